Source: an optimization exercise on an open RTL-to-GDS flow (aim: small area). Production flows keep margins and buffers that such runs may drop.
In this exercise RTL edits were held to simulation tests only and were not proved equivalent to the original.
Runs are listed by start time; runs that overlapped did not see each other's results, and the first one shown may already differ from the original design.
Not every run is shown, and edits may drop behaviour that the tests do not exercise.
The flow treats the clock pin as an ideal source, which a real chip does not have.
Power is estimated from default activity; no workload was simulated.

File: flow/config.mk
export PLATFORM = sky130hd
export DESIGN_NAME = quantizer
export DESIGN_NICKNAME = quantizer
export VERILOG_FILES = /design/flow/design.v
export SDC_FILE = /design/flow/constraint.sdc
export NUM_CORES = 4
export LEC_CHECK = 0
export CAP_MARGIN = 20
export CORE_AREA = 10 10 510 510
export DIE_AREA = 0 0 520 520
export SLEW_MARGIN = 20
File: flow/constraint.sdc
create_clock -name core_clock -period 5.0 [get_ports {clk}]
set_input_delay 1.0000 -clock core_clock [delete_from_list [all_inputs] [get_ports {clk}]]
set_output_delay 1.0000 -clock core_clock [all_outputs]
set_load 0.01 [all_outputs]
File: flow/design.v
localparam int coef_w      = 11;               
localparam int block_len   = 64;
localparam int block_dim   = 8;                
localparam int pipe_depth  = 3;
localparam logic qm_table_a = 1'b0;
localparam logic qm_table_b = 1'b1;
function automatic int shift_of(input logic m, input int idx);
	int row;
	int col;
	int sh;
	row = idx / block_dim;
	col = idx % block_dim;
	if (row == 0 && col < 3) sh = 4 + col;                   
	else if (row == 0 && col == 3) sh = (m == qm_table_a) ? 7 : 6;
	else if (row == 1 && col < 2) sh = 5 + col;              
	else if (row == 1 && col == 2 && m == qm_table_b) sh = 6;
	else if (row == 2 && col == 0) sh = 6;
	else if (row == 4 && col == 4 && m == qm_table_a) sh = 4;
	else sh = 9;
	shift_of = sh;
endfunction
`timescale 1ns/1ps
`default_nettype none
module quant_valid_pipe (
	input  wire        clk,
	input  wire        srst_n,
	input  wire        enable,
	output logic [2:0] stage_en
);
localparam int coef_w      = 11;               
localparam int block_len   = 64;
localparam int block_dim   = 8;                
localparam int pipe_depth  = 3;
localparam logic qm_table_a = 1'b0;
localparam logic qm_table_b = 1'b1;
function automatic int shift_of(input logic m, input int idx);
	int row;
	int col;
	int sh;
	row = idx / block_dim;
	col = idx % block_dim;
	if (row == 0 && col < 3) sh = 4 + col;                   
	else if (row == 0 && col == 3) sh = (m == qm_table_a) ? 7 : 6;
	else if (row == 1 && col < 2) sh = 5 + col;              
	else if (row == 1 && col == 2 && m == qm_table_b) sh = 6;
	else if (row == 2 && col == 0) sh = 6;
	else if (row == 4 && col == 4 && m == qm_table_a) sh = 4;
	else sh = 9;
	shift_of = sh;
endfunction
	always_ff @(posedge clk) begin
		if (!srst_n) begin
			stage_en <= '0;
		end else begin
			stage_en <= {stage_en[pipe_depth-2:0], enable};
		end
	end
endmodule
`default_nettype wire
`timescale 1ns/1ps
`default_nettype none
module quant_input_stage #(
	parameter int idx = 0
) (
	input  wire         clk,
	input  wire         mode,
	input  wire [10:0]  c,
	output wire [10:0]  q
);
localparam int coef_w      = 11;               
localparam int block_len   = 64;
localparam int block_dim   = 8;                
localparam int pipe_depth  = 3;
localparam logic qm_table_a = 1'b0;
localparam logic qm_table_b = 1'b1;
function automatic int shift_of(input logic m, input int idx);
	int row;
	int col;
	int sh;
	row = idx / block_dim;
	col = idx % block_dim;
	if (row == 0 && col < 3) sh = 4 + col;                   
	else if (row == 0 && col == 3) sh = (m == qm_table_a) ? 7 : 6;
	else if (row == 1 && col < 2) sh = 5 + col;              
	else if (row == 1 && col == 2 && m == qm_table_b) sh = 6;
	else if (row == 2 && col == 0) sh = 6;
	else if (row == 4 && col == 4 && m == qm_table_a) sh = 4;
	else sh = 9;
	shift_of = sh;
endfunction
	localparam int sh_a  = shift_of(qm_table_a, idx);
	localparam int sh_b  = shift_of(qm_table_b, idx);
	localparam int res_w = 12 - ((sh_a < sh_b) ? sh_a : sh_b);
	logic [res_w-1:0] r0;
	logic [res_w-1:0] r1;
	logic [res_w-1:0] r2;
	logic [res_w-1:0] r3;
	quant_round_stage #(.sh_a(sh_a), .sh_b(sh_b), .res_w(res_w)) u_round (
		.c    (c),
		.mode (mode),
		.r    (r0)
	);
	always_ff @(posedge clk) begin
		r1 <= r0;
		r2 <= r1;
		r3 <= r2;
	end
	assign q = {{(11-res_w){r3[res_w-1]}}, r3};
endmodule
`default_nettype wire
`timescale 1ns/1ps
`default_nettype none
module quant_round_stage #(
	parameter int sh_a  = 9,   
	parameter int sh_b  = 9,   
	parameter int res_w = 3    
) (
	input  wire [10:0]        c,
	input  wire               mode,
	output logic [res_w-1:0]  r
);
	logic signed [res_w-1:0] r_a;
	logic signed [res_w-1:0] r_b;
	assign r_a = $signed(c[10:sh_a]) + $signed({1'b0, c[sh_a-1]});
	assign r_b = $signed(c[10:sh_b]) + $signed({1'b0, c[sh_b-1]});
	generate
		if (sh_a == sh_b) begin : g_fixed
			assign r = r_a;
		end else begin : g_mode
			assign r = mode ? r_b : r_a;
		end
	endgenerate
endmodule
`default_nettype wire
`timescale 1ns/1ps
`default_nettype none
module quantizer (
	input  wire              clk,
	input  wire              srst_n,
	input  wire              enable,
	input  wire              mode,
	input  wire [64*11-1:0]  dct,
	output wire [64*11-1:0]  q,
	output wire              valid
);
localparam int coef_w      = 11;               
localparam int block_len   = 64;
localparam int block_dim   = 8;                
localparam int pipe_depth  = 3;
localparam logic qm_table_a = 1'b0;
localparam logic qm_table_b = 1'b1;
function automatic int shift_of(input logic m, input int idx);
	int row;
	int col;
	int sh;
	row = idx / block_dim;
	col = idx % block_dim;
	if (row == 0 && col < 3) sh = 4 + col;                   
	else if (row == 0 && col == 3) sh = (m == qm_table_a) ? 7 : 6;
	else if (row == 1 && col < 2) sh = 5 + col;              
	else if (row == 1 && col == 2 && m == qm_table_b) sh = 6;
	else if (row == 2 && col == 0) sh = 6;
	else if (row == 4 && col == 4 && m == qm_table_a) sh = 4;
	else sh = 9;
	shift_of = sh;
endfunction
	logic [pipe_depth-1:0] stage_en;
	quant_valid_pipe u_valid_pipe (
		.clk      (clk),
		.srst_n   (srst_n),
		.enable   (enable),
		.stage_en (stage_en)
	);
	assign valid = stage_en[pipe_depth-1];  
	for (genvar i = 0; i < block_len; i++) begin : g_lane
		quant_input_stage #(.idx(i)) u_lane (
			.clk  (clk),
			.mode (mode),
			.c    (dct[i*coef_w +: coef_w]),
			.q    (q[i*coef_w +: coef_w])
		);
	end
endmodule
`default_nettype wire
File: flow/run.sh
#!/bin/bash
# synth_recipe.tcl (not shown) runs the flow's synth.tcl, then flattens the netlist and writes it again
# the make line also repeats each setting of config.mk as NAME=value (left out here)
make -C /OpenROAD-flow-scripts/flow DESIGN_CONFIG=/design/flow/config.mk WORK_HOME=/design/flow/orfs CLKGATE_MAP_FILE= SYNTH_SCRIPT=/design/flow/synth_recipe.tcl finish
==> flow_metrics.tcl, run 1 <==
set metrics [dict create \
    grt_pass1_wl_um 119000 \
    start_util 0.0806 \
    nets 2906 \
    syn2layout_area_growth_pct 63.8 \
    cts_made_buffers 85 \
    htree_levels 3 \
    ys_types 30 \
    die_width_um 520 \
    routedWlPerCell_um 17.1 \
    post_drt_via_cell_ratio 2.15 \
    synth_nets 2365 \
    critical_path_arrival_ns 2.59 \
    hp-class "reg -> reg" \
    max_freq_mhz 278 \
    critical-path-slowest-cell "dfxtp_1" \
    skew_ns 0.0330 \
    endpoint_kind "primary output" \
    die_y_um 520 \
    fin_crit_sh 0.718 \
    required_ns 4.00 \
    ctsLongestPathBuffers 3 \
    routed_wl_um 93600 \
    numClockSinks 678 \
    p_clk_frac 0.447 \
    cts_tree "built" \
    p_comb_frac 0.115 \
    syn_avg_cell_area_um2 13.2 \
    path_clk_slew_ns 0.06 \
    rows 183 \
    met3_usage 0.0503 \
    p_switching_mw 3.56 \
    power_density_nw_per_um2 427 \
    setup_tns_ns 0 \
    finalHoldViolCount 0 \
    post_cts_buffers 0 \
    seq_area_frac_synth 0.677 \
    fin_crit_ns 3.59 \
    drt_pass1_iterations 4 \
    crit_buf_inv 2 \
    leakagePower_nw 12.4 \
    grt_max_degree 25 \
    worstSkewPairLatency_ns 0.69 \
    ir_drop_mv 0.196 \
    synthCells 1523 \
    p_int_mw 10.5 \
    synth.ff_latch_count 678 \
    floorplan.die_area_um2 270000 \
    antenna_found_initial 90 \
    layout-drive-gt1-share 0.0714 \
    max_stage_delay_ns 1.04 \
    io_pins 1413 \
    gp_congestion 0.782 \
    portBuffers 933 \
    first_global_vias 12650 \
    start_kind "flop" \
    rsz0062_at_grt "false" \
    pwr-share-seq 0.438 \
    critPathTopFamily "flip-flops" \
    netSwitchingFraction 0.254 \
    drtIter0Drc 370 \
    critPathMaxFanout 5 \
    worstPathCellList "buf_4, clkdlybuf4s50_1" \
    grt.met2_usage 0.102 \
    gr-total-overflow 0 \
    relSlewSlack 0.250 \
    setup_viol 0 \
    core_um2 249000 \
    cts_hold_repair.buffers 0 \
    report.final.slew_viol_count 0 \
    hold_ws_ns 0.307 \
    root_buffer "clkbuf_16" \
    ant_nets 0 \
    vias 11754 \
    dp_hpwl_um 79700 \
    max_cap_violations 0 \
    critPathKind "reg -> out" \
    fillerInstances 27874 \
    grt-busiest-layer "met2" \
    met1_usage 0.0656 \
    syn_area_um2 20000 \
    ys.warnings.count 65 \
    grtUsageTotal 0.0658 \
    drcViolationCount 0 \
    status "no timing/DRC/antenna violations" \
    cts_resized 0 \
    worstMarginPinSlew_ns 1.12 \
]
stage by stage:
stage / power [mW] / instance area [um2] / util / std cells / worst slack, ns
final: 14.0 / 32800 / 0.132 / 5476 / 1.41
after global routing: 14.8 / 32800 / 0.132 / 5465 / 1.28
after floorplan: 6.85 / 20000 / - / 1523 / 3.14
after global placement: 7.93 / 30000 / 0.120 / 5307 / 2.13
after detailed placement: 7.94 / 30000 / 0.120 / 5307 / 2.09
after CTS: 14.5 / 32800 / 0.132 / 5459 / 1.29
power groups by stage:
stage | Sequential, mW | Combinational, mW | Clock (mW)
2_1_floorplan | 6.25 | 0.601 | 0
3_3_place_gp | 6.26 | 1.67 | 0
3_5_place_dp | 6.27 | 1.67 | 0
4_1_cts | 6.16 | 1.68 | 6.64
5_1_grt | 6.20 | 1.76 | 6.81
6_report | 6.14 | 1.61 | 6.26
synthesized netlist by cell type:
cell type,count,area [um2]
ha_1,134,1680
nand2b_1,1,6.26
nor3_1,1,5.00
a41oi_1,2,17.5
nand2_1,7,26.3
and2_1,3,18.8
a21boi_1,1,7.51
xor2_1,13,114
a211oi_1,2,15.0
nand3b_1,1,7.51
o21a_1,3,22.5
a31o_2,1,8.76
a21o_1,1,7.51
buf_2,1,5.00
nor2_1,7,26.3
mux2_2,4,45.0
xnor2_1,17,149
a21boi_0,6,45.0
inv_1,119,447
a311oi_1,1,8.76
nand2_2,1,6.26
o31a_1,1,8.76
a31oi_1,1,6.26
nand3_1,20,100
buf_4,480,3600
o21ai_0,6,30.0
nand4_1,3,18.8
a21oi_1,7,35.0
and3_1,1,6.26
dfxtp_1,678,13600
routing by layer:
layer	routed length [um]	up-vias
met5	47	-
met3	15600	232
met1	33400	5226
li1	-	5385
met4	4390	8
met2	40100	903
kinds of logic after synthesis:
family / count (synthesis) / synth area share
flops: 678 / 0.677
buf+inv: 600 / 0.202
simple gates: 45 / 0.0110
compound gates: 32 / 0.0106
mux: 4 / 0.00225
fa+ha+maj: 134 / 0.0836
xor+xnor: 30 / 0.0131
sequential cells by signal (all words and copies together) (netlist names):
signal,cells
g_lane.u_lane.r1,225
g_lane.u_lane.r2,225
u_valid_pipe.stage_en,3
g_lane.u_lane.r3,225
layout by cell type, fill, tap and decap left out, types with 11 or more instances in the layout:
cell	n
ha_1	134
clkbuf_16	86
diode_2	17
inv_6	15
xnor2_1	17
dfxtp_1	678
inv_1	119
clkinv_4	11
nand3_1	20
xor2_1	13
clkdlybuf4s50_1	933
area by class of cell:
class / count / area, um2 / area share
tap: 3330 / 4170 / 0.127
timing repair buffer: 935 / 9350 / 0.285
antenna: 17 / 42.5 / 0.00130
multi-input combinational: 245 / 2420 / 0.0736
inverter: 119 / 447 / 0.0136
clock inverter: 50 / 551 / 0.0168
sequential: 678 / 13600 / 0.413
clock buffer: 102 / 2290 / 0.0698
final timing paths:
path / endpoint / start / slack (ns) / depth (start not counted)
setup reg to reg: g_lane[27].u_lane.r2[2] / g_lane[27].u_lane.r1[2] / 4.41 / 0
hold reg to reg: g_lane[48].u_lane.r2[0] / g_lane[48].u_lane.r1[0] / 0.31 / 0
setup / recovery: q[64] / g_lane[5].u_lane.r3[2] / 1.41 / 2
hold / removal: g_lane[48].u_lane.r2[0] / g_lane[48].u_lane.r1[0] / 0.31 / 0
==> inputs of run 2 (changes only) <==
--- a/flow/design.v
+++ b/flow/design.v
@@ -121,8 +121,18 @@
 );
 	logic signed [res_w-1:0] r_a;
 	logic signed [res_w-1:0] r_b;
-	assign r_a = $signed(c[10:sh_a]) + $signed({1'b0, c[sh_a-1]});
-	assign r_b = $signed(c[10:sh_b]) + $signed({1'b0, c[sh_b-1]});
+	assign r_a = round_of(c, sh_a);
+	assign r_b = round_of(c, sh_b);
+	function automatic logic [res_w-1:0] round_of(input logic [10:0] v, input int sh);
+		logic [res_w-1:0] a;
+		logic             carry;
+		a = res_w'($signed(v) >>> sh);
+		carry = v[sh-1];
+		for (int i = 0; i < res_w; i++) begin
+			round_of[i] = a[i] ^ carry;
+			carry = carry & a[i];
+		end
+	endfunction
 	generate
 		if (sh_a == sh_b) begin : g_fixed
 			assign r = r_a;
==> flow/flow/run.sh (new file) <==
#!/bin/bash
# Standard ORFS layout with smaller port buffers, a leaner clock tree and
# no adder extraction (ABC maps the few increments on its own).
set -euo pipefail
cd "$(dirname "$0")/.."
bash standard.sh \
	ADDER_MAP_FILE= \
	BUFFER_PORTS_ARGS="-buffer_cell sky130_fd_sc_hd__buf_1" \
	CTS_ARGS="-sink_clustering_enable -repair_clock_nets -buf_list sky130_fd_sc_hd__clkbuf_4 -dont_use_dummy_load" \
	finish > standard.log 2>&1
==> flow/standard.sh (new file) <==
#!/bin/bash
# synth_recipe.tcl (not shown) runs the flow's synth.tcl, then flattens the netlist and writes it again
# the make line also repeats each setting of config.mk as NAME=value (left out here)
make -C /OpenROAD-flow-scripts/flow DESIGN_CONFIG=/design/flow/config.mk WORK_HOME=/design/flow/orfs CLKGATE_MAP_FILE= SYNTH_SCRIPT=/design/flow/synth_recipe.tcl "${@:-finish}"
removed: flow/run.sh
==> run 2 against run 1 <==
  * Worst hold slack lost 0.061 ns
  * Synthesized area shrank 1.7%
  * Cell count up 7.1%
  * Clock-buffer cell count is 88 higher
  * Fmax down 1.5%
  * Routed wire length increased by 1.7%
  * Total power is 20% lower
  * Core utilization decreased by 1.7 points
  * Sequential cell count did not move
  * Register-to-register slack worse by 0.03 ns
==> flow_metrics.tcl, run 2 <==
set metrics [dict create \
    status "no timing/DRC/antenna violations" \
    hp-class "reg -> reg" \
    grt_pass1_wl_um 124000 \
    final_cell_mix "buf_1 (933), dfxtp_1 (678), dlygate4sd3_1 (338), clkbuf_4 (190)" \
    post_cts_buffers 0 \
    antenna_found_initial 64 \
    dp_hpwl_um 79900 \
    drtIter0Drc 366 \
    cts_made_buffers 190 \
    syn2layout_area_growth_pct 45.2 \
    fillerInstances 28312 \
    required_ns 4.00 \
    gp_congestion 0.837 \
    ys_types 33 \
    post_drt_via_cell_ratio 2.35 \
    place_inst 5315 \
    first_global_vias 15104 \
    syn_avg_cell_area_um2 12.9 \
    max_stage_delay_ns 0.91 \
    skew_ns 0.121 \
    final_common_cell "buf_1" \
    seq_area_frac_synth 0.689 \
    multiInputGateArea_um2 2500 \
    rsz0062_at_grt "false" \
    drcViolationCount 0 \
    p_switching_mw 3.12 \
    critPathMaxFanout 9 \
    start_kind "flop" \
    pwr-share-seq 0.547 \
    finalHoldViolCount 0 \
    syn_area_um2 19700 \
    gr-total-overflow 0 \
    max_cap_violations 0 \
    synth.top_cells.by_count "dfxtp_1 (678), buf_4 (479), xnor2_1 (79), xor2_1 (79), nand2_1 (75)" \
    portBuffers 933 \
    setup_viol 0 \
    ctsLongestPathBuffers 3 \
    rows 183 \
    p_clk_frac 0.337 \
    critPathKind "reg -> out" \
    cts_resized 0 \
    yosysMostFrequentCell "dfxtp_1" \
    critical-path-slowest-cell "dfxtp_1" \
    yosysTopAreaCellShare 0.689 \
    synth_nets 2242 \
    power_density_nw_per_um2 393 \
    synthTopCellsByArea "dfxtp_1 (69%), buf_4 (18%), xnor2_1 (3.5%), xor2_1 (3.5%), and2_1 (2.0%)" \
    layout-drive-gt1-share 0.0780 \
    setup_tns_ns 0 \
    grt_max_degree 21 \
    power_mw 11.2 \
    htree_levels 4 \
    nets 3223 \
    ant_nets 0 \
    seq_area_um2 13600 \
    critPathTopFamily "flip-flops" \
    worstMarginPinSlew_ns 0.906 \
    grtUsageTotal 0.0674 \
    synth.ff_latch_count 678 \
    crit_buf_inv 1 \
    numClockSinks 678 \
    cts_tree "built" \
    endpoint_kind "primary output" \
    routed_wl_um 95200 \
    path_clk_slew_ns 0.06 \
    report.final.slew_viol_count 0 \
    yosysTopAreaCell "dfxtp_1" \
    core_um2 249000 \
    synth_ff_type "dfxtp_1" \
    p_int_mw 8.13 \
    io_pins 1413 \
    fin_cells 5863 \
    netSwitchingFraction 0.277 \
    p_comb_frac 0.116 \
    synthCells 1534 \
    drt_pass1_iterations 4 \
    floorplan.die_area_um2 270000 \
    synthArstFlopShare 0 \
    max_freq_mhz 274 \
    die_width_um 520 \
    ys.warnings.count 72 \
    fin_crit_sh 0.729 \
    critical_path_arrival_ns 2.65 \
    synth-edff-count 0 \
    start_util 0.0793 \
    worstPathCellList "buf_1" \
    die_y_um 520 \
    leakagePower_nw 10.1 \
    root_buffer "clkbuf_4" \
    worstSkewPairLatency_ns 1.18 \
    relSlewSlack 0.395 \
    routedWlPerCell_um 16.2 \
    reg_top3 "g_lane.u_lane.r1 x225, g_lane.u_lane.r2 x225, g_lane.u_lane.r3 x225" \
    ir_drop_mv 0.166 \
    fin_crit_ns 3.65 \
    vias 13802 \
]
==> run 2: cell types whose count changed after synthesis, sizes merged, moves of 3 or more <==
cell,previous run,this run
nand2,8,76
and2,3,64
ha,134,0
mux2,4,0
nor3,1,4
xor2,13,79
inv,119,5
a21boi,7,0
and4,0,7
mux2i,0,3
xnor2,17,79
==> run 2: cells by family after synthesis <==
kind of cell / share of synthesized area
buffers and inverters: 0.185
and+or+nand+nor: 0.0482
AOI/OAI and AO/OA: 0.00698
muxes: 0.00152
DFF: 0.689
xor gates and xnor gates: 0.0702
==> run 2: area by class of cell <==
class / count / share of cell area
well taps: 3330 / 0.146
clock buffers: 190 / 0.0498
flip-flops and latches: 678 / 0.474
repair buffers: 1272 / 0.241
diodes: 20 / 0.00175
inverters: 5 / 0.000743
multi-input cells: 368 / 0.0874
==> run 2: per-stage QoR <==
step           worst slack, ns  utilization  cell area (um2)  hold slack (ns)
6_report                  1.35        0.115            28600            0.246
5_1_grt                  0.965        0.115            28600           0.0957
4_1_cts                   1.02        0.115            28600        0.0000381
3_5_place_dp              2.47       0.0956            23800            0.312
3_3_place_gp              2.49       0.0956            23800            0.310
2_1_floorplan             3.18            -            19700            0.310
==> run 2: metal layers <==
metal  track usage  wire [um]  part of all wire
met1        0.0707      36100              0.38
met2         0.105      41400              0.43
met3        0.0457      13900              0.15
met4        0.0294       3690             0.039
met5             0         76           0.00080
==> run 2: worst paths after layout <==
kind | startpoint | to | slack [ns] | cells after the start
hold / removal | g_lane[18].u_lane.r1[1] | g_lane[18].u_lane.r2[1] | 0.25 | 0
setup / recovery | g_lane[31].u_lane.r3[2] | q[343] | 1.35 | 1
setup reg to reg | g_lane[32].u_lane.r1[2] | g_lane[32].u_lane.r2[2] | 4.38 | 0
hold reg to reg | g_lane[18].u_lane.r1[1] | g_lane[18].u_lane.r2[1] | 0.25 | 0
==> run 2: repair_timing <==
item	CTS	global route
hold buffers	338	0
setup endpoints to repair	0	0
endpoints found under the hold margin	219	0
==> run 2: power groups by stage <==
| stage | logic [mW] | registers, mW | clock network [mW] |
|---|---|---|---|
| floorplan | 0.624 | 6.24 | 0 |
| global placement | 1.05 | 6.26 | 0 |
| global route | 1.45 | 6.20 | 4.39 |
| detailed placement | 1.04 | 6.27 | 0 |
| CTS | 1.37 | 6.16 | 4.15 |
| finish | 1.31 | 6.15 | 3.79 |
==> inputs of run 3 (changes only) <==
==> flow/flow/run.sh (replaced) <==
#!/bin/bash
# Standard ORFS layout (standard.sh) with three changes:
#  - ports get the smallest buffer (buf_1) instead of the default pick;
#  - a leaner clock tree: larger sink clusters, clkbuf_16 only, no dummy loads;
#  - no half/full-adder extraction, so ABC maps the few increments itself.
# All tool output goes to standard.log in this folder (and ORFS's own logs
# under orfs/logs).
set -euo pipefail
cd "$(dirname "$0")/.."
bash standard.sh \
	ADDER_MAP_FILE= \
	BUFFER_PORTS_ARGS="-buffer_cell sky130_fd_sc_hd__buf_1" \
	CTS_ARGS="-sink_clustering_enable -repair_clock_nets -dont_use_dummy_load -buf_list sky130_fd_sc_hd__clkbuf_16 -sink_clustering_size 40 -sink_clustering_max_diameter 60" \
	finish > standard.log 2>&1
--- a/flow/config.mk
+++ b/flow/config.mk
@@ -6,6 +6,6 @@
 export NUM_CORES = 4
 export LEC_CHECK = 0
 export CAP_MARGIN = 20
-export CORE_AREA = 10 10 510 510
-export DIE_AREA = 0 0 520 520
+export CORE_AREA = 125 125 295 295
+export DIE_AREA = 0 0 420 420
 export SLEW_MARGIN = 20
==> run 3 against run 2 <==
  * Still clean
  * Sequential cell count is the same
  * First-iteration DRC count increased to 2.9 times the previous value
  * Non-clock buffer count down 339
  * Combinational power grew 27%
  * Critical path depth unchanged
  * Clock power decreased by 32%
  * Core utilization up 62 points
  * Largest cell class unchanged
  * Largest power group unchanged
  * Highest routed layer unchanged
==> flow_metrics.tcl, run 3 <==
set metrics [dict create \
    status "no timing/DRC/antenna violations" \
    critPathKind "reg -> out" \
    report.final.slew_viol_count 0 \
    portBuffers 933 \
    first_global_vias 11113 \
    fillerInstances 2057 \
    synth-edff-count 0 \
    synth_compound_area_frac 0.00698 \
    worstMarginPinSlew_ns 0.922 \
    numClockSinks 678 \
    worstReg2RegEnd "u_valid_pipe.stage_en[2]" \
    start_util 0.689 \
    ant_nets 0 \
    io_pins 1413 \
    critPathMaxFanout 9 \
    vias 12624 \
    drtIter0Drc 1068 \
    die_y_um 420 \
    r2r_slack_ns 4.46 \
    drt_pass1_iterations 6 \
    skew_ns 0.0631 \
    fin_cells 2421 \
    path_clk_slew_ns 0.12 \
    relSlewSlack 0.385 \
    syn_avg_cell_area_um2 12.9 \
    yosysMostFrequentCell "dfxtp_1" \
    layout-drive-gt1-share 0.0179 \
    worstHoldStart "g_lane[36].u_lane.r1[4]" \
    seq_area_frac_synth 0.689 \
    root_buffer "clkbuf_16" \
    ys.warnings.count 72 \
    rsz0062_at_grt "false" \
    cts_made_buffers 31 \
    max_cap_violations 0 \
    crit_buf_inv 1 \
    finalHoldViolCount 0 \
    min_to "g_lane[36].u_lane.r2[4]" \
    endpoint_kind "primary output" \
    core_um2 28600 \
    ys_types 33 \
    grt_pass1_wl_um 219000 \
    ctsLongestPathBuffers 3 \
    synth.ff_latch_count 678 \
    synth_nets 2242 \
    setup_viol 0 \
    power_density_nw_per_um2 495 \
    yosysTopAreaCell "dfxtp_1" \
    max_stage_delay_ns 0.70 \
    post_cts_buffers 0 \
    synth-xor-area-share 0.0702 \
    max_freq_mhz 350 \
    synth_mux_area_frac 0.00152 \
    leakagePower_nw 8.21 \
    htree_levels 1 \
    cts_resized 0 \
    die_width_um 420 \
    cts_hold_repair.buffers 0 \
    synthAdderAreaFrac 0 \
    dp_hpwl_um 188000 \
    setup_tns_ns 0 \
    place_inst 2368 \
    fin_crit_ns 2.86 \
    worstSkewPairLatency_ns 0.61 \
    ir_drop_mv 0.427 \
    worstPathCellList "buf_1" \
    floorplan.die_area_um2 176000 \
    rows 62 \
    yosysTopAreaCellShare 0.689 \
    reg_top3 "g_lane.u_lane.r1 x225, g_lane.u_lane.r2 x225, g_lane.u_lane.r3 x225" \
    synthCells 1534 \
    hp-class "reg -> reg" \
    r2r_cells 1 \
    seq_area_um2 13600 \
    synth-simple-area-share 0.0482 \
    drcViolationCount 0 \
    critPathTopFamily "flip-flops" \
    gr-total-overflow 0 \
    antenna_found_initial 208 \
    gp_congestion 0.938 \
    start_kind "flop" \
    multiInputGateArea_um2 2500 \
    grt_max_degree 40 \
    syn2layout_area_growth_pct 6.07 \
    cts_tree "built" \
    synth.top_cells.by_count "dfxtp_1 (678), buf_4 (479), xnor2_1 (79), xor2_1 (79), nand2_1 (75)" \
    final_common_cell "buf_1" \
    synthTopCellsByArea "dfxtp_1 (69%), buf_4 (18%), xnor2_1 (3.5%), xor2_1 (3.5%), and2_1 (2.0%)" \
    hold_depth 0 \
    critical_path_arrival_ns 1.86 \
    synth_ff_type "dfxtp_1" \
    nets 2725 \
    fin_crit_sh 0.571 \
    routed_wl_um 198000 \
    required_ns 4.00 \
    final_cell_mix "buf_1 (933), dfxtp_1 (678), xnor2_1 (79), xor2_1 (79), nand2_1 (75)" \
    synth_comb_area_leader "buffers and inverters" \
    post_drt_via_cell_ratio 5.21 \
    syn_area_um2 19700 \
    critical-path-slowest-cell "dfxtp_1" \
    routedWlPerCell_um 81.6 \
    timing.rr.start "u_valid_pipe.stage_en[1]" \
    grtUsageTotal 0.186 \
    synthArstFlopShare 0 \
]
==> run 3: cell counts after synthesis <==
No cell type changed its count.
==> run 3: worst max path at each step <==
stage / from / endpoint / slack (ns) / cells past startpoint
2_1_floorplan: dct[39] / g_lane[3].u_lane.r1[4] / 3.18 / 4
3_5_place_dp: mode / g_lane[10].u_lane.r1[4] / 2.40 / 4
4_1_cts: g_lane[42].u_lane.r3[2] / q[472] / 2.04 / 1
5_1_grt: g_lane[42].u_lane.r3[2] / q[472] / 2.08 / 1
6_report: g_lane[42].u_lane.r3[2] / q[471] / 2.14 / 1
3_3_place_gp: mode / g_lane[10].u_lane.r1[4] / 2.47 / 4
==> run 3: layout make-up <==
type / count / share of cell area
Antenna cell: 22 / 0.00263
Clock buffer: 31 / 0.0371
Inverter: 5 / 0.00102
Multi-Input combinational cell: 368 / 0.120
Sequential cell: 678 / 0.649
Tap cell: 384 / 0.0230
Timing Repair Buffer: 933 / 0.167
==> run 3: routing by layer <==
| metal | GRT usage | wire length (um) | part of all wire |
|---|---|---|---|
| met5 | 0 | 634 | 0.0032 |
| met4 | 0.0472 | 6860 | 0.035 |
| met3 | 0.237 | 49400 | 0.25 |
| met2 | 0.323 | 96100 | 0.49 |
| met1 | 0.116 | 44500 | 0.23 |
==> run 3: metrics by stage <==
| stage | hold slack, ns | power (mW) | setup slack (ns) | area [um2] | utilization |
|---|---|---|---|---|---|
| after floorplan | 0.310 | 6.87 | 3.18 | 19700 | - |
| after global placement | 0.310 | 7.99 | 2.47 | 20100 | 0.701 |
| after detailed placement | 0.312 | 8.01 | 2.40 | 20100 | 0.701 |
| after CTS | 0.259 | 10.5 | 2.04 | 20900 | 0.729 |
| after global routing | 0.252 | 10.8 | 2.08 | 20900 | 0.730 |
| final | 0.258 | 10.3 | 2.14 | 20900 | 0.730 |
==> run 3: report_power, final <==
| part | total (mW) | internal [mW] | switching (mW) |
|---|---|---|---|
| combinational | 1.67 | 0.291 | 1.38 |
| sequential | 6.10 | 5.90 | 0.198 |
| clock | 2.57 | 1.10 | 1.47 |
| total | 10.3 | 7.29 | 3.05 |
==> run 3: kinds of logic (layout without fill, tap and decap cells) <==
kind of cell    after synthesis  after routing
xor+xnor                    158            158
flops                       678            678
other cells                   0             22
simple gates                185            185
mux                           3              3
buf+inv                     488            969
compound gates               22             22
==> inputs of run 4 (changes only) <==
--- a/flow/design.v
+++ b/flow/design.v
@@ -117,7 +117,7 @@
 ) (
 	input  wire [10:0]        c,
 	input  wire               mode,
-	output logic [res_w-1:0]  r
+	output wire [res_w-1:0]   r
 );
 	logic signed [res_w-1:0] r_a;
 	logic signed [res_w-1:0] r_b;
@@ -134,12 +134,34 @@
 		end
 	endfunction
 	generate
-		if (sh_a == sh_b) begin : g_fixed
+		if (sh_a == 9 && sh_b == 9) begin : g_coarse
+			wire n;
+			wire ns;
+			quant_g_nand2 u_n  (.a(c[9]), .b(c[8]), .y(n));
+			quant_g_o21a  u_r0 (.a1(c[9]), .a2(c[8]), .b1(n), .y(r[0]));
+			quant_g_nand2 u_ns (.a(c[10]), .b(n), .y(ns));
+			quant_g_o21ai u_r1 (.a1(c[10]), .a2(n), .b1(ns), .y(r[1]));
+			quant_g_inv   u_r2 (.a(ns), .y(r[2]));
+		end else if (sh_a == sh_b) begin : g_fixed
 			assign r = r_a;
 		end else begin : g_mode
 			assign r = mode ? r_b : r_a;
 		end
 	endgenerate
+endmodule
+`default_nettype wire
+`default_nettype none
+module quant_g_nand2 (input wire a, input wire b, output wire y);
+	assign y = ~(a & b);
+endmodule
+module quant_g_o21a (input wire a1, input wire a2, input wire b1, output wire y);
+	assign y = (a1 | a2) & b1;
+endmodule
+module quant_g_o21ai (input wire a1, input wire a2, input wire b1, output wire y);
+	assign y = ~((a1 | a2) & b1);
+endmodule
+module quant_g_inv (input wire a, output wire y);
+	assign y = ~a;
 endmodule
 `default_nettype wire
 `timescale 1ns/1ps
==> flow/flow/run.sh (replaced) <==
#!/bin/bash
# Standard ORFS layout (standard.sh) with these changes:
#  - synthesis: after elaboration, the coarse lanes' gate modules are bound
#    to the sky130hd cells they describe (canon.tcl, cells.v), and there is
#    no half/full-adder extraction, so ABC maps the few increments itself;
#  - ports get the smallest buffer (buf_1);
#  - a leaner clock tree: clkbuf_16 only, clusters of up to 32 sinks,
#    no dummy loads.
# All tool output goes to standard.log in this folder (and ORFS's own logs
# under orfs/logs).
set -euo pipefail
cd "$(dirname "$0")/.."
here="$PWD"
bash standard.sh \
	ADDER_MAP_FILE= \
	SYNTH_CANONICALIZE_TCL="$here/flow/canon.tcl" \
	QUANT_CELLS_V="$here/flow/cells.v" \
	BUFFER_PORTS_ARGS="-buffer_cell sky130_fd_sc_hd__buf_1" \
	CTS_ARGS="-sink_clustering_enable -repair_clock_nets -dont_use_dummy_load -buf_list sky130_fd_sc_hd__clkbuf_16 -sink_clustering_size 32 -sink_clustering_max_diameter 60" \
	finish > standard.log 2>&1
==> flow/flow/canon.tcl (new file) <==
# Runs inside ORFS's canonicalize step, after the design is elaborated:
# the RTL's small gate modules are replaced by the cells they describe,
# so ABC leaves those lanes as written. Registers are untouched.
read_verilog -overwrite $::env(QUANT_CELLS_V)
hierarchy -check -top $::env(DESIGN_NAME)
==> flow/flow/cells.v (new file) <==
// The coarse lanes' gates, bound to the sky130hd cells they describe.
module quant_g_nand2 (input wire a, input wire b, output wire y);
	sky130_fd_sc_hd__nand2_1 u_cell (.A(a), .B(b), .Y(y));
endmodule

module quant_g_o21a (input wire a1, input wire a2, input wire b1, output wire y);
	sky130_fd_sc_hd__o21a_1 u_cell (.A1(a1), .A2(a2), .B1(b1), .X(y));
endmodule

module quant_g_o21ai (input wire a1, input wire a2, input wire b1, output wire y);
	sky130_fd_sc_hd__o21ai_0 u_cell (.A1(a1), .A2(a2), .B1(b1), .Y(y));
endmodule

module quant_g_inv (input wire a, output wire y);
	sky130_fd_sc_hd__inv_1 u_cell (.A(a), .Y(y));
endmodule
--- a/flow/config.mk
+++ b/flow/config.mk
@@ -6,6 +6,6 @@
 export NUM_CORES = 4
 export LEC_CHECK = 0
 export CAP_MARGIN = 20
-export CORE_AREA = 125 125 295 295
+export CORE_AREA = 130 130 290 290
 export DIE_AREA = 0 0 420 420
 export SLEW_MARGIN = 20
==> run 4 against run 3 <==
  * Still clean on timing, DRC and antenna
  * Clock-buffer cell count unchanged
  * Sequential share of layout area increased by 0.74 points
  * Via count increased by 5.1%
  * Fmax increased by 2.2%
  * Register-to-register slack about the same
  * Combinational power decreased by 3%
  * Clock skew increased by 0.0049 ns
  * Largest cell class unchanged
==> flow_metrics.tcl, run 4 <==
set metrics [dict create \
    worstSkewPairLatency_ns 0.59 \
    synth-xor-area-share 0.0211 \
    critPathKind "reg -> out" \
    die_y_um 420 \
    grt-busiest-layer "met2" \
    p_switching_mw 3.02 \
    synth_ff_type "dfxtp_1" \
    synthCells 1591 \
    crit_buf_inv 1 \
    path_clk_slew_ns 0.08 \
    final_cell_mix "buf_1 (933), dfxtp_1 (678), nand2_1 (132), o21ai_0 (59), inv_1 (57)" \
    htree_levels 1 \
    syn2layout_area_growth_pct 5.85 \
    core_um2 25200 \
    post_cts_buffers 0 \
    drcViolationCount 0 \
    setup_viol 0 \
    numClockSinks 678 \
    nets 2782 \
    root_buffer "clkbuf_16" \
    die_width_um 420 \
    relSlewSlack 0.460 \
    critical-path-slowest-cell "dfxtp_1" \
    synth_mux_area_frac 0.00256 \
    critical_path_arrival_ns 1.79 \
    required_ns 4.00 \
    post_drt_via_cell_ratio 5.46 \
    ir_drop_mv 0.412 \
    max_stage_delay_ns 0.72 \
    first_global_vias 11878 \
    drt_pass1_iterations 8 \
    p_clk_frac 0.252 \
    dp_hpwl_um 193000 \
    antenna_found_initial 201 \
    cts_made_buffers 31 \
    fin_crit_ns 2.79 \
    portBuffers 933 \
    syn_area_um2 19500 \
    cts_resized 0 \
    status "no timing/DRC/antenna violations" \
    setup_tns_ns 0 \
    final_common_cell "buf_1" \
    place_inst 2371 \
    layout-drive-gt1-share 0.0164 \
    power_density_nw_per_um2 494 \
    start_util 0.776 \
    syn_avg_cell_area_um2 12.3 \
    p_comb_frac 0.159 \
    synth_compound_area_frac 0.0436 \
    p_int_mw 7.20 \
    hold_ws_ns 0.276 \
    reg_top3 "g_lane.u_lane.r1 x225, g_lane.u_lane.r2 x225, g_lane.u_lane.r3 x225" \
    synthAdderAreaFrac 0 \
    critPathTopFamily "flip-flops" \
    fillerInstances 1496 \
    ant_nets 0 \
    synth_comb_area_leader "buffers and inverters" \
    grt_pass1_wl_um 227000 \
    critPathMaxFanout 9 \
    cts_hold_repair.buffers 0 \
    fin_crit_sh 0.559 \
    grtUsageTotal 0.191 \
    floorplan.die_area_um2 176000 \
    worstMarginPinSlew_ns 0.814 \
    drtIter0Drc 1109 \
    synthArstFlopShare 0 \
    yosysTopAreaCellShare 0.695 \
    rsz0062_at_grt "false" \
    max_freq_mhz 358 \
    start_kind "flop" \
    grt_max_degree 33 \
    routedWlPerCell_um 84.0 \
    endpoint_kind "primary output" \
    ctsLongestPathBuffers 3 \
    synth.ff_latch_count 678 \
    worstPathCellList "buf_1" \
    gr-total-overflow 0 \
    hp-class "reg -> reg" \
    gp_congestion 0.944 \
    skew_ns 0.0680 \
    seq_area_frac_synth 0.695 \
    pwr-share-seq 0.589 \
    ys.warnings.count 72 \
    cts_tree "built" \
    netSwitchingFraction 0.295 \
    synth_nets 2299 \
    fin_cells 2429 \
    synthTopCellsByArea "dfxtp_1 (69%), buf_4 (18%), nand2_1 (2.5%), o21a_1 (2.2%), o21ai_0 (1.5%)" \
    synth-simple-area-share 0.0411 \
    vias 13271 \
    leakagePower_nw 8.43 \
    ys_types 33 \
    rows 58 \
    yosysTopAreaCell "dfxtp_1" \
    synth-edff-count 0 \
    yosysMostFrequentCell "dfxtp_1" \
    met1_usage 0.117 \
    met3_usage 0.261 \
    max_cap_violations 0 \
    report.final.slew_viol_count 0 \
    io_pins 1413 \
    grt.met2_usage 0.315 \
    finalHoldViolCount 0 \
    power_mw 10.2 \
    routed_wl_um 204000 \
    synth.top_cells.by_count "dfxtp_1 (678), buf_4 (479), nand2_1 (132), o21ai_0 (59), inv_1 (57)" \
]
run 4: cell count changes after synthesis, sizes merged, moves of 3 or more:
cell    before  now
clkbuf       0    3
and2        64    9
inv          5   58
xnor2       79   24
o21ai        5   60
nand2       76  132
xor2        79   23
o21a         1   56
run 4: path summary, 6_finish.rpt:
kind                            cells past startpoint                  endpoint                     start  slack [ns]
worst max-delay path                                1                    q[656]   g_lane[59].u_lane.r3[2]        2.21
worst max register to register                      1  u_valid_pipe.stage_en[2]  u_valid_pipe.stage_en[1]        4.45
worst min-delay path                                0    g_lane[3].u_lane.r3[5]    g_lane[3].u_lane.r2[5]        0.28
worst min register to register                      0    g_lane[3].u_lane.r3[5]    g_lane[3].u_lane.r2[5]        0.28
run 4: final cells by class:
cell class | count | area, um2 | share of cell area
Antenna cell | 27 | 67.6 | 0.00327
Clock buffer | 31 | 776 | 0.0375
Inverter | 58 | 220 | 0.0107
Multi-Input combinational cell | 371 | 2120 | 0.102
Sequential cell | 678 | 13600 | 0.656
Tap cell | 330 | 413 | 0.0200
Timing Repair Buffer | 934 | 3510 | 0.170
run 4: cell families after synthesis:
logic type	after synthesis
AND/OR/NAND/NOR	185
XOR/XNOR	47
AO/OA/AOI/OAI	134
multiplexers	5
flip-flops	678
buffers and inverters	542
run 4: layer usage:
metal | vias to the layer above | wire length (um)
met5 | - | 863
met4 | 84 | 9480
met3 | 573 | 53200
met2 | 1366 | 95200
met1 | 5771 | 45400
li1 | 5477 | -
run 4: metrics by stage:
step / setup slack [ns] / utilization / area, um2
2_1_floorplan: 3.18 / - / 19500
3_3_place_gp: 2.77 / 0.788 / 19800
3_5_place_dp: 2.76 / 0.788 / 19800
4_1_cts: 2.16 / 0.818 / 20600
5_1_grt: 2.12 / 0.820 / 20600
6_report: 2.21 / 0.821 / 20700
run 4: power by group through the flow:
stage                     Combinational [mW]  Clock, mW  Sequential (mW)
after floorplan                        0.610          0             6.15
after global placement                  1.69          0             6.11
after detailed placement                1.71          0             6.14
after CTS                               1.72       2.62             6.02
after global routing                    1.78       2.84             6.07
final                                   1.62       2.58             6.02
==> inputs of run 5 (changes only) <==
==> flow/flow/run.sh (replaced) <==
#!/bin/bash
# Standard ORFS layout (standard.sh) with these changes:
#  - synthesis: after elaboration, the coarse lanes' gate modules are bound
#    to the sky130hd cells they describe (canon.tcl, cells.v), and there is
#    no half/full-adder extraction, so ABC maps the few increments itself;
#  - ports get the smallest buffer (buf_1);
#  - the clock tree is built by clock_tree.tcl: the registers in 36 groups
#    of equal size by position, a clkbuf_8 per group and one clkbuf_16 root.
# All tool output goes to standard.log in this folder (and ORFS's own logs
# under orfs/logs).
set -euo pipefail
cd "$(dirname "$0")/.."
here="$PWD"
bash standard.sh \
	ADDER_MAP_FILE= \
	SYNTH_CANONICALIZE_TCL="$here/flow/canon.tcl" \
	QUANT_CELLS_V="$here/flow/cells.v" \
	BUFFER_PORTS_ARGS="-buffer_cell sky130_fd_sc_hd__buf_1" \
	PRE_CTS_TCL="$here/flow/clock_tree.tcl" \
	CTS_ARGS="-clk_nets clk -dont_use_dummy_load -buf_list sky130_fd_sc_hd__clkbuf_8" \
	finish > standard.log 2>&1
==> flow/flow/clock_tree.tcl (new file) <==
# Sourced by ORFS cts.tcl before clock_tree_synthesis (PRE_CTS_TCL); the
# CTS call that follows is limited to the net clk, which then has only the
# root buffer as its sink, so it adds nothing.
# Two-level clock tree: the registers are split into NX x NY groups of
# equal size by position (columns by x, then rows by y within a column);
# each group gets a leaf buffer at its centre, and one root buffer at the
# centre of the leaves drives them all from the clock port.
set nx 6
set ny 6
set leaf_master sky130_fd_sc_hd__clkbuf_8
set root_master sky130_fd_sc_hd__clkbuf_16
set block [ord::get_db_block]
set clk_net [$block findNet clk]
set sinks {}
foreach it [$clk_net getITerms] {
  set inst [$it getInst]
  lassign [$inst getLocation] x y
  lappend sinks [list $it $x $y]
}
set n [llength $sinks]
set sinks [lsort -integer -index 1 $sinks]
set cols {}
for {set i 0} {$i < $nx} {incr i} {
  set a [expr {$i * $n / $nx}]
  set b [expr {($i + 1) * $n / $nx - 1}]
  lappend cols [lrange $sinks $a $b]
}
set groups {}
foreach col $cols {
  set col [lsort -integer -index 2 $col]
  set m [llength $col]
  for {set j 0} {$j < $ny} {incr j} {
    set a [expr {$j * $m / $ny}]
    set b [expr {($j + 1) * $m / $ny - 1}]
    lappend groups [lrange $col $a $b]
  }
}
set lm [[ord::get_db] findMaster $leaf_master]
set rm [[ord::get_db] findMaster $root_master]
set root_net [odb::dbNet_create $block clknet_root]
$root_net setSigType CLOCK
set k 0
set lx 0; set ly 0
foreach g $groups {
  set sx 0; set sy 0
  foreach s $g { incr sx [lindex $s 1]; incr sy [lindex $s 2] }
  set cx [expr {$sx / [llength $g]}]
  set cy [expr {$sy / [llength $g]}]
  set buf [odb::dbInst_create $block $lm clkbuf_leaf_$k]
  $buf setLocation $cx $cy
  $buf setPlacementStatus PLACED
  set net [odb::dbNet_create $block clknet_leaf_$k]
  $net setSigType CLOCK
  foreach s $g {
    set it [lindex $s 0]
    $it disconnect
    $it connect $net
  }
  [$buf findITerm X] connect $net
  [$buf findITerm A] connect $root_net
  incr lx $cx; incr ly $cy
  incr k
}
set root [odb::dbInst_create $block $rm clkbuf_root]
$root setLocation [expr {$lx / $k}] [expr {$ly / $k}]
$root setPlacementStatus PLACED
[$root findITerm A] connect $clk_net
[$root findITerm X] connect $root_net
puts "clock tree: $n sinks in $k groups"
--- a/flow/config.mk
+++ b/flow/config.mk
@@ -6,6 +6,6 @@
 export NUM_CORES = 4
 export LEC_CHECK = 0
 export CAP_MARGIN = 20
-export CORE_AREA = 130 130 290 290
+export CORE_AREA = 125 125 295 295
 export DIE_AREA = 0 0 420 420
 export SLEW_MARGIN = 20
==> run 5 against run 4 <==
  * Total power decreased by 5.4%
  * Cell area decreased by 1.1%
  * Core utilization decreased by 11 points
  * Register-to-register slack about the same
  * Via count decreased by 2.2%
  * Clock power decreased by 19%
  * Critical path depth unchanged
  * Synthesized area unchanged
  * Fmax increased by 0.80%
  * Largest cell class unchanged
  * Highest routed layer unchanged
==> flow_metrics.tcl, run 5 <==
set metrics [dict create \
    vias 12980 \
    synthArstFlopShare 0 \
    portBuffers 933 \
    setup_viol 0 \
    antenna_found_initial 210 \
    leakagePower_nw 8.32 \
    synth_nets 2299 \
    critical-path-slowest-cell "dfxtp_1" \
    drcViolationCount 0 \
    setup_tns_ns 0 \
    yosysTopAreaCellShare 0.695 \
    critical_path_arrival_ns 1.77 \
    timing.rr.start "u_valid_pipe.stage_en[1]" \
    worstMarginPinSlew_ns 0.858 \
    fin_cells 2477 \
    fin_crit_sh 0.554 \
    ys_types 33 \
    reg_top3 "g_lane.u_lane.r1 x225, g_lane.u_lane.r2 x225, g_lane.u_lane.r3 x225" \
    rsz0062_at_grt "false" \
    dp_hpwl_um 189000 \
    layout-drive-gt1-share 0.0192 \
    rows 62 \
    syn_avg_cell_area_um2 12.3 \
    place_inst 2425 \
    routed_wl_um 198000 \
    drt_pass1_iterations 7 \
    max_freq_mhz 361 \
    start_util 0.682 \
    fin_crit_ns 2.77 \
    seq_area_um2 13600 \
    grtUsageTotal 0.185 \
    synthCells 1591 \
    die_width_um 420 \
    dr_wl_met2_um 94300 \
    critPathLaunch "g_lane[52].u_lane.r3[2]" \
    relSlewSlack 0.430 \
    synth-edff-count 0 \
    io_pins 1413 \
    post_cts_buffers 0 \
    highest_layer "met5" \
    required_ns 4.00 \
    post_drt_via_cell_ratio 5.24 \
    synthTopCellsByArea "dfxtp_1 (69%), buf_4 (18%), nand2_1 (2.5%), o21a_1 (2.2%), o21ai_0 (1.5%)" \
    cts_hold_repair.buffers 0 \
    drtIter0Drc 1129 \
    crit_buf_inv 1 \
    critPathTopFamily "flip-flops" \
    report.final.slew_viol_count 0 \
    routedWlPerCell_um 79.8 \
    cts_resized 0 \
    max_cap_violations 0 \
    worstHoldStart "g_lane[31].u_lane.r1[1]" \
    grt_max_degree 37 \
    ir_drop_mv 0.388 \
    yosysMostFrequentCell "dfxtp_1" \
    worstPathCellList "buf_1" \
    worstSkewPairLatency_ns 0.57 \
    path_clk_slew_ns 0.10 \
    skew_ns 0.0144 \
    status "no timing/DRC/antenna violations" \
    endpoint_kind "primary output" \
    final_core_utilization 0.715 \
    ant_nets 0 \
    floorplan.die_area_um2 176000 \
    synth.ff_latch_count 678 \
    power_density_nw_per_um2 472 \
    seq_area_frac_synth 0.695 \
    final_common_cell "buf_1" \
    die_y_um 420 \
    yosysTopAreaCell "dfxtp_1" \
    drt-met1-wl_um 45100 \
    final_cell_mix "buf_1 (933), dfxtp_1 (678), nand2_1 (132), o21ai_0 (59), inv_1 (57)" \
    gp_congestion 0.931 \
    gr-total-overflow 0 \
    finalHoldViolCount 0 \
    syn_area_um2 19500 \
    hp-class "reg -> reg" \
    synth_ff_type "dfxtp_1" \
    critPathMaxFanout 9 \
    start_kind "flop" \
    grt_pass1_wl_um 219000 \
    synth.top_cells.by_count "dfxtp_1 (678), buf_4 (479), nand2_1 (132), o21ai_0 (59), inv_1 (57)" \
    core_um2 28600 \
    multiInputGateArea_um2 2120 \
    ys.warnings.count 72 \
    nets 2788 \
    first_global_vias 11239 \
    fillerInstances 2142 \
    met3_length_um 49400 \
    max_stage_delay_ns 0.63 \
    syn2layout_area_growth_pct 4.73 \
    critPathKind "reg -> out" \
]
## run 5: path summary, 6_finish.rpt
check                                   to  slack, ns  cells past startpoint
hold / removal     g_lane[31].u_lane.r2[1]       0.32                      0
setup / recovery                    q[580]       2.23                      1
hold reg to reg    g_lane[31].u_lane.r2[1]       0.32                      0
setup reg to reg  u_valid_pipe.stage_en[2]       4.46                      1
## run 5: metal layers
| layer | global-route usage | up-vias |
|---|---|---|
| li1 | - | 5466 |
| met1 | 0.116 | 5623 |
| met2 | 0.317 | 1248 |
| met3 | 0.236 | 549 |
| met4 | 0.0524 | 94 |
| met5 | 0.00511 | - |
## run 5: layout make-up
cell class / count / area share
well taps: 384 / 0.0235
flip-flops and latches: 678 / 0.663
diodes: 15 / 0.00183
multi-input cells: 371 / 0.103
inverters: 58 / 0.0108
plain buffers: 37 / 0.0254
repair buffers: 934 / 0.172
## run 5: kinds of logic (layout without fill, tap and decap cells)
| group | count (synthesis) | after routing | synth area share |
|---|---|---|---|
| flip-flops | 678 | 678 | 0.695 |
| XOR/XNOR | 47 | 47 | 0.0211 |
| other | 0 | 15 | 0 |
| AO/OA/AOI/OAI | 134 | 134 | 0.0436 |
| multiplexers | 5 | 5 | 0.00256 |
| buffers and inverters | 542 | 1029 | 0.197 |
| AND/OR/NAND/NOR | 185 | 185 | 0.0411 |
## run 5: stage by stage
step	power, mW	setup WS, ns	instance area [um2]	hold slack (ns)
floorplan	6.76	3.18	19500	0.310
global placement	7.81	2.84	19900	0.310
detailed placement	7.82	2.84	19900	0.312
CTS	9.45	2.84	20400	0.312
global route	10.1	2.11	20400	0.333
finish	9.66	2.23	20500	0.321
## run 5: report_power, final
group | switching (mW) | internal, mW
sequential | 0.181 | 5.83
clock | 1.41 | 0.675
combinational | 1.31 | 0.262
==> inputs of run 6 (changes only) <==
==> flow/flow/canon.tcl (replaced) <==
# Runs inside ORFS's canonicalize step, after the design is elaborated.
# 1. The RTL's small gate modules are replaced by the sky130hd cells they
#    describe, so the coarse lanes keep the gates as written.
# 2. Each lane's rounding module (quant_round_stage, combinational, no
#    registers) is mapped to cells on its own with ABC, before the design
#    is flattened. Registers are untouched.
read_verilog -overwrite $::env(QUANT_CELLS_V)
hierarchy -check -top $::env(DESIGN_NAME)
set dont_use {}
foreach cell $::env(DONT_USE_CELLS) { lappend dont_use -dont_use $cell }
set libs {}
foreach lib $::env(LIB_FILES) { lappend libs -liberty $lib }
yosys proc *quant_round_stage
yosys opt *quant_round_stage
yosys techmap *quant_round_stage
yosys opt -fast *quant_round_stage
yosys abc {*}$libs {*}$dont_use *quant_round_stage
yosys opt_clean *quant_round_stage
==> run 6 against run 5 <==
  * The layout now fails its checks (antenna violations)
  * Clock power is essentially flat
  * Sequential share of layout area grew 0.26 points
  * Cell area shrank 0.40%
  * Total power shrank 0.21%
  * Sequential cell count is the same
  * Critical path depth is the same
  * Sequential power is essentially flat
  * Fmax shrank 2.9%
  * Clock skew shrank 0.0045 ns
  * First-iteration DRC count grew 7.0%
  * Core utilization shrank 0.28 points
  * Critical path type unchanged
==> flow_metrics.tcl, run 6 <==
set metrics [dict create \
    crit_buf_inv 1 \
    critical-path-slowest-cell "dfxtp_1" \
    synth-edff-count 0 \
    critPathMaxFanout 9 \
    drt_pass1_iterations 6 \
    critPathTopFamily "flip-flops" \
    max_cap_violations 0 \
    rows 62 \
    place_area_um2 19800 \
    antenna_found_initial 212 \
    hp-class "reg -> reg" \
    endpoint_kind "primary output" \
    worstMarginPinSlew_ns 0.891 \
    grt_max_degree 37 \
    synthTopCellsByArea "dfxtp_1 (70%), buf_4 (19%), nand2_1 (2.6%), o21a_1 (2.1%), o21ai_0 (1.6%)" \
    status "complete, but fails checks" \
    reg_top3 "g_lane.u_lane.r1 x225, g_lane.u_lane.r2 x225, g_lane.u_lane.r3 x225" \
    ys_types 34 \
    synth_ff_type "dfxtp_1" \
    grtUsageTotal 0.187 \
    skew_ns 0.00997 \
    worstSkewPairLatency_ns 0.57 \
    max_freq_mhz 351 \
    gp_congestion 0.919 \
    floorplan.die_area_um2 176000 \
    finalHoldViolCount 0 \
    seq_area_frac_synth 0.700 \
    failed_checks "antenna violations" \
    syn_area_um2 19400 \
    final_common_cell "buf_1" \
    start_util 0.678 \
    post_drt_via_cell_ratio 5.23 \
    fin_crit_sh 0.571 \
    cts_resized 0 \
    critical_path_arrival_ns 1.85 \
    die_y_um 420 \
    io_pins 1413 \
    rsz0062_at_grt "false" \
    ir_drop_mv 0.342 \
    path_clk_slew_ns 0.11 \
    drtIter0Drc 1208 \
    required_ns 4.00 \
    cts_hold_repair.buffers 0 \
    post_cts_buffers 0 \
    report.final.slew_viol_count 0 \
    synth.top_cells.by_count "dfxtp_1 (678), buf_4 (479), nand2_1 (132), o21ai_0 (63)" \
    setup_tns_ns 0 \
    layout-drive-gt1-share 0.0183 \
    max_stage_delay_ns 0.74 \
    critPathKind "reg -> out" \
    routedWlPerCell_um 80.3 \
    final_cell_mix "buf_1 (933), dfxtp_1 (678), nand2_1 (132), o21ai_0 (63)" \
    setup_viol 0 \
    ant_nets 1 \
    dp_hpwl_um 190000 \
    grt_pass1_wl_um 221000 \
    power_mw 9.64 \
    synthCells 1579 \
    synth_nets 2287 \
    yosysMostFrequentCell "dfxtp_1" \
    drcViolationCount 0 \
    pre_cts_ws_ns 2.73 \
    yosysTopAreaCell "dfxtp_1" \
    gr-total-overflow 0 \
    portBuffers 933 \
    syn_avg_cell_area_um2 12.3 \
    first_global_vias 11359 \
    fillerInstances 2177 \
    layout_setup_ws_ns 2.15 \
    relSlewSlack 0.408 \
    leakagePower_nw 8.28 \
    synthArstFlopShare 0 \
    postLayoutCellArea_um2 20400 \
    die_width_um 420 \
    syn2layout_area_growth_pct 5.01 \
    worstPathCellList "buf_1" \
    start_kind "flop" \
    fin_crit_ns 2.85 \
    nets 2781 \
    yosysTopAreaCellShare 0.700 \
    vias 12950 \
    synth.ff_latch_count 678 \
    routed_wl_um 199000 \
    core_um2 28600 \
    power_density_nw_per_um2 473 \
    ys.warnings.count 65 \
    hold_ws_ns 0.325 \
]
==> run 6: cells by family (layout without fill, tap and decap cells) <==
group	count (synthesis)	in the layout	synth area share
AO/OA/AOI/OAI	145	145	0.0468
XOR/XNOR	33	33	0.0149
buffers and inverters	537	1029	0.197
flip-flops	678	678	0.700
multiplexers	2	2	0.00103
other	0	23	0
AND/OR/NAND/NOR	184	184	0.0412
==> run 6: through the flow <==
stage           util  std cells
2_1_floorplan      -       1579
3_3_place_gp   0.692       2418
3_5_place_dp   0.692       2418
4_1_cts        0.710       2455
5_1_grt        0.710       2461
6_report       0.712       2478
==> run 6: cell type report <==
cell class                      count  area (um2)  area share
Timing Repair Buffer              934        3510       0.172
Tap cell                          384         480      0.0236
Multi-Input combinational cell    364        2020      0.0990
Inverter                           58         218      0.0107
Sequential cell                   678       13600       0.666
Antenna cell                       23        57.6     0.00282
Buffer                             37         520      0.0255
==> run 6: routing by layer <==
layer / GRT usage / vias to the layer above / wire length [um]
met5: 0 / - / 617
met4: 0.0398 / 96 / 7000
met1: 0.120 / 5573 / 46100
met3: 0.236 / 556 / 49500
li1: - / 5466 / -
met2: 0.324 / 1259 / 95700
==> run 6: report_power, final <==
| group | leakage (nW) | internal (mW) | switching, mW |
|---|---|---|---|
| Combinational | 2.30 | 0.256 | 1.30 |
| Clock | 0.271 | 0.675 | 1.40 |
| Sequential | 5.71 | 5.83 | 0.180 |
==> run 6: final timing paths <==
| path | from | to | slack (ns) | depth (start not counted) |
|---|---|---|---|---|
| max | g_lane[61].u_lane.r3[2] | q[676] | 2.15 | 1 |
| min | g_lane[10].u_lane.r1[5] | g_lane[10].u_lane.r2[5] | 0.33 | 0 |
| max reg2reg | u_valid_pipe.stage_en[1] | u_valid_pipe.stage_en[2] | 4.45 | 1 |
| min reg2reg | g_lane[10].u_lane.r1[5] | g_lane[10].u_lane.r2[5] | 0.33 | 0 |
==> inputs of run 7 (changes only) <==
--- a/flow/config.mk
+++ b/flow/config.mk
@@ -6,6 +6,6 @@
 export NUM_CORES = 4
 export LEC_CHECK = 0
 export CAP_MARGIN = 20
-export CORE_AREA = 125 125 295 295
+export CORE_AREA = 100 100 320 320
 export DIE_AREA = 0 0 420 420
 export SLEW_MARGIN = 20
==> run 7 against run 6 <==
  * Critical path type unchanged
  * Synthesized area stayed put
  * Global-route usage shrank 3.4 points
  * Worst hold slack better by 0.00065 ns
  * The run now finishes clean
  * Routed wire length fell by 19%
  * Worst setup slack worse by 0.080 ns
  * Die area unchanged
  * Synthesized cell count is the same
  * Sequential power about the same
  * Core utilization is 28 points lower
  * Clock skew increased by 0.0052 ns
==> flow_metrics.tcl, run 7 <==
set metrics [dict create \
    synth_mux_area_frac 0.00103 \
    p_switching_mw 2.75 \
    ys.warnings.count 65 \
    crit_buf_inv 1 \
    critPathMaxFanout 10 \
    skew_ns 0.0151 \
    first_global_vias 11146 \
    grtUsageTotal 0.152 \
    critical-path-slowest-cell "dfxtp_1" \
    drt_pass1_iterations 6 \
    synth_comb_area_leader "buffers and inverters" \
    critical_path_arrival_ns 1.93 \
    final_cell_mix "buf_1 (933), dfxtp_1 (678), nand2_1 (132), o21ai_0 (63)" \
    netSwitchingFraction 0.289 \
    post_cts_buffers 0 \
    worstMarginPinSlew_ns 0.788 \
    drtIter0Drc 818 \
    max_stage_delay_ns 0.85 \
    vias 12662 \
    rsz0062_at_grt "false" \
    synth-simple-area-share 0.0412 \
    synth-edff-count 0 \
    die_width_um 420 \
    yosysMostFrequentCell "dfxtp_1" \
    max_freq_mhz 341 \
    worstSkewPairLatency_ns 0.61 \
    grt_pass1_wl_um 183000 \
    routedWlPerCell_um 59.9 \
    synth-xor-area-share 0.0149 \
    status "no timing/DRC/antenna violations" \
    setup_viol 0 \
    fin_crit_sh 0.587 \
    p_int_mw 6.76 \
    place_area_um2 20100 \
    yosysTopAreaCellShare 0.700 \
    synth.top_cells.by_count "dfxtp_1 (678), buf_4 (479), nand2_1 (132), o21ai_0 (63)" \
    ant_nets 0 \
    drcViolationCount 0 \
    pwr-share-seq 0.632 \
    critPathTopFamily "flip-flops" \
    routed_wl_um 161000 \
    core_um2 47700 \
    finalHoldViolCount 0 \
    synth.ff_latch_count 678 \
    setup_tns_ns 0 \
    synthAdderAreaFrac 0 \
    start_util 0.406 \
    die_y_um 420 \
    worstPathCellList "buf_1" \
    reg_top3 "g_lane.u_lane.r1 x225, g_lane.u_lane.r2 x225, g_lane.u_lane.r3 x225" \
    fin_cells 2693 \
    power_density_nw_per_um2 461 \
    start_kind "flop" \
    gp_congestion 0.872 \
    ir_drop_mv 0.290 \
    max_cap_violations 0 \
    power_mw 9.51 \
    nets 2781 \
    syn_avg_cell_area_um2 12.3 \
    hp-class "reg -> reg" \
    p_comb_frac 0.143 \
    post_drt_via_cell_ratio 4.70 \
    synthTopCellsByArea "dfxtp_1 (70%), buf_4 (19%), nand2_1 (2.6%), o21a_1 (2.1%), o21ai_0 (1.6%)" \
    synthArstFlopShare 0 \
    gr-total-overflow 0 \
    place_inst 2649 \
    final_core_utilization 0.432 \
    synth_compound_area_frac 0.0468 \
    seq_area_frac_synth 0.700 \
    required_ns 4.00 \
    floorplan.die_area_um2 176000 \
    leakagePower_nw 8.28 \
    synth_ff_type "dfxtp_1" \
    antenna_found_initial 169 \
    grt_max_degree 37 \
    postLayoutCellArea_um2 20600 \
    portBuffers 933 \
    hold_ws_ns 0.326 \
    final_common_cell "buf_1" \
    syn2layout_area_growth_pct 6.29 \
    cts_hold_repair.buffers 0 \
    rows 80 \
    r2r_slack_ns 4.45 \
    endpoint_kind "primary output" \
    layout-drive-gt1-share 0.0183 \
    fin_crit_ns 2.93 \
    ys_types 34 \
    report.final.slew_viol_count 0 \
    layout_setup_ws_ns 2.07 \
    dp_hpwl_um 152000 \
    critPathKind "reg -> out" \
    relSlewSlack 0.474 \
    synthCells 1579 \
    io_pins 1413 \
    pre_cts_ws_ns 2.65 \
    path_clk_slew_ns 0.11 \
    cts_resized 0 \
    yosysTopAreaCell "dfxtp_1" \
    syn_area_um2 19400 \
    synth_nets 2287 \
    p_clk_frac 0.226 \
]
-- run 7: metal layers --
metal,part of all wire,track usage,wire length [um]
met3,0.24,0.181,38100
met4,0.033,0.0266,5370
met1,0.25,0.105,39900
met2,0.48,0.265,77200
met5,0.0051,0.00915,830
-- run 7: cells by family (layout without fill, tap and decap cells) --
| logic type | Yosys count | in the layout |
|---|---|---|
| buffers and inverters | 537 | 1029 |
| and+or+nand+nor | 184 | 184 |
| xor gates and xnor gates | 33 | 33 |
| AOI/OAI and AO/OA | 145 | 145 |
| DFF | 678 | 678 |
| muxes | 2 | 2 |
| other | 0 | 7 |
-- run 7: path summary, 6_finish.rpt --
kind	endpoint	start	depth (start not counted)
worst min-delay path	g_lane[16].u_lane.r3[1]	g_lane[16].u_lane.r2[1]	0
worst max register to register	u_valid_pipe.stage_en[2]	u_valid_pipe.stage_en[1]	1
worst max-delay path	q[603]	g_lane[54].u_lane.r3[2]	1
worst min register to register	g_lane[16].u_lane.r3[1]	g_lane[16].u_lane.r2[1]	0
-- run 7: area by class of cell --
type | instances | area (um2)
Antenna cell | 7 | 17.5
Buffer | 37 | 520
Fill cell | 4586 | 27100
Inverter | 58 | 218
Multi-Input combinational cell | 364 | 2020
Sequential cell | 678 | 13600
Tap cell | 615 | 769
Timing Repair Buffer | 934 | 3510
-- run 7: power groups by stage --
stage | clock (mW) | combinational [mW] | sequential [mW]
2_1_floorplan | 0 | 0.598 | 6.15
3_3_place_gp | 0 | 1.45 | 6.12
3_5_place_dp | 0 | 1.45 | 6.14
4_1_cts | 1.62 | 1.45 | 6.14
5_1_grt | 2.43 | 1.51 | 6.06
6_report | 2.15 | 1.36 | 6.01
==> inputs of run 8 (changes only) <==
--- a/flow/config.mk
+++ b/flow/config.mk
@@ -6,6 +6,6 @@
 export NUM_CORES = 4
 export LEC_CHECK = 0
 export CAP_MARGIN = 20
-export CORE_AREA = 100 100 320 320
+export CORE_AREA = 120 120 300 300
 export DIE_AREA = 0 0 420 420
 export SLEW_MARGIN = 20
==> run 8 against run 7 <==
  * Sequential share of layout area up 0.67 points
  * Synthesized area unchanged
  * Routed wire length up 17%
  * Cell count down 6.3%
  * Global-route usage up 2.5 points
  * Register-to-register slack better by 0.02 ns
==> flow_metrics.tcl, run 8 <==
set metrics [dict create \
    critPathMaxFanout 9 \
    drt_pass1_iterations 6 \
    io_pins 1413 \
    gr-total-overflow 0 \
    max_stage_delay_ns 0.60 \
    grt_max_degree 37 \
    rsz0062_at_grt "false" \
    max_cap_violations 0 \
    synthTopCellsByArea "dfxtp_1 (70%), buf_4 (19%), nand2_1 (2.6%), o21a_1 (2.1%), o21ai_0 (1.6%)" \
    fin_crit_sh 0.549 \
    status "no timing/DRC/antenna violations" \
    worstMarginPinSlew_ns 0.818 \
    synth.top_cells.by_count "dfxtp_1 (678), buf_4 (479), nand2_1 (132), o21ai_0 (63)" \
    setup_viol 0 \
    vias 12892 \
    crit_buf_inv 1 \
    synth_ff_type "dfxtp_1" \
    cts_resized 0 \
    critPathKind "reg -> out" \
    die_y_um 420 \
    critical_path_arrival_ns 1.75 \
    skew_ns 0.00820 \
    critPathTopFamily "flip-flops" \
    synthCells 1579 \
    seq_area_frac_synth 0.700 \
    ant_nets 0 \
    syn2layout_area_growth_pct 5.23 \
    syn_area_um2 19400 \
    worstSkewPairLatency_ns 0.58 \
    path_clk_slew_ns 0.10 \
    floorplan.die_area_um2 176000 \
    portBuffers 933 \
    place_area_um2 19900 \
    postLayoutCellArea_um2 20400 \
    post_drt_via_cell_ratio 5.11 \
    endpoint_kind "primary output" \
    start_util 0.610 \
    ys_types 34 \
    yosysMostFrequentCell "dfxtp_1" \
    reg_top3 "g_lane.u_lane.r1 x225, g_lane.u_lane.r2 x225, g_lane.u_lane.r3 x225" \
    routed_wl_um 189000 \
    start_kind "flop" \
    yosysTopAreaCell "dfxtp_1" \
    first_global_vias 11305 \
    core_um2 31800 \
    cts_hold_repair.buffers 0 \
    fin_crit_ns 2.75 \
    hold_ws_ns 0.331 \
    nets 2780 \
    required_ns 4.00 \
    worstPathCellList "buf_1" \
    antenna_found_initial 211 \
    grt_pass1_wl_um 210000 \
    rows 65 \
    drcViolationCount 0 \
    grtUsageTotal 0.177 \
    synth.ff_latch_count 678 \
    ys.warnings.count 65 \
    power_density_nw_per_um2 471 \
    dp_hpwl_um 180000 \
    hp-class "reg -> reg" \
    power_mw 9.62 \
    post_cts_buffers 0 \
    routedWlPerCell_um 74.8 \
    gp_congestion 0.908 \
    relSlewSlack 0.457 \
    final_common_cell "buf_1" \
    drtIter0Drc 1139 \
    finalHoldViolCount 0 \
    synthArstFlopShare 0 \
    fillerInstances 2634 \
    ir_drop_mv 0.420 \
    critical-path-slowest-cell "dfxtp_1" \
    yosysTopAreaCellShare 0.700 \
    setup_tns_ns 0 \
    final_cell_mix "buf_1 (932), dfxtp_1 (678), nand2_1 (132), o21ai_0 (63)" \
    layout-drive-gt1-share 0.0184 \
    leakagePower_nw 8.28 \
    max_freq_mhz 364 \
    report.final.slew_viol_count 0 \
    synth_nets 2287 \
    synth-edff-count 0 \
    syn_avg_cell_area_um2 12.3 \
    die_width_um 420 \
]
run 8: path summary, 6_finish.rpt:
kind,from,endpoint,slack (ns),depth (start not counted)
setup / recovery,g_lane[43].u_lane.r3[2],q[477],2.25,1
hold reg to reg,g_lane[5].u_lane.r2[2],g_lane[5].u_lane.r3[2],0.33,0
hold / removal,g_lane[5].u_lane.r2[2],g_lane[5].u_lane.r3[2],0.33,0
setup reg to reg,u_valid_pipe.stage_en[1],u_valid_pipe.stage_en[2],4.47,1
run 8: logic make-up after synthesis:
group / synth area share
AOI/OAI and AO/OA: 0.0468
xor gates and xnor gates: 0.0149
buffers and inverters: 0.197
DFF: 0.700
muxes: 0.00103
and+or+nand+nor: 0.0412
run 8: cell type report:
cell class	count	area, um2	share of cell area
tap	435	544	0.0267
multi-input combinational	364	2020	0.0988
timing repair buffer	933	3500	0.172
buffer	37	520	0.0255
sequential	678	13600	0.665
inverter	58	218	0.0107
antenna	17	42.5	0.00208
run 8: through the flow:
stage	utilization	cells	setup WS [ns]
final	0.642	2522	2.25
after global routing	0.642	2515	2.18
after CTS	0.641	2505	2.48
after detailed placement	0.624	2468	2.49
after global placement	0.624	2468	2.53
after floorplan	-	1579	3.18
run 8: routing by layer:
metal,wire [um],share of wire,global-route usage
met1,47000,0.25,0.122
met2,90600,0.48,0.308
met3,43700,0.23,0.207
met4,6530,0.035,0.0370
met5,760,0.0040,0.0110
run 8: power by group:
| part | internal [mW] | total, mW | switching (mW) |
|---|---|---|---|
| Combinational | 0.256 | 1.51 | 1.25 |
| Clock | 0.675 | 2.11 | 1.43 |
| Sequential | 5.83 | 6.00 | 0.174 |
| Total | 6.76 | 9.62 | 2.86 |
==> inputs of run 9 (changes only) <==
--- a/flow/flow/run.sh
+++ b/flow/flow/run.sh
@@ -4,8 +4,8 @@
 #    to the sky130hd cells they describe (canon.tcl, cells.v), and there is
 #    no half/full-adder extraction, so ABC maps the few increments itself;
 #  - ports get the smallest buffer (buf_1);
-#  - the clock tree is built by clock_tree.tcl: the registers in 36 groups
-#    of equal size by position, a clkbuf_8 per group and one clkbuf_16 root.
+#  - the clock tree is built by clock_tree.tcl: the registers in 35 groups
+#    of equal size by position, a clkbuf_8 per group and one clkbuf_8 root.
 # All tool output goes to standard.log in this folder (and ORFS's own logs
 # under orfs/logs).
 set -euo pipefail
--- a/flow/flow/clock_tree.tcl
+++ b/flow/flow/clock_tree.tcl
@@ -5,10 +5,10 @@
 # equal size by position (columns by x, then rows by y within a column);
 # each group gets a leaf buffer at its centre, and one root buffer at the
 # centre of the leaves drives them all from the clock port.
-set nx 6
-set ny 6
+set nx 5
+set ny 7
 set leaf_master sky130_fd_sc_hd__clkbuf_8
-set root_master sky130_fd_sc_hd__clkbuf_16
+set root_master sky130_fd_sc_hd__clkbuf_8
 set block [ord::get_db_block]
 set clk_net [$block findNet clk]
 set sinks {}
==> run 9 against run 8 <==
  * Combinational power is essentially flat
  * Critical path depth did not move
  * Die area did not move
  * Register-to-register slack is essentially flat
  * Highest routed layer unchanged
  * Worst hold slack got worse by 0.013 ns
==> flow_metrics.tcl, run 9 <==
set metrics [dict create \
    grt_pass1_wl_um 210000 \
    synthCells 1579 \
    relSlewSlack 0.491 \
    pwr-share-seq 0.628 \
    path_clk_slew_ns 0.11 \
    power_mw 9.56 \
    synth_nets 2287 \
    post_cts_buffers 0 \
    synth-edff-count 0 \
    place_inst 2468 \
    final_core_utilization 0.642 \
    cts_hold_repair.buffers 0 \
    antenna_found_initial 215 \
    setup_tns_ns 0 \
    hp-class "reg -> reg" \
    layout-drive-gt1-share 0.0179 \
    required_ns 4.00 \
    ant_nets 0 \
    power_density_nw_per_um2 468 \
    max_freq_mhz 339 \
    die_y_um 420 \
    critPathMaxFanout 9 \
    critical_path_arrival_ns 1.95 \
    drtIter0Drc 949 \
    rsz0062_at_grt "false" \
    r2r_cells 1 \
    fin_crit_ns 2.95 \
    p_clk_frac 0.214 \
    seq_area_frac_synth 0.700 \
    final_common_cell "buf_1" \
    cp.depth 1 \
    report.final.slew_viol_count 0 \
    synth_ff_type "dfxtp_1" \
    syn2layout_area_growth_pct 5.26 \
    drcViolationCount 0 \
    worstReg2RegEnd "u_valid_pipe.stage_en[2]" \
    ys_types 34 \
    yosysMostFrequentCell "dfxtp_1" \
    synthTopCellsByArea "dfxtp_1 (70%), buf_4 (19%), nand2_1 (2.6%), o21a_1 (2.1%), o21ai_0 (1.6%)" \
    layout_setup_ws_ns 2.05 \
    drt_pass1_iterations 5 \
    final_cell_mix "buf_1 (933), dfxtp_1 (678), nand2_1 (132), o21ai_0 (63)" \
    routed_wl_um 188000 \
    synthArstFlopShare 0 \
    synth.ff_latch_count 678 \
    synth.top_cells.by_count "dfxtp_1 (678), buf_4 (479), nand2_1 (132), o21ai_0 (63)" \
    p_int_mw 6.72 \
    ir_drop_mv 0.345 \
    pre_cts_ws_ns 2.49 \
    rows 65 \
    timing.rr.start "u_valid_pipe.stage_en[1]" \
    gp_congestion 0.908 \
    nets 2780 \
    syn_avg_cell_area_um2 12.3 \
    worstSkewPairLatency_ns 0.72 \
    endpoint_kind "primary output" \
    syn_area_um2 19400 \
    cts_resized 0 \
    max_stage_delay_ns 0.61 \
    first_global_vias 11302 \
    worstPathCellList "buf_1" \
    ys.warnings.count 65 \
    gr-total-overflow 0 \
    setup_viol 0 \
    die_width_um 420 \
    yosysTopAreaCell "dfxtp_1" \
    skew_ns 0.0174 \
    grtUsageTotal 0.177 \
    r2r_slack_ns 4.47 \
    dp_hpwl_um 180000 \
    fin_crit_sh 0.589 \
    finalHoldViolCount 0 \
    start_util 0.610 \
    worstMarginPinSlew_ns 0.767 \
    critPathTopFamily "flip-flops" \
    endpoint "q[477]" \
    grt_max_degree 36 \
    p_switching_mw 2.84 \
    start_kind "flop" \
    routedWlPerCell_um 74.5 \
    max_cap_violations 0 \
    status "no timing/DRC/antenna violations" \
    yosysTopAreaCellShare 0.700 \
    io_pins 1413 \
    core_um2 31800 \
    p_comb_frac 0.158 \
    reg_top3 "g_lane.u_lane.r1 x225, g_lane.u_lane.r2 x225, g_lane.u_lane.r3 x225" \
    portBuffers 933 \
    critPathLaunch "g_lane[43].u_lane.r3[2]" \
    vias 12931 \
    leakagePower_nw 8.27 \
    netSwitchingFraction 0.297 \
    post_drt_via_cell_ratio 5.11 \
    floorplan.die_area_um2 176000 \
    fin_cells 2530 \
    critical-path-slowest-cell "dfxtp_1" \
    crit_buf_inv 1 \
    critPathKind "reg -> out" \
]
run 9: cells by family (layout without fill, tap and decap cells):
kind of cell    Yosys count  after routing  synth area share
flops                   678            678             0.700
buf+inv                 537           1028             0.197
simple gates            184            184            0.0412
compound gates          145            145            0.0468
xor+xnor                 33             33            0.0149
mux                       2              2           0.00103
other cells               0             25                 0
run 9: power groups by stage:
stage	registers, mW	clock network (mW)	logic [mW]
final	6.00	2.05	1.51
after floorplan	6.15	0	0.598
after global routing	6.05	2.31	1.66
after CTS	6.13	1.58	1.62
after detailed placement	6.13	0	1.61
after global placement	6.11	0	1.61
run 9: cell type report:
type                            instances  area, um2
Sequential cell                       678      13600
Fill cell                            2626      11400
Timing Repair Buffer                  934       3510
Multi-Input combinational cell        364       2020
Tap cell                              435        544
Buffer                                 36        495
Inverter                               58        218
Antenna cell                           25       62.6
run 9: worst min path at each step:
stage / from / end / slack, ns / depth (start not counted)
floorplan: g_lane[0].u_lane.r1[0] / g_lane[0].u_lane.r2[0] / 0.31 / 0
global placement: g_lane[2].u_lane.r1[2] / g_lane[2].u_lane.r2[2] / 0.31 / 0
detailed placement: g_lane[0].u_lane.r2[1] / g_lane[0].u_lane.r3[1] / 0.31 / 0
CTS: g_lane[0].u_lane.r2[1] / g_lane[0].u_lane.r3[1] / 0.31 / 0
global route: g_lane[13].u_lane.r1[0] / g_lane[13].u_lane.r2[0] / 0.34 / 0
finish: g_lane[21].u_lane.r2[2] / g_lane[21].u_lane.r3[2] / 0.32 / 0
run 9: routing by layer:
metal,wire length (um),part of all wire,global-route usage
met4,7030,0.037,0.0432
met1,45700,0.24,0.120
met2,90200,0.48,0.305
met3,44800,0.24,0.211
met5,699,0.0037,0.00834
run 9: stage by stage:
stage                     hold WS (ns)  area [um2]
after floorplan                  0.310       19400
after global placement           0.310       19900
after detailed placement         0.312       19900
after CTS                        0.312       20300
after global routing             0.339       20400
final                            0.319       20400

## afterwards: timing with drivers on the ports
In the flow no input, the clock included, has a driving cell. The finished layouts below were timed again as built, in two steps. Step 1 sets driving cells, clkbuf_16 on the clock port and buf_2 on the other inputs (assumed; they add their load-dependent delay and slew). Step 2 adds t to the input delays and takes it off the output delays; t is the mean of the earliest and latest rising clock arrival at the registers after step 1. Input paths then give back, and output paths get back, about the clock's delay inside the block. a / b / c = ideal ports / drivers / drivers and shift; a / b = the first two.
| run | shift t [ns] | setup WS [ns] | worst hold slack (ns) | worst register clock-pin slew, ns |
|---|---|---|---|---|
| run 1 | 0.742 | 1.409 / 1.336 / 1.892 | 0.307 / 0.307 / 0.307 | 0.07 / 0.07 |
| run 2 | 1.162 | 1.353 / 1.291 / 1.840 | 0.246 / 0.246 / 0.246 | 0.07 / 0.07 |
| run 3 | 0.653 | 2.145 / 2.063 / 2.284 | 0.258 / 0.258 / 0.258 | 0.12 / 0.12 |
| run 4 | 0.637 | 2.207 / 2.125 / 2.640 | 0.276 / 0.276 / 0.276 | 0.11 / 0.11 |
| run 5 | 0.643 | 2.229 / 2.152 / 2.686 | 0.321 / 0.321 / 0.321 | 0.11 / 0.11 |
| run 6 | 0.646 | 2.147 / 2.062 / 2.708 | 0.325 / 0.325 / 0.325 | 0.11 / 0.11 |
| run 7 | 0.667 | 2.067 / 1.997 / 2.664 | 0.326 / 0.326 / 0.326 | 0.12 / 0.12 |
| run 8 | 0.650 | 2.253 / 2.177 / 2.734 | 0.331 / 0.331 / 0.331 | 0.11 / 0.11 |
| run 9 | 0.812 | 2.054 / 1.960 / 2.754 | 0.319 / 0.319 / 0.319 | 0.12 / 0.12 |
